Context: an optimization exercise on an open-source flow, tuned for a short achievable clock period and few clock cycles per item. The choices shown serve that exercise and are no tape-out recipe.
Function was checked by simulation only, so behaviour that the tests miss may differ from the original.
The runs stand in the order in which they began. Some may have run side by side, so a run need not build on the results above it, and the first need not be the original design.
Not every run is shown, and edits may drop behaviour that the tests do not exercise.
Power and IR drop assume default switching activity.

[design.v]
package cache_pkg;
  typedef enum logic [2:0] {
    IDLE,
    LOOKUP,
    WRITEBACK,
    REFILL,
    RESP
  } state_t;
  localparam logic REQ_READ  = 1'b0;
  localparam logic REQ_WRITE = 1'b1;
  localparam int CNT_W = 16;
  function automatic logic [CNT_W-1:0] sat_inc(
    input logic [CNT_W-1:0] v
  );
    sat_inc = (&v) ? v : v + 1'b1;
  endfunction
endpackage
module cache_line_store #(
  parameter int DATA_W  = 32,
  parameter int INDEX_W = 6,
  parameter int TAG_W   = 6
) (
  input  logic               clk,
  input  logic               rst_n,
  input  logic [INDEX_W-1:0] rd_index,
  output logic               rd_valid,
  output logic               rd_dirty,
  output logic [TAG_W-1:0]   rd_tag,
  output logic [DATA_W-1:0]  rd_data,
  input  logic               wr_en,
  input  logic [INDEX_W-1:0] wr_index,
  input  logic [TAG_W-1:0]   wr_tag,
  input  logic [DATA_W-1:0]  wr_data,
  input  logic               wr_dirty
);
  localparam int LINES = 1 << INDEX_W;
  logic [LINES-1:0]  valid_q;
  logic [LINES-1:0]  dirty_q;
  logic [TAG_W-1:0]  tag_q  [LINES];
  logic [DATA_W-1:0] data_q [LINES];
  always_ff @(posedge clk or negedge rst_n) begin
    if (!rst_n) begin
      valid_q <= '0;
      dirty_q <= '0;
    end else if (wr_en) begin
      valid_q[wr_index] <= 1'b1;
      dirty_q[wr_index] <= wr_dirty;
    end
  end
  always_ff @(posedge clk) begin
    if (wr_en) begin
      tag_q[wr_index]  <= wr_tag;
      data_q[wr_index] <= wr_data;
    end
  end
  assign rd_valid = valid_q[rd_index];
  assign rd_dirty = dirty_q[rd_index];
  assign rd_tag   = tag_q[rd_index];
  assign rd_data  = data_q[rd_index];
endmodule
module cache_wb #(
  parameter int DATA_W  = 32,
  parameter int ADDR_W  = 12,
  parameter int INDEX_W = 6
) (
  input  logic              clk,
  input  logic              rst_n,
  input  logic              req_valid,
  output logic              req_ready,
  input  logic              req_we,
  input  logic [ADDR_W-1:0] req_addr,
  input  logic [DATA_W-1:0] req_wdata,
  output logic              rsp_valid,
  output logic [DATA_W-1:0] rsp_rdata,
  output logic              mem_valid,
  input  logic              mem_ready,
  output logic              mem_we,
  output logic [ADDR_W-1:0] mem_addr,
  output logic [DATA_W-1:0] mem_wdata,
  input  logic [DATA_W-1:0] mem_rdata,
  output logic [15:0]       hit_cnt,
  output logic [15:0]       miss_cnt
);
  localparam int TAG_W = ADDR_W - INDEX_W;
  cache_pkg::state_t state_q, state_d;
  logic              we_q;
  logic [ADDR_W-1:0] addr_q;
  logic [DATA_W-1:0] wdata_q;
  logic [DATA_W-1:0] rsp_q;
  logic [cache_pkg::CNT_W-1:0]  hit_q;
  logic [cache_pkg::CNT_W-1:0]  miss_q;
  logic [INDEX_W-1:0] idx;
  logic [TAG_W-1:0]   tag;
  logic               line_valid;
  logic               line_dirty;
  logic [TAG_W-1:0]   line_tag;
  logic [DATA_W-1:0]  line_data;
  logic               hit;
  logic               wr_en;
  logic               wr_dirty;
  logic [DATA_W-1:0]  wr_data;
  assign idx = addr_q[INDEX_W-1:0];
  assign tag = addr_q[ADDR_W-1:INDEX_W];
  assign hit = line_valid && (line_tag == tag);
  cache_line_store #(
    .DATA_W  (DATA_W),
    .INDEX_W (INDEX_W),
    .TAG_W   (TAG_W)
  ) u_store (
    .clk      (clk),
    .rst_n    (rst_n),
    .rd_index (idx),
    .rd_valid (line_valid),
    .rd_dirty (line_dirty),
    .rd_tag   (line_tag),
    .rd_data  (line_data),
    .wr_en    (wr_en),
    .wr_index (idx),
    .wr_tag   (tag),
    .wr_data  (wr_data),
    .wr_dirty (wr_dirty)
  );
  always_ff @(posedge clk or negedge rst_n) begin
    if (!rst_n) state_q <= cache_pkg::IDLE;
    else        state_q <= state_d;
  end
  always_comb begin
    state_d = state_q;
    case (state_q)
      cache_pkg::IDLE:
        if (req_valid) state_d = cache_pkg::LOOKUP;
      cache_pkg::LOOKUP:
        if (hit)
          state_d = cache_pkg::RESP;
        else if (line_valid && line_dirty)
          state_d = cache_pkg::WRITEBACK;
        else
          state_d = cache_pkg::REFILL;
      cache_pkg::WRITEBACK:
        if (mem_ready) state_d = cache_pkg::REFILL;
      cache_pkg::REFILL:
        if (mem_ready) state_d = cache_pkg::RESP;
      cache_pkg::RESP:
        state_d = cache_pkg::IDLE;
      default:
        state_d = cache_pkg::IDLE;
    endcase
  end
  always_comb begin
    req_ready = 1'b0;
    rsp_valid = 1'b0;
    mem_valid = 1'b0;
    mem_we    = 1'b0;
    mem_addr  = '0;
    mem_wdata = '0;
    case (state_q)
      cache_pkg::IDLE: req_ready = 1'b1;
      cache_pkg::WRITEBACK: begin
        mem_valid = 1'b1;
        mem_we    = 1'b1;
        mem_addr  = {line_tag, idx};
        mem_wdata = line_data;
      end
      cache_pkg::REFILL: begin
        mem_valid = 1'b1;
        mem_addr  = addr_q;
      end
      cache_pkg::RESP: rsp_valid = 1'b1;
      default: ;
    endcase
  end
  always_comb begin
    wr_en    = 1'b0;
    wr_data  = wdata_q;
    wr_dirty = 1'b1;
    case (state_q)
      cache_pkg::LOOKUP:
        wr_en = hit && (we_q == cache_pkg::REQ_WRITE);
      cache_pkg::REFILL: begin
        wr_en    = mem_ready;
        wr_dirty = (we_q == cache_pkg::REQ_WRITE);
        if (we_q == cache_pkg::REQ_READ) wr_data = mem_rdata;
      end
      default: ;
    endcase
  end
  always_ff @(posedge clk or negedge rst_n) begin
    if (!rst_n) begin
      we_q    <= cache_pkg::REQ_READ;
      addr_q  <= '0;
      wdata_q <= '0;
    end else if (state_q == cache_pkg::IDLE && req_valid) begin
      we_q    <= req_we;
      addr_q  <= req_addr;
      wdata_q <= req_wdata;
    end
  end
  always_ff @(posedge clk or negedge rst_n) begin
    if (!rst_n) begin
      rsp_q <= '0;
    end else if (state_q == cache_pkg::LOOKUP && hit) begin
      rsp_q <= (we_q == cache_pkg::REQ_WRITE) ? wdata_q : line_data;
    end else if (state_q == cache_pkg::REFILL && mem_ready) begin
      rsp_q <= wr_data;
    end
  end
  always_ff @(posedge clk or negedge rst_n) begin
    if (!rst_n) begin
      hit_q  <= '0;
      miss_q <= '0;
    end else if (state_q == cache_pkg::LOOKUP) begin
      if (hit) hit_q  <= cache_pkg::sat_inc(hit_q);
      else     miss_q <= cache_pkg::sat_inc(miss_q);
    end
  end
  assign rsp_rdata = rsp_q;
  assign hit_cnt   = hit_q;
  assign miss_cnt  = miss_q;
endmodule
[run.sh]
#!/bin/bash
# synth_recipe.tcl (not shown) runs the flow's synth.tcl, then flattens the netlist and writes it again
# the make line also repeats each setting of config.mk as NAME=value (left out here)
make -C /OpenROAD-flow-scripts/flow DESIGN_CONFIG=/design/flow/config.mk WORK_HOME=/design/flow/orfs CLKGATE_MAP_FILE= SYNTH_SCRIPT=/design/flow/synth_recipe.tcl finish
[config.mk]
export PLATFORM = sky130hd
export DESIGN_NAME = cache_wb
export DESIGN_NICKNAME = cache_wb
export VERILOG_FILES = /design/flow/design.v
export SDC_FILE = /design/flow/constraint.sdc
export NUM_CORES = 4
export LEC_CHECK = 0
export CAP_MARGIN = 20
export CORE_MARGIN = 2
export CORE_UTILIZATION = 40
export SLEW_MARGIN = 20
[constraint.sdc]
create_clock -name core_clock -period 7.5 [get_ports {clk}]
set_input_delay 1.5000 -clock core_clock [delete_from_list [all_inputs] [get_ports {clk}]]
set_output_delay 1.5000 -clock core_clock [all_outputs]
set_load 0.01 [all_outputs]
==> metrics.md, run 1 <==
| Metric | Value |
|---|---|
| Distinct cells, synth | `82` |
| Gate Count Post-Synth | `5990` |
| WP data required | `6000 ps` |
| Combined area of the multi-input logic cells | `21870 um2` |
| Number of DRC markers in iteration 0 | `12120` |
| Row count | `185` |
| Gr usage total | `26.90%` |
| Most used cell, CP | `buf_12` |
| Clock-pin slew on the worst setup and hold paths | `60 ps` |
| Hold slack | `452.8 ps` |
| Dpl ws | `1506 ps` |
| Synth cell count leaders | `edfxtp_1 (2432), a22oi_1 (594), nor2_1 (255)` |
| Post-synth EDFFs | `2432` |
| Syn Nets | `6077` |
| NumNets Final | `6472` |
| Clk Latency, worst-skew pair | `950 ps` |
| Core Area | `253900 um2` |
| Power Density | `417.0 nW/um2` |
| Pins Over Slew Limit | `0` |
| Final std cells w/o fill | `9937` |
| WP data arrival | `5650 ps` |
| Routed vias | `64050` |
| Inst Count DP | `9474` |
| Placed Instance Area | `110400 um2` |
| Most frequent cell after synthesis | `edfxtp_1` |
| Final setup fails | `0` |
| Post-CTS Setup Inserts | `0` |
| Critical Path, Cell by Cell | `buf_4 > nor3b_2 > buf_12 > buf_12 > a221oi_1 > a31oi_1 > nor3_1 > o211ai_1 > nor4_1 > nor2_1 > clkdlybuf4s50_1` |
| Initial Util | `40.21%` |
| Die Y | `509.2 um` |
| Slew headroom | `24.57%` |
| Share of the synthesized area in the top cell type | `71.53%` |
| CTS Buffer Depth | `4` |
| Setup Skew | `78.60 ps` |
| FMAX | `0.1399 GHz` |
| YS warnings | `2` |
| Crit path largest cell delay | `830 ps` |
| Synthesized flop and latch total | `2672` |
| H-Tree Depth | `5` |
| Post-CTS resize count | `0` |
| Design area | `118700 um2` |
| Vias in the first global route | `60160` |
| Final TNS setup | `0 ps` |
| Fraction of layout cells with a size suffix above 1 | `15.01%` |
| Cts hold-fix bufs | `0` |
| WL per Instance | `35.99 um` |
| FILL cells | `21220` |
| Status | `finished clean` |
| Pre-Repair DR Iteration Count | `9` |
| CTS buffer count | `275` |
| Tmin final | `7150 ps` |
| Largest cells by area after synthesis | `edfxtp_1 (72%), dfrtp_1 (5.9%), a22oi_1 (4.4%), mux2i_1 (2.4%), a221oi_1 (2.0%)` |
| TritonCTS clock tree | `built` |
| Critical path startpoint category | `register` |
| Crit Path Class | `reg -> out` |
| Hold Fails Final Rpt | `0` |
| Average cell area after synthesis | `17.05 um2` |
| Leakage | `38.16 nW` |
| Main synth FF type | `edfxtp_1` |
| Final Cycle Share | `95.33%` |
| RSZ-0062 raised after global routing | `no` |
| Mapped Area | `102100 um2` |
| First-pass GRT wire length | `489100 um` |
| Root Driver | `clkbuf_16` |
| Number of port buffers | `192` |
| Die footprint | `259300 um2` |
| Final GP Congestion | `0.9128` |
| Max-cap violations | `0` |
| Max VDD drop | `0.0003596 V` |
| Synth area leader | `edfxtp_1` |
| Die width | `509.2 um` |
| IO Pins | `193` |
| Clk sinks | `2672` |
| Part of the Yosys area used for sequential elements | `77.41%` |
| Hpwl dp | `205300 um` |
| Slowest CP cell | `dfrtp_4` |
| Final Worst Setup Slack | `350.1 ps` |
| Post-DRT Antenna Nets | `0` |
| Initial antenna violation count | `12` |
| Core Util, Final | `46.74%` |
| WL final | `357700 um` |
| DRC Markers | `0` |
| Register Area | `79060 um2` |
| Total grt overflow | `0` |
| Worst hold path class | `reg -> reg` |
| Async set-reset flop share out of synthesis | `8.982%` |
| Worst Path Max Fanout | `68` |
| Area Overhead vs Synth | `16.23%` |
| Setup crit end kind | `output port` |
| Total Power | `49.49 mW` |
| Largest net degree at the start of global routing | `139` |
| Vias per inst | `6.446` |
| Worst slew pin tran | `1121 ps` |
## state kept, by name, indices dropped and copies added (netlist names)
signal	flops
u_store.data_q	2048
wdata_q	32
addr_q	12
state_q	3
miss_q	16
u_store.tag_q	384
u_store.valid_q	64
u_store.dirty_q	64
rsp_q	32
we_q	1
hit_q	16
## per-layer routing
| metal | share of wire [%] | up-vias | GRT usage, % |
|---|---|---|---|
| li1 | - | 25400 | - |
| met1 | 38 | 33000 | 36.80 |
| met2 | 45 | 4869 | 41.47 |
| met3 | 12 | 774 | 6.177 |
| met4 | 4.6 | 4 | 11.14 |
| met5 | 0.0073 | - | 0 |
## power by group
| group | total, mW | internal [mW] | switching [mW] | leakage [nW] |
|---|---|---|---|---|
| logic | 16.7 | 4.49 | 12.2 | 9.22 |
| clock network | 12.9 | 7.41 | 5.53 | 4.01 |
| registers | 19.9 | 19.4 | 0.487 | 24.9 |
## cells by family after synthesis
logic type,synth area share (%)
xor gates and xnor gates,0.3174
and+or+nand+nor,3.550
muxes,4.622
DFF,77.41
AOI/OAI and AO/OA,12.19
adders and majority gates,0.07352
buffers and inverters,1.842
## cells in the final DEF (no fill, tap or decap), types with 69 or more instances in the layout
cell type	count
edfxtp_1	2432
a22oi_1	594
clkbuf_16	281
buf_4	266
mux2i_1	242
a221oi_1	229
dfrtp_1	227
clkdlybuf4s50_1	191
nor2_1	185
nand2_1	173
a22o_1	142
a21oi_1	133
o21ai_0	132
mux2_2	130
a31oi_1	126
nand3_1	79
nor2_4	69
## path summary, 6_finish.rpt
kind,startpoint,to,slack (ps),cells past startpoint
setup / recovery,addr_q[1],mem_wdata[27],350,11
hold / removal,u_store.valid_q[59],u_store.valid_q[59],450,1
setup reg to reg,addr_q[1],u_store.tag_q[23][2],1740,14
hold reg to reg,u_store.valid_q[59],u_store.valid_q[59],450,1
max in group asynchronous,rst_n,addr_q[2],5670,2
min in group asynchronous,rst_n,addr_q[11],580,1
## area by class of cell
cell class                 count  area share (%)
sequential                  2672           66.62
antenna                        7         0.01476
clock buffer                 347           6.159
timing repair buffer         523           4.409
tap                         3366           3.549
multi-input combinational   2901           18.43
clock inverter               109          0.7781
inverter                      12         0.03796
## worst max-delay path: cells and delay by family, from the launching register on
kind / cells / cell delay [ps]
and+or+nand+nor: 4 / 1470
DFF: 1 / 830
buffers and inverters: 4 / 1440
AOI/OAI and AO/OA: 3 / 860
Testbench counts, summed over its fixed seeds: cycles 48,730, requests 12,000.
==> run 2, diff against run 1 <==
==> design.v (replaced) <==
package cache_pkg;
  typedef enum logic [2:0] {
    IDLE,
    LOOKUP,
    WRITEBACK,
    REFILL,
    RESP
  } state_t;
  localparam logic REQ_READ  = 1'b0;
  localparam logic REQ_WRITE = 1'b1;
  localparam int CNT_W = 16;
  function automatic logic [CNT_W-1:0] sat_inc(
    input logic [CNT_W-1:0] v
  );
    sat_inc = (&v) ? v : v + 1'b1;
  endfunction
endpackage
module cache_line_store #(
  parameter int DATA_W  = 32,
  parameter int INDEX_W = 6,
  parameter int TAG_W   = 6
) (
  input  logic               clk,
  input  logic               rst_n,
  input  logic [INDEX_W-1:0] rd_index,
  output logic               rd_valid,
  output logic               rd_dirty,
  output logic [TAG_W-1:0]   rd_tag,
  output logic [DATA_W-1:0]  rd_data,
  input  logic               wr_en,
  input  logic [INDEX_W-1:0] wr_index,
  input  logic [TAG_W-1:0]   wr_tag,
  input  logic [DATA_W-1:0]  wr_data,
  input  logic               wr_dirty
);
  localparam int LINES = 1 << INDEX_W;
  logic [LINES-1:0]  valid_q;
  logic [LINES-1:0]  dirty_q;
  logic [TAG_W-1:0]  tag_q  [LINES];
  logic [DATA_W-1:0] data_q [LINES];
  always_ff @(posedge clk or negedge rst_n) begin
    if (!rst_n) begin
      valid_q <= '0;
      dirty_q <= '0;
    end else if (wr_en) begin
      valid_q[wr_index] <= 1'b1;
      dirty_q[wr_index] <= wr_dirty;
    end
  end
  always_ff @(posedge clk) begin
    if (wr_en) begin
      tag_q[wr_index]  <= wr_tag;
      data_q[wr_index] <= wr_data;
    end
  end
  assign rd_valid = valid_q[rd_index];
  assign rd_dirty = dirty_q[rd_index];
  assign rd_tag   = tag_q[rd_index];
  assign rd_data  = data_q[rd_index];
endmodule
module cache_wb #(
  parameter int DATA_W  = 32,
  parameter int ADDR_W  = 12,
  parameter int INDEX_W = 6
) (
  input  logic              clk,
  input  logic              rst_n,
  input  logic              req_valid,
  output logic              req_ready,
  input  logic              req_we,
  input  logic [ADDR_W-1:0] req_addr,
  input  logic [DATA_W-1:0] req_wdata,
  output logic              rsp_valid,
  output logic [DATA_W-1:0] rsp_rdata,
  output logic              mem_valid,
  input  logic              mem_ready,
  output logic              mem_we,
  output logic [ADDR_W-1:0] mem_addr,
  output logic [DATA_W-1:0] mem_wdata,
  input  logic [DATA_W-1:0] mem_rdata,
  output logic [15:0]       hit_cnt,
  output logic [15:0]       miss_cnt
);
  localparam int TAG_W = ADDR_W - INDEX_W;
  localparam int LINES = 1 << INDEX_W;
  localparam int NQ    = 64;               
  localparam int QW    = 6;                
  logic [LINES-1:0]  valid_q;
  logic [LINES-1:0]  dirty_q;
  logic [TAG_W-1:0]  tag_q   [LINES];
  logic [DATA_W-1:0] wlast_q [LINES];   
  logic [DATA_W-1:0] data_q  [LINES];
  logic              lv1_q;
  logic              l1_we_q;
  logic [ADDR_W-1:0] l1_addr_q;
  logic [DATA_W-1:0] l1_wdata_q;
  logic [LINES-1:0]  l1_oh_q;            
  logic              lv2_q;
  logic              l2_we_q;
  logic [ADDR_W-1:0] l2_addr_q;
  logic [DATA_W-1:0] l2_wdata_q;
  logic [LINES-1:0]  l2_oh_q;
  logic              l2_hit_q;
  logic              l2_lvalid_q;        
  logic              l2_ldirty_q;
  logic [TAG_W-1:0]  l2_ltag_q;
  logic [DATA_W-1:0] l2_lwlast_q;
  logic [NQ-1:0]      cv_q;
  logic [INDEX_W-1:0] cidx_q  [NQ];
  logic [NQ-1:0]      cwe_q;
  logic [NQ-1:0]      chit_q;
  logic [DATA_W-1:0]  cdata_q [NQ];
  logic [LINES-1:0]   coh0_q;            
  logic [ADDR_W-1:0]  maddr_q  [NQ];
  logic [NQ-1:0]      mwb_q;
  logic [TAG_W-1:0]   mvtag_q  [NQ];
  logic [DATA_W-1:0]  mvdata_q [NQ];
  logic [QW:0]        mhead_q, mtail_q;
  logic [NQ-1:0]      mhoh_q, mtoh_q;
  logic [NQ-1:0]      rv_q;
  logic [DATA_W-1:0]  rdata_q [NQ];
  logic               mrv_q;             
  logic [DATA_W-1:0]  mrd_q;
  typedef enum logic [1:0] {M_IDLE, M_WB, M_RF} mstate_t;
  mstate_t           mst_q;
  logic              mem_valid_q;
  logic              mem_we_q;
  logic [ADDR_W-1:0] mem_addr_q;
  logic [DATA_W-1:0] mem_wdata_q;
  logic [ADDR_W-1:0] m_raddr_q;
  logic              ready_q;
  logic              rsp_valid_q;
  logic [DATA_W-1:0] rsp_q;
  logic [15:0]       hit_q, miss_q;
  logic              rd_valid, rd_dirty;
  logic [TAG_W-1:0]  rd_tag;
  logic [DATA_W-1:0] rd_wlast;
  logic              byp;
  logic              l2_ndirty;
  logic [DATA_W-1:0] l2_nwlast;
  logic              e_valid, e_dirty;
  logic [TAG_W-1:0]  e_tag;
  logic [DATA_W-1:0] e_wlast;
  logic              l1_hit;
  always_comb begin
    rd_valid = |(l1_oh_q & valid_q);
    rd_dirty = |(l1_oh_q & dirty_q);
    rd_tag   = '0;
    rd_wlast = '0;
    for (int i = 0; i < LINES; i++) begin
      rd_tag   = rd_tag   | (tag_q[i]   & {TAG_W{l1_oh_q[i]}});
      rd_wlast = rd_wlast | (wlast_q[i] & {DATA_W{l1_oh_q[i]}});
    end
  end
  assign l2_ndirty = l2_hit_q ? (l2_ldirty_q || l2_we_q) : l2_we_q;
  assign l2_nwlast = l2_we_q ? l2_wdata_q : l2_lwlast_q;
  assign byp      = lv2_q && (l2_addr_q[INDEX_W-1:0] == l1_addr_q[INDEX_W-1:0]);
  assign e_valid  = byp ? 1'b1      : rd_valid;
  assign e_dirty  = byp ? l2_ndirty : rd_dirty;
  assign e_tag    = byp ? l2_addr_q[ADDR_W-1:INDEX_W] : rd_tag;
  assign e_wlast  = byp ? l2_nwlast : rd_wlast;
  assign l1_hit   = e_valid && (e_tag == l1_addr_q[ADDR_W-1:INDEX_W]);
  logic               r_go;
  logic               r_rd_hit;
  logic [DATA_W-1:0]  r_wdata;
  logic               r_rpop;
  logic [DATA_W-1:0]  r_rdata;
  assign r_go     = cv_q[0] && (chit_q[0] || rv_q[0]);
  assign r_rd_hit = chit_q[0] && !cwe_q[0];
  assign r_wdata  = cwe_q[0] ? cdata_q[0] : rdata_q[0];
  assign r_rpop   = r_go && !chit_q[0];
  always_comb begin
    r_rdata = '0;
    for (int i = 0; i < LINES; i++)
      r_rdata = r_rdata | (data_q[i] & {DATA_W{coh0_q[i]}});
  end
  logic              m_free, m_can, m_start, m_done;
  logic [ADDR_W-1:0] h_addr;
  logic              h_wb;
  logic [TAG_W-1:0]  h_vtag;
  logic [DATA_W-1:0] h_vdata;
  assign m_free  = (mst_q == M_IDLE) || (mst_q == M_RF && mem_ready);
  assign m_can   = (mhead_q != mtail_q);
  assign m_start = m_free && m_can;
  assign m_done  = (mst_q == M_RF) && mem_ready;
  always_comb begin
    h_addr  = '0;
    h_wb    = 1'b0;
    h_vtag  = '0;
    h_vdata = '0;
    for (int i = 0; i < NQ; i++) begin
      h_addr  = h_addr  | (maddr_q[i]  & {ADDR_W{mhoh_q[i]}});
      h_wb    = h_wb    | (mwb_q[i]    & mhoh_q[i]);
      h_vtag  = h_vtag  | (mvtag_q[i]  & {TAG_W{mhoh_q[i]}});
      h_vdata = h_vdata | (mvdata_q[i] & {DATA_W{mhoh_q[i]}});
    end
  end
  logic [NQ-1:0] cpos, rpos;
  always_comb begin
    for (int i = 0; i < NQ; i++) begin
      if (r_go)
        cpos[i] = cv_q[i] && (i == NQ-1 || !cv_q[(i+1) % NQ]);
      else
        cpos[i] = !cv_q[i] && (i == 0 || cv_q[(i+NQ-1) % NQ]);
      if (r_rpop)
        rpos[i] = rv_q[i] && (i == NQ-1 || !rv_q[(i+1) % NQ]);
      else
        rpos[i] = !rv_q[i] && (i == 0 || rv_q[(i+NQ-1) % NQ]);
    end
  end
  always_ff @(posedge clk) begin
    l1_we_q    <= req_we;
    l1_addr_q  <= req_addr;
    l1_wdata_q <= req_wdata;
    for (int i = 0; i < LINES; i++)
      l1_oh_q[i] <= (req_addr[INDEX_W-1:0] == INDEX_W'(i));
    l2_we_q     <= l1_we_q;
    l2_addr_q   <= l1_addr_q;
    l2_wdata_q  <= l1_wdata_q;
    l2_oh_q     <= l1_oh_q;
    l2_hit_q    <= l1_hit;
    l2_lvalid_q <= e_valid;
    l2_ldirty_q <= e_dirty;
    l2_ltag_q   <= e_tag;
    l2_lwlast_q <= e_wlast;
    for (int i = 0; i < LINES; i++) begin
      if (lv2_q && l2_oh_q[i]) begin
        tag_q[i] <= l2_addr_q[ADDR_W-1:INDEX_W];
        if (l2_we_q) wlast_q[i] <= l2_wdata_q;
      end
      if (r_go && !r_rd_hit && coh0_q[i]) data_q[i] <= r_wdata;
    end
    for (int i = 0; i < NQ; i++) begin
      if (lv2_q && mtoh_q[i]) begin
        maddr_q[i]  <= l2_addr_q;
        mwb_q[i]    <= l2_lvalid_q && l2_ldirty_q;
        mvtag_q[i]  <= l2_ltag_q;
        mvdata_q[i] <= l2_lwlast_q;
      end
    end
    for (int i = 0; i < NQ; i++) begin
      if (cpos[i]) begin
        cidx_q[i]  <= l2_addr_q[INDEX_W-1:0];
        cwe_q[i]   <= l2_we_q;
        chit_q[i]  <= l2_hit_q;
        cdata_q[i] <= l2_wdata_q;
      end else if (r_go && i < NQ-1) begin
        cidx_q[i]  <= cidx_q[(i+1) % NQ];
        cwe_q[i]   <= cwe_q[(i+1) % NQ];
        chit_q[i]  <= chit_q[(i+1) % NQ];
        cdata_q[i] <= cdata_q[(i+1) % NQ];
      end
      if (rpos[i])
        rdata_q[i] <= mrd_q;
      else if (r_rpop && i < NQ-1)
        rdata_q[i] <= rdata_q[(i+1) % NQ];
    end
    if (cpos[0])
      coh0_q <= l2_oh_q;
    else if (r_go)
      for (int i = 0; i < LINES; i++)
        coh0_q[i] <= (cidx_q[1] == INDEX_W'(i));
    mrd_q <= mem_rdata;
  end
  logic [NQ-1:0] cv_d;
  logic          acc;
  logic [1:0]    inl;     
  assign acc = req_valid && ready_q;
  assign inl = 2'(acc) + 2'(lv1_q);
  always_comb begin
    cv_d = cv_q;
    if (r_go && !lv2_q)      cv_d = cv_q >> 1;
    else if (lv2_q && !r_go) cv_d = {cv_q[NQ-2:0], 1'b1};
  end
  always_ff @(posedge clk or negedge rst_n) begin
    if (!rst_n) begin
      valid_q     <= '0;
      dirty_q     <= '0;
      lv1_q       <= 1'b0;
      lv2_q       <= 1'b0;
      cv_q        <= '0;
      rv_q        <= '0;
      mrv_q       <= 1'b0;
      mhead_q     <= '0;
      mtail_q     <= '0;
      mhoh_q      <= NQ'(1);
      mtoh_q      <= NQ'(1);
      mst_q       <= M_IDLE;
      mem_valid_q <= 1'b0;
      mem_we_q    <= 1'b0;
      mem_addr_q  <= '0;
      mem_wdata_q <= '0;
      m_raddr_q   <= '0;
      ready_q     <= 1'b0;
      rsp_valid_q <= 1'b0;
      rsp_q       <= '0;
      hit_q       <= '0;
      miss_q      <= '0;
    end else begin
      lv1_q <= acc;
      lv2_q <= lv1_q;
      if (lv2_q) begin
        valid_q <= valid_q | l2_oh_q;
        dirty_q <= (dirty_q & ~l2_oh_q) | (l2_oh_q & {LINES{l2_ndirty}});
        if (l2_hit_q) hit_q  <= (&hit_q)  ? hit_q  : hit_q  + 1'b1;
        else          miss_q <= (&miss_q) ? miss_q : miss_q + 1'b1;
      end
      if (lv2_q && !l2_hit_q) begin
        mtail_q <= mtail_q + 1'b1;
        mtoh_q  <= {mtoh_q[NQ-2:0], mtoh_q[NQ-1]};
      end
      cv_q  <= cv_d;
      mrv_q <= m_done;
      if (r_rpop && !mrv_q)      rv_q <= rv_q >> 1;
      else if (mrv_q && !r_rpop) rv_q <= {rv_q[NQ-2:0], 1'b1};
      rsp_valid_q <= r_go;
      if (r_go) rsp_q <= r_rd_hit ? r_rdata : r_wdata;
      if (m_start) begin
        mhead_q <= mhead_q + 1'b1;
        mhoh_q  <= {mhoh_q[NQ-2:0], mhoh_q[NQ-1]};
      end
      if (mst_q == M_WB && mem_ready) begin
        mst_q      <= M_RF;
        mem_we_q   <= 1'b0;
        mem_addr_q <= m_raddr_q;
      end else if (m_start) begin
        mem_valid_q <= 1'b1;
        m_raddr_q   <= h_addr;
        if (h_wb) begin
          mst_q       <= M_WB;
          mem_we_q    <= 1'b1;
          mem_addr_q  <= {h_vtag, h_addr[INDEX_W-1:0]};
          mem_wdata_q <= h_vdata;
        end else begin
          mst_q       <= M_RF;
          mem_we_q    <= 1'b0;
          mem_addr_q  <= h_addr;
        end
      end else if (m_done) begin
        mst_q       <= M_IDLE;
        mem_valid_q <= 1'b0;
      end
      ready_q <= !cv_d[NQ-1] && !(inl != 0 && cv_d[NQ-2]) &&
                 !(inl == 2 && cv_d[NQ-3]);
    end
  end
  assign req_ready = ready_q;
  assign rsp_valid = rsp_valid_q;
  assign rsp_rdata = rsp_q;
  assign mem_valid = mem_valid_q;
  assign mem_we    = mem_we_q;
  assign mem_addr  = mem_addr_q;
  assign mem_wdata = mem_wdata_q;
  assign hit_cnt   = hit_q;
  assign miss_cnt  = miss_q;
endmodule
--- a/config.mk
+++ b/config.mk
@@ -10,2 +10,4 @@
 export CORE_UTILIZATION = 40
+export SETUP_SLACK_MARGIN = 4.5
 export SLEW_MARGIN = 20
+export TNS_END_PERCENT = 0
==> metrics.md, run 2 <==
| Metric | Value |
|---|---|
| Crit path depth | `6 (was 11)` |
| H-Tree Depth | `7 (was 5)` |
| Initial antenna violation count | `141 (was 12)` |
| Row count | `412 (was 185)` |
| Final TNS setup | `0 ps (unchanged)` |
| IO Pins | `193 (unchanged)` |
| Distinct cells, synth | `54 (was 82)` |
| Hpwl dp | `911500 um (was 205300 um)` |
| Crit Path Class | `reg -> reg (was reg -> out)` |
| Final std cells w/o fill | `45590 (was 9937)` |
| R2r setup slk | `3630 ps (was 1740 ps)` |
| Final Cycle Share | `51.65% (was 95.33%)` |
| Fraction of layout cells with a size suffix above 1 | `23.30% (was 15.01%)` |
| Worst hold path class | `in -> async (was reg -> reg)` |
| Cells on worst reg2reg path | `6 (was 14)` |
| Inst Count DP | `42940 (was 9474)` |
| TritonCTS clock tree | `built (unchanged)` |
| Post-DRT Antenna Nets | `0 (unchanged)` |
| Total grt overflow | `0 (unchanged)` |
| CTS buffer count | `1424 (was 275)` |
| Average cell area after synthesis | `18.54 um2 (was 17.05 um2)` |
| Die width | `1126 um (was 509.2 um)` |
| Total Power | `198.0 mW (was 49.49 mW)` |
| Die footprint | `1268000 um2 (was 259300 um2)` |
| Worst Path Max Fanout | `15 (was 68)` |
| Pre-Repair DR Iteration Count | `9 (unchanged)` |
| Leakage | `185.0 nW (was 38.16 nW)` |
| CTS Buffer Depth | `6 (was 4)` |
| Reg-to-Reg End | `l2_lwlast_q[8] (was u_store.tag_q[23][2])` |
| Design area | `571700 um2 (was 118700 um2)` |
| First-pass GRT wire length | `2323000 um (was 489100 um)` |
| WP data required | `8490 ps (was 6000 ps)` |
| Post-synth EDFFs | `12440 (was 2432)` |
| Critical Path, Cell by Cell | `buf_4 > buf_4 > a22oi_1 > nand4_1 > nor4_1 > a31oi_1 (was buf_4 > nor3b_2 > buf_12 > buf_12 > a221oi_1 > a31oi_1 > nor3_1 > o211ai_1 > nor4_1 > nor2_1 > clkdlybuf4s50_1)` |
| YS warnings | `10 (was 2)` |
| RSZ-0062 raised after global routing | `yes (was no)` |
| Die Y | `1126 um (was 509.2 um)` |
| Largest net degree at the start of global routing | `142 (was 139)` |
| Pins Over Slew Limit | `0 (unchanged)` |
| Mapped Area | `503700 um2 (was 102100 um2)` |
| Most common cell after layout, fill and taps aside | `edfxtp_1 (unchanged)` |
| Vias in the first global route | `278300 (was 60160)` |
| Most frequent cell after synthesis | `edfxtp_1 (unchanged)` |
| Initial Util | `40.08% (was 40.21%)` |
| Status | `finished clean (unchanged)` |
| Gate family responsible for the most delay along the worst path | `compound AO/OA/AOI/OAI gates (was simple AND/OR/NAND/NOR gates)` |
| Gate Count Post-Synth | `27180 (was 5990)` |
| Number of DRC markers in iteration 0 | `55060 (was 12120)` |
| Clk sinks | `13230 (was 2672)` |
| DRC Markers | `0 (unchanged)` |
| Setup Skew | `223.7 ps (was 78.60 ps)` |
| Hold Fails Final Rpt | `0 (unchanged)` |
| WP data arrival | `4860 ps (was 5650 ps)` |
| Clk Latency, worst-skew pair | `1400 ps (was 950 ps)` |
| Final setup fails | `0 (unchanged)` |
| Synth area leader | `edfxtp_1 (unchanged)` |
| Max VDD drop | `0.0004238 V (was 0.0003596 V)` |
| Root Driver | `clkbuf_16 (unchanged)` |
| Critical path startpoint category | `register (unchanged)` |
| WL per Instance | `37.77 um (was 35.99 um)` |
| Synthesized flop and latch total | `13230 (was 2672)` |
| Synth cell count leaders | `edfxtp_1 (12440), mux2_2 (3264), a22o_1 (1409) (was edfxtp_1 (2432), a22oi_1 (594), nor2_1 (255))` |
| FMAX | `0.2582 GHz (was 0.1399 GHz)` |
| Worst slew pin tran | `1294 ps (was 1121 ps)` |
| Tmin final | `3874 ps (was 7150 ps)` |
| Crit path largest cell delay | `970 ps (was 830 ps)` |
| Async set-reset flop share out of synthesis | `3.984% (was 8.982%)` |
| Vias per inst | `6.395 (was 6.446)` |
| NumNets Final | `27740 (was 6472)` |
| FILL cells | `106000 (was 21220)` |
| Slowest CP cell | `a31oi_1 (was dfrtp_4)` |
| Placed Instance Area | `526500 um2 (was 110400 um2)` |
| Most used cell, CP | `buf_4 (was buf_12)` |
| Max-cap violations | `0 (unchanged)` |
| Number of port buffers | `192 (unchanged)` |
| Routed vias | `291500 (was 64050)` |
| Share of the synthesized area in the top cell type | `74.17% (was 71.53%)` |
| Core Area | `1257000 um2 (was 253900 um2)` |
| Main synth FF type | `edfxtp_1 (unchanged)` |
| Area Overhead vs Synth | `13.49% (was 16.23%)` |
| Largest cells by area after synthesis | `edfxtp_1 (74%), mux2_2 (7.3%), mux2_1 (3.0%), dfrtp_1 (2.6%), a22o_1 (2.4%) (was edfxtp_1 (72%), dfrtp_1 (5.9%), a22oi_1 (4.4%), mux2i_1 (2.4%), a221oi_1 (2.0%))` |
| Worst Path Buf+Inv | `2 (was 4)` |
| Syn Nets | `27260 (was 6077)` |
| Most frequent cells in the layout | `edfxtp_1 (12440), mux2_2 (3235), clkbuf_16 (1450) (was edfxtp_1 (2432), a22oi_1 (594), clkbuf_16 (281))` |
| Critical R2R Launch | `l1_oh_q[20] (was addr_q[1])` |
| WL final | `1722000 um (was 357700 um)` |
| Slew headroom | `13.73% (was 24.57%)` |
| Part of the Yosys area used for sequential elements | `77.82% (was 77.41%)` |
| Final GP Congestion | `0.8889 (was 0.9128)` |
| Clock-pin slew on the worst setup and hold paths | `60 ps (about the same)` |
| Setup crit end kind | `register (was output port)` |
| Gr usage total | `26.07% (was 26.90%)` |
| Power Density | `346.3 nW/um2 (was 417.0 nW/um2)` |
-- run 2: changes by cell type after synthesis, sizes merged, moves of 537 or more --
cell,previous run,this run
a221oi,230,1410
a22o,142,1409
clkbuf,177,1264
edfxtp,2432,12442
mux2,136,4629
nand2,176,996
nand4,66,603
-- run 2: worst register-to-register path, stage by stage, from the launching register on --
cell,delay [ps]
dfxtp_2,950
buf_4,530
buf_4,570
a22oi_1,210
nand4_1,170
nor4_1,90
a31oi_1,980
-- run 2: cell families (layout without fill, tap and decap cells) --
kind of cell             after synthesis  after routing  share of synthesized area, %
flip-flops                         13230          13230                         77.82
adder cells (fa/ha/maj)                7              7                       0.01739
AO/OA/AOI/OAI                       4411           4411                         7.118
other                                  0             91                             0
buffers and inverters               2101           3648                         1.822
AND/OR/NAND/NOR                     2672           2677                         2.609
multiplexers                        4696           4696                         10.51
XOR/XNOR                              60             60                        0.1043
-- run 2: area by class of cell --
class	instances	area [um2]	share of cell area, %
Tap cell	16770	20980	3.670
Sequential cell	13230	392600	68.68
Inverter	74	292.8	0.05121
Timing Repair Buffer	1073	9512	1.664
Clock buffer	1853	38310	6.701
Clock inverter	648	5170	0.9043
Multi-Input combinational cell	11850	104600	18.29
Antenna cell	91	227.7	0.03983
-- run 2: stage by stage --
step,worst slack [ps],util (%),hold WS (ps)
final,3626,45.49,248.4
after global routing,3839,45.48,293.0
after CTS,3775,45.38,257.5
after detailed placement,3208,41.90,311.8
after global placement,3234,41.87,310.4
after floorplan,3507,-,309.6
-- run 2: metal layers --
metal	GRT usage, %	vias up	part of all wire [%]
met4	13.14	66	6.2
met5	0	-	0.029
li1	-	111700	-
met1	35.20	149900	36
met3	7.890	5550	15
met2	38.32	24290	43
-- run 2: worst max-delay path by stage --
stage | start | endpoint
2_1_floorplan | chit_q[0] | rdata_q[63][0]
3_3_place_gp | l2_addr_q[1] | l2_lwlast_q[29]
3_5_place_dp | cv_q[0] | rdata_q[25][1]
4_1_cts | mem_we_q | mem_we
5_1_grt | mem_we_q | mem_we
6_report | l1_oh_q[20] | l2_lwlast_q[8]
-- run 2: where the power goes --
part,switching (mW),internal (mW)
sequential,3.94,99.3
combinational,18.8,8.76
clock,28.8,38.4
total,51.5,146
-- run 2: timing repair --
item,in CTS,in global routing
hold buffers,0,0
resized for setup,230,96
setup endpoints to repair,12380,11790
cloned,0,5
setup buffers,15,7
pin swaps,2,7
Testbench counts for the RTL of run 2, summed over its fixed seeds: cycles 13,323, requests 12,000.
==> run 3, diff against run 2 <==
--- a/design.v
+++ b/design.v
@@ -87,2 +87,5 @@
   localparam int QW    = 6;                
+  localparam int MQ    = 32;               
+  localparam int MW    = 5;                
+  localparam int RQ    = 32;               
   logic [LINES-1:0]  valid_q;
@@ -113,10 +116,12 @@
   logic [LINES-1:0]   coh0_q;            
-  logic [ADDR_W-1:0]  maddr_q  [NQ];
-  logic [NQ-1:0]      mwb_q;
-  logic [TAG_W-1:0]   mvtag_q  [NQ];
-  logic [DATA_W-1:0]  mvdata_q [NQ];
-  logic [QW:0]        mhead_q, mtail_q;
-  logic [NQ-1:0]      mhoh_q, mtoh_q;
-  logic [NQ-1:0]      rv_q;
-  logic [DATA_W-1:0]  rdata_q [NQ];
+  logic [ADDR_W-1:0]  maddr_q  [MQ];
+  logic [MQ-1:0]      mwb_q;
+  logic [TAG_W-1:0]   mvtag_q  [MQ];
+  logic [DATA_W-1:0]  mvdata_q [MQ];
+  logic [MW:0]        mhead_q, mtail_q;
+  logic [MQ-1:0]      mhoh_q, mtoh_q;
+  logic [DATA_W-1:0]  rdata_q [RQ];
+  logic [RQ-1:0]      rhoh_q, rtoh_q;
+  logic [MW:0]        rcnt_q;
+  logic               rne_q;             
   logic               mrv_q;             
@@ -167,5 +172,6 @@
   logic [DATA_W-1:0]  r_rdata;
-  assign r_go     = cv_q[0] && (chit_q[0] || rv_q[0]);
+  logic [DATA_W-1:0]  r_fill;
+  assign r_go     = cv_q[0] && (chit_q[0] || rne_q);
   assign r_rd_hit = chit_q[0] && !cwe_q[0];
-  assign r_wdata  = cwe_q[0] ? cdata_q[0] : rdata_q[0];
+  assign r_wdata  = cwe_q[0] ? cdata_q[0] : r_fill;
   assign r_rpop   = r_go && !chit_q[0];
@@ -175,2 +181,5 @@
       r_rdata = r_rdata | (data_q[i] & {DATA_W{coh0_q[i]}});
+    r_fill = '0;
+    for (int i = 0; i < RQ; i++)
+      r_fill = r_fill | (rdata_q[i] & {DATA_W{rhoh_q[i]}});
   end
@@ -182,3 +191,3 @@
   assign m_free  = (mst_q == M_IDLE) || (mst_q == M_RF && mem_ready);
-  assign m_can   = (mhead_q != mtail_q);
+  assign m_can   = (mhead_q != mtail_q) && (rcnt_q < (MW+1)'(RQ-2));
   assign m_start = m_free && m_can;
@@ -190,3 +199,3 @@
     h_vdata = '0;
-    for (int i = 0; i < NQ; i++) begin
+    for (int i = 0; i < MQ; i++) begin
       h_addr  = h_addr  | (maddr_q[i]  & {ADDR_W{mhoh_q[i]}});
@@ -197,3 +206,3 @@
   end
-  logic [NQ-1:0] cpos, rpos;
+  logic [NQ-1:0] cpos;
   always_comb begin
@@ -204,6 +213,2 @@
         cpos[i] = !cv_q[i] && (i == 0 || cv_q[(i+NQ-1) % NQ]);
-      if (r_rpop)
-        rpos[i] = rv_q[i] && (i == NQ-1 || !rv_q[(i+1) % NQ]);
-      else
-        rpos[i] = !rv_q[i] && (i == 0 || rv_q[(i+NQ-1) % NQ]);
     end
@@ -232,3 +237,3 @@
     end
-    for (int i = 0; i < NQ; i++) begin
+    for (int i = 0; i < MQ; i++) begin
       if (lv2_q && mtoh_q[i]) begin
@@ -252,7 +257,5 @@
       end
-      if (rpos[i])
-        rdata_q[i] <= mrd_q;
-      else if (r_rpop && i < NQ-1)
-        rdata_q[i] <= rdata_q[(i+1) % NQ];
     end
+    for (int i = 0; i < RQ; i++)
+      if (mrv_q && rtoh_q[i]) rdata_q[i] <= mrd_q;
     if (cpos[0])
@@ -269,2 +272,7 @@
   assign inl = 2'(acc) + 2'(lv1_q);
+  logic [MW:0] mcnt;
+  logic [3:0]  mroom;
+  assign mcnt = mtail_q - mhead_q;
+  always_comb
+    for (int k = 0; k < 4; k++) mroom[k] = (mcnt + (MW+1)'(k) < (MW+1)'(MQ));
   always_comb begin
@@ -281,3 +289,6 @@
       cv_q        <= '0;
-      rv_q        <= '0;
+      rhoh_q      <= RQ'(1);
+      rtoh_q      <= RQ'(1);
+      rcnt_q      <= '0;
+      rne_q       <= 1'b0;
       mrv_q       <= 1'b0;
@@ -285,4 +296,4 @@
       mtail_q     <= '0;
-      mhoh_q      <= NQ'(1);
-      mtoh_q      <= NQ'(1);
+      mhoh_q      <= MQ'(1);
+      mtoh_q      <= MQ'(1);
       mst_q       <= M_IDLE;
@@ -309,3 +320,3 @@
         mtail_q <= mtail_q + 1'b1;
-        mtoh_q  <= {mtoh_q[NQ-2:0], mtoh_q[NQ-1]};
+        mtoh_q  <= {mtoh_q[MQ-2:0], mtoh_q[MQ-1]};
       end
@@ -313,9 +324,11 @@
       mrv_q <= m_done;
-      if (r_rpop && !mrv_q)      rv_q <= rv_q >> 1;
-      else if (mrv_q && !r_rpop) rv_q <= {rv_q[NQ-2:0], 1'b1};
+      if (mrv_q)  rtoh_q <= {rtoh_q[RQ-2:0], rtoh_q[RQ-1]};
+      if (r_rpop) rhoh_q <= {rhoh_q[RQ-2:0], rhoh_q[RQ-1]};
+      rcnt_q <= rcnt_q + (MW+1)'(mrv_q) - (MW+1)'(r_rpop);
+      rne_q  <= (rcnt_q + (MW+1)'(mrv_q) - (MW+1)'(r_rpop)) != '0;
       rsp_valid_q <= r_go;
-      if (r_go) rsp_q <= r_rd_hit ? r_rdata : r_wdata;
+      rsp_q       <= r_rd_hit ? r_rdata : r_wdata;
       if (m_start) begin
         mhead_q <= mhead_q + 1'b1;
-        mhoh_q  <= {mhoh_q[NQ-2:0], mhoh_q[NQ-1]};
+        mhoh_q  <= {mhoh_q[MQ-2:0], mhoh_q[MQ-1]};
       end
@@ -343,3 +356,4 @@
       ready_q <= !cv_d[NQ-1] && !(inl != 0 && cv_d[NQ-2]) &&
-                 !(inl == 2 && cv_d[NQ-3]);
+                 !(inl == 2 && cv_d[NQ-3]) &&
+                 mroom[2'(lv2_q) + inl];
     end
==> flow/run.sh (new file) <==
#!/bin/bash
# The standard layout with two changes to how cells are chosen:
#  - the port buffers are buf_8 cells instead of the delay cells that
#    buffer_ports picks by default;
#  - MATCH_CELL_FOOTPRINT=0, so the resizer may also change a cell's
#    footprint (e.g. upsize a flip-flop or a port buffer).
cp config.mk config.mk.orig.txt
echo 'export BUFFER_PORTS_ARGS = -buffer_cell sky130_fd_sc_hd__buf_8' >> "$FLOW_CONFIG"
bash standard.sh MATCH_CELL_FOOTPRINT=0 finish > standard.log 2>&1
==> standard.sh (new file) <==
#!/bin/bash
# synth_recipe.tcl (not shown) runs the flow's synth.tcl, then flattens the netlist and writes it again
# the make line also repeats each setting of config.mk as NAME=value (left out here)
make -C /OpenROAD-flow-scripts/flow DESIGN_CONFIG=/design/flow/config.mk WORK_HOME=/design/flow/orfs CLKGATE_MAP_FILE= SYNTH_SCRIPT=/design/flow/synth_recipe.tcl "${@:-finish}"
--- a/config.mk
+++ b/config.mk
@@ -9,3 +9,6 @@
 export CORE_MARGIN = 2
-export CORE_UTILIZATION = 40
+export CORE_UTILIZATION = 60
+export CTS_CLUSTER_DIAMETER = 60
+export CTS_CLUSTER_SIZE = 30
+export PLACE_DENSITY = 0.7
 export SETUP_SLACK_MARGIN = 4.5
@@ -13 +16,2 @@
 export TNS_END_PERCENT = 0
+export BUFFER_PORTS_ARGS = -buffer_cell sky130_fd_sc_hd__buf_8
removed: run.sh
==> metrics.md, run 3 <==
| Metric | Value |
|---|---|
| Post-DRT Antenna Nets | `0 (unchanged)` |
| Critical path startpoint category | `register (unchanged)` |
| Row count | `296 (was 412)` |
| Cells on worst reg2reg path | `6 (unchanged)` |
| Leading registers by flop count | `cdata_q: 2048 flops, data_q: 2048 flops, wlast_q: 2048 flops` |
| R2r setup slk | `3730 ps (was 3630 ps)` |
| Main synth FF type | `edfxtp_1 (unchanged)` |
| Core Area | `649600 um2 (was 1257000 um2)` |
| Synthesized flop and latch total | `10510 (was 13230)` |
| Critical R2R Launch | `l1_oh_q[13] (was l1_oh_q[20])` |
| WP data arrival | `4560 ps (was 4860 ps)` |
| Total grt overflow | `0 (unchanged)` |
| Post-synth EDFFs | `9786 (was 12440)` |
| Mapped Area | `391000 um2 (was 503700 um2)` |
| IO Pins | `193 (unchanged)` |
| Async set-reset flop share out of synthesis | `4.452% (was 3.984%)` |
| Hold Fails Final Rpt | `0 (unchanged)` |
| Final Worst Setup Slack | `3733 ps (was 3626 ps)` |
| Worst hold path class | `in -> async (unchanged)` |
| Most frequent cells in the layout | `edfxtp_1 (9786), mux2_2 (2516), a22o_1 (1182) (was edfxtp_1 (12440), mux2_2 (3235), clkbuf_16 (1450))` |
| Syn Nets | `21310 (was 27260)` |
| Tmin final | `3767 ps (was 3874 ps)` |
| Clock-pin slew on the worst setup and hold paths | `100 ps (was 60 ps)` |
| Leakage | `135.9 nW (was 185.0 nW)` |
| CTS Buffer Depth | `4 (was 6)` |
| YS warnings | `10 (unchanged)` |
| Dpl ws | `2636 ps (was 3208 ps)` |
| Routed vias | `226600 (was 291500)` |
| Worst Path Max Fanout | `20 (was 15)` |
| Gate Count Post-Synth | `21210 (was 27180)` |
| Root Driver | `clkbuf_16 (unchanged)` |
| Most common cell after layout, fill and taps aside | `edfxtp_1 (unchanged)` |
| Gate power share | `8.4% (was 13.9%)` |
| Hpwl dp | `667800 um (was 911500 um)` |
| CTS buffer count | `563 (was 1424)` |
| Die Y | `811.2 um (was 1126 um)` |
| Vias per inst | `7.443 (was 6.395)` |
| Pint | `88.86 mW (was 146.5 mW)` |
| Slew headroom | `9.372% (was 13.73%)` |
| Power Density | `276.0 nW/um2 (was 346.3 nW/um2)` |
| Pre-Repair DR Iteration Count | `9 (unchanged)` |
| Final GP Congestion | `0.9376 (was 0.8889)` |
| Clk Latency, worst-skew pair | `1250 ps (was 1400 ps)` |
| TritonCTS clock tree | `built (unchanged)` |
| Initial Util | `60.19% (was 40.08%)` |
| WL final | `1266000 um (was 1722000 um)` |
| Seq pwr share | `60.5% (was 52.1%)` |
| Part of the Yosys area used for sequential elements | `79.49% (was 77.82%)` |
| Max VDD drop | `0.0003169 V (was 0.0004238 V)` |
| Largest cells by area after synthesis | `edfxtp_1 (75%), mux2_2 (7.2%), dfrtp_1 (3.0%), a22o_1 (2.6%), a221oi_1 (2.6%) (was edfxtp_1 (74%), mux2_2 (7.3%), mux2_1 (3.0%), dfrtp_1 (2.6%), a22o_1 (2.4%))` |
| DRC Markers | `0 (unchanged)` |
| Most frequent cell after synthesis | `edfxtp_1 (unchanged)` |
| Average cell area after synthesis | `18.43 um2 (was 18.54 um2)` |
| RSZ-0062 raised after global routing | `yes (unchanged)` |
| H-Tree Depth | `6 (was 7)` |
| Number of port buffers | `192 (unchanged)` |
| Synth cell count leaders | `edfxtp_1 (9786), mux2_2 (2516), a22o_1 (1182) (was edfxtp_1 (12440), mux2_2 (3264), a22o_1 (1409))` |
| Largest net degree at the start of global routing | `148 (was 142)` |
| Cts hold-fix bufs | `0 (unchanged)` |
| Crit Path Class | `reg -> reg (unchanged)` |
| Reg-to-Reg End | `l2_lwlast_q[0] (was l2_lwlast_q[8])` |
| Final setup fails | `0 (unchanged)` |
| Setup crit end kind | `register (unchanged)` |
| Vias in the first global route | `212400 (was 278300)` |
| NumNets Final | `21320 (was 27740)` |
| Sw Share | `24.69% (was 26.03%)` |
| Pins Over Slew Limit | `0 (unchanged)` |
| Area Overhead vs Synth | `9.344% (was 13.49%)` |
| FILL cells | `42570 (was 106000)` |
| Final Cycle Share | `50.23% (was 51.65%)` |
| Clock network fraction of design power | `31.1% (was 33.9%)` |
| Initial antenna violation count | `68 (was 141)` |
| FMAX | `0.2654 GHz (was 0.2582 GHz)` |
| NetSw | `29.13 mW (was 51.54 mW)` |
| Distinct cells, synth | `55 (was 54)` |
| WP data required | `8290 ps (was 8490 ps)` |
| Status | `finished clean (unchanged)` |
| Die footprint | `658100 um2 (was 1268000 um2)` |
| Number of DRC markers in iteration 0 | `45610 (was 55060)` |
| Gr usage total | `37.64% (was 26.07%)` |
| Worst slew pin tran | `1359 ps (was 1294 ps)` |
| Clk sinks | `10510 (was 13230)` |
| Final TNS setup | `0 ps (unchanged)` |
| Fraction of layout cells with a size suffix above 1 | `22.98% (was 23.30%)` |
| Synth area leader | `edfxtp_1 (unchanged)` |
| First-pass GRT wire length | `1716000 um (was 2323000 um)` |
| Max-cap violations | `0 (unchanged)` |
| Share of the synthesized area in the top cell type | `75.16% (was 74.17%)` |
| Setup Skew | `127.1 ps (was 223.7 ps)` |
| Worst setup startpoint | `l1_oh_q[13] (was l1_oh_q[20])` |
| Total Power | `118.0 mW (was 198.0 mW)` |
| Die width | `811.2 um (was 1126 um)` |
| WL per Instance | `41.60 um (was 37.77 um)` |
## run 3: cell types whose count changed after synthesis, moves of 63 or more
| cell | before | now |
|---|---|---|
| nand2_1 | 995 | 711 |
| clkbuf_1 | 1264 | 1056 |
| buf_2 | 316 | 72 |
| o21ai_0 | 208 | 129 |
| a22oi_1 | 1086 | 1170 |
| mux2i_1 | 67 | 4 |
| a21oi_1 | 110 | 247 |
| mux2_2 | 3264 | 2516 |
| a221oi_1 | 1407 | 1181 |
| edfxtp_1 | 12442 | 9786 |
| mux2_1 | 1321 | 0 |
| nand4_1 | 603 | 525 |
| buf_6 | 103 | 4 |
| a22o_1 | 1409 | 1182 |
## run 3: worst max path at each step
stage	cells after the start	slack (ps)	end
floorplan	7	3620	data_q[0][12]
global placement	13	2590	rne_q
detailed placement	13	2640	rne_q
CTS	1	4000	mem_valid
global route	1	3970	mem_valid
finish	6	3730	l2_lwlast_q[0]
## run 3: metal layers
layer  global-route usage [%]  vias up  part of all wire (%)
li1                         -    86670                     -
met1                    49.07   113800                    32
met2                    55.48    21140                    44
met3                    12.37     5013                    16
met4                    23.01       48                   8.0
met5                  0.01461        -                 0.062
## run 3: cell type report
class                           instances  area, um2  share of cell area [%]
Multi-Input combinational cell       9109      75950                   17.77
Clock buffer                          625      14830                   3.468
Antenna cell                          107      267.8                 0.06263
Timing Repair inverter                  2      10.01                0.002341
Tap cell                             8642      10810                   2.529
Timing Repair Buffer                  899       8966                   2.097
Clock inverter                        419       4979                   1.165
Inverter                              131      501.7                  0.1174
Sequential cell                     10510     311200                   72.79
## run 3: repair_timing
item,CTS,global route
setup endpoints to repair,6694,6436
resized for setup,114,27
endpoints found under the hold margin,0,0
pin swaps,24,4
setup buffers,9,14
cloned,28,1
## run 3: kinds of logic after synthesis
family	after synthesis	synth area share (%)
fa+ha+maj	24	0.08257
mux	2520	7.257
xor+xnor	57	0.1296
simple gates	2369	3.010
compound gates	4112	8.455
buf+inv	1613	1.580
flops	10510	79.49
## run 3: metrics by stage
stage | area, um2 | hold slack, ps | cells | util [%]
detailed placement | 406200 | 311.8 | 29230 | 62.53
global route | 427400 | 256.5 | 30390 | 65.79
floorplan | 391000 | 309.6 | 21210 | -
global placement | 406100 | 311.7 | 29230 | 62.51
finish | 427500 | 266.3 | 30450 | 65.81
CTS | 426700 | 250.2 | 30310 | 65.68
## run 3: worst max-delay path: stages (launching register included)
cell	delay (ps)
dfxtp_2	820
buf_4	440
buf_4	610
a221oi_1	220
nand4_1	160
nor4_2	90
a21oi_2	880
## run 3: power by group through the flow
stage	Combinational, mW	Clock (mW)	Sequential (mW)
final	9.95	36.7	71.4
after floorplan	5.97	0	72.0
after global placement	9.33	0	72.7
after detailed placement	9.58	0	72.7
after CTS	9.75	36.6	71.4
after global routing	10.5	38.5	71.7
Testbench counts for the RTL of run 3, summed over its fixed seeds: cycles 13,323, requests 12,000.
==> run 4, diff against run 3 <==
--- a/design.v
+++ b/design.v
@@ -100,2 +100,4 @@
   logic [LINES-1:0]  l1_oh_q;            
+  logic [LINES-1:0]  l1_eq_q;            
+  logic [DATA_W-1:0] l1_wlast_q;         
   logic              lv2_q;
@@ -106,2 +108,4 @@
   logic              l2_hit_q;
+  logic [LINES-1:0]  l2w_q;              
+  logic [LINES-1:0]  wlw_q;              
   logic              l2_lvalid_q;        
@@ -116,2 +120,3 @@
   logic [LINES-1:0]   coh0_q;            
+  logic [LINES-1:0]   dwe_q;             
   logic [ADDR_W-1:0]  maddr_q  [MQ];
@@ -122,6 +127,8 @@
   logic [MQ-1:0]      mhoh_q, mtoh_q;
+  logic [MQ-1:0]      mwe_q;             
   logic [DATA_W-1:0]  rdata_q [RQ];
   logic [RQ-1:0]      rhoh_q, rtoh_q;
-  logic [MW:0]        rcnt_q;
-  logic               rne_q;             
+  logic [MW:0]        rcnt_q;            
+  logic               rfv_q;             
+  logic [DATA_W-1:0]  rf_q;
   logic               mrv_q;             
@@ -139,8 +146,6 @@
   logic [15:0]       hit_q, miss_q;
-  logic              rd_valid, rd_dirty;
+  logic              rd_valid, rd_dirty, rd_hit;
   logic [TAG_W-1:0]  rd_tag;
-  logic [DATA_W-1:0] rd_wlast;
   logic              byp;
   logic              l2_ndirty;
-  logic [DATA_W-1:0] l2_nwlast;
   logic              e_valid, e_dirty;
@@ -152,11 +157,8 @@
     rd_dirty = |(l1_oh_q & dirty_q);
+    rd_hit   = |(l1_oh_q & valid_q & l1_eq_q);
     rd_tag   = '0;
-    rd_wlast = '0;
-    for (int i = 0; i < LINES; i++) begin
-      rd_tag   = rd_tag   | (tag_q[i]   & {TAG_W{l1_oh_q[i]}});
-      rd_wlast = rd_wlast | (wlast_q[i] & {DATA_W{l1_oh_q[i]}});
-    end
+    for (int i = 0; i < LINES; i++)
+      rd_tag = rd_tag | (tag_q[i] & {TAG_W{l1_oh_q[i]}});
   end
   assign l2_ndirty = l2_hit_q ? (l2_ldirty_q || l2_we_q) : l2_we_q;
-  assign l2_nwlast = l2_we_q ? l2_wdata_q : l2_lwlast_q;
   assign byp      = lv2_q && (l2_addr_q[INDEX_W-1:0] == l1_addr_q[INDEX_W-1:0]);
@@ -165,4 +167,22 @@
   assign e_tag    = byp ? l2_addr_q[ADDR_W-1:INDEX_W] : rd_tag;
-  assign e_wlast  = byp ? l2_nwlast : rd_wlast;
-  assign l1_hit   = e_valid && (e_tag == l1_addr_q[ADDR_W-1:INDEX_W]);
+  assign e_wlast  = (byp && l2_we_q) ? l2_wdata_q : l1_wlast_q;
+  assign l1_hit   = byp ? (l2_addr_q[ADDR_W-1:INDEX_W] == l1_addr_q[ADDR_W-1:INDEX_W])
+                        : rd_hit;
+  logic [INDEX_W-1:0] a_idx;
+  logic [TAG_W-1:0]   a_tag;
+  logic               a_l2tag;
+  logic [LINES-1:0]   a_eq;
+  logic [DATA_W-1:0]  a_wlast;
+  assign a_idx   = req_addr[INDEX_W-1:0];
+  assign a_tag   = req_addr[ADDR_W-1:INDEX_W];
+  assign a_l2tag = (l2_addr_q[ADDR_W-1:INDEX_W] == a_tag);
+  always_comb begin
+    a_wlast = '0;
+    for (int i = 0; i < LINES; i++) begin
+      a_eq[i] = l2w_q[i] ? a_l2tag : (tag_q[i] == a_tag);
+      a_wlast = a_wlast | (wlast_q[i] & {DATA_W{a_idx == INDEX_W'(i)}});
+    end
+    if (lv2_q && l2_we_q && l2_addr_q[INDEX_W-1:0] == a_idx)
+      a_wlast = l2_wdata_q;
+  end
   logic               r_go;
@@ -173,5 +193,5 @@
   logic [DATA_W-1:0]  r_fill;
-  assign r_go     = cv_q[0] && (chit_q[0] || rne_q);
+  assign r_go     = cv_q[0] && (chit_q[0] || rfv_q);
   assign r_rd_hit = chit_q[0] && !cwe_q[0];
-  assign r_wdata  = cwe_q[0] ? cdata_q[0] : r_fill;
+  assign r_wdata  = cwe_q[0] ? cdata_q[0] : rf_q;
   assign r_rpop   = r_go && !chit_q[0];
@@ -185,2 +205,6 @@
   end
+  logic rf_load, rf_pull, rf_push;
+  assign rf_load = !rfv_q || r_rpop;
+  assign rf_pull = rf_load && (rcnt_q != '0);
+  assign rf_push = mrv_q && !(rf_load && (rcnt_q == '0));
   logic              m_free, m_can, m_start, m_done;
@@ -221,2 +245,4 @@
       l1_oh_q[i] <= (req_addr[INDEX_W-1:0] == INDEX_W'(i));
+    l1_eq_q    <= a_eq;
+    l1_wlast_q <= a_wlast;
     l2_we_q     <= l1_we_q;
@@ -231,10 +257,8 @@
     for (int i = 0; i < LINES; i++) begin
-      if (lv2_q && l2_oh_q[i]) begin
-        tag_q[i] <= l2_addr_q[ADDR_W-1:INDEX_W];
-        if (l2_we_q) wlast_q[i] <= l2_wdata_q;
-      end
-      if (r_go && !r_rd_hit && coh0_q[i]) data_q[i] <= r_wdata;
+      if (l2w_q[i]) tag_q[i]   <= l2_addr_q[ADDR_W-1:INDEX_W];
+      if (wlw_q[i]) wlast_q[i] <= l2_wdata_q;
+      if (dwe_q[i]) data_q[i] <= r_wdata;
     end
     for (int i = 0; i < MQ; i++) begin
-      if (lv2_q && mtoh_q[i]) begin
+      if (mwe_q[i]) begin
         maddr_q[i]  <= l2_addr_q;
@@ -259,9 +283,7 @@
     for (int i = 0; i < RQ; i++)
-      if (mrv_q && rtoh_q[i]) rdata_q[i] <= mrd_q;
-    if (cpos[0])
-      coh0_q <= l2_oh_q;
-    else if (r_go)
-      for (int i = 0; i < LINES; i++)
-        coh0_q[i] <= (cidx_q[1] == INDEX_W'(i));
+      if (rf_push && rtoh_q[i]) rdata_q[i] <= mrd_q;
+    coh0_q <= coh0_d;
     mrd_q <= mem_rdata;
+    if (rf_load) rf_q <= (rcnt_q != '0) ? r_fill : mrd_q;
+    rsp_q <= r_rd_hit ? r_rdata : r_wdata;
   end
@@ -277,2 +299,17 @@
     for (int k = 0; k < 4; k++) mroom[k] = (mcnt + (MW+1)'(k) < (MW+1)'(MQ));
+  logic [LINES-1:0] coh0_d;
+  logic             nh_rdhit;
+  always_comb begin
+    if (cpos[0]) begin
+      coh0_d   = l2_oh_q;
+      nh_rdhit = l2_hit_q && !l2_we_q;
+    end else if (r_go) begin
+      for (int i = 0; i < LINES; i++)
+        coh0_d[i] = (cidx_q[1] == INDEX_W'(i));
+      nh_rdhit = chit_q[1] && !cwe_q[1];
+    end else begin
+      coh0_d   = coh0_q;
+      nh_rdhit = r_rd_hit;
+    end
+  end
   always_comb begin
@@ -288,2 +325,6 @@
       lv2_q       <= 1'b0;
+      l2w_q       <= '0;
+      wlw_q       <= '0;
+      mwe_q       <= '0;
+      dwe_q       <= '0;
       cv_q        <= '0;
@@ -292,3 +333,3 @@
       rcnt_q      <= '0;
-      rne_q       <= 1'b0;
+      rfv_q       <= 1'b0;
       mrv_q       <= 1'b0;
@@ -306,3 +347,2 @@
       rsp_valid_q <= 1'b0;
-      rsp_q       <= '0;
       hit_q       <= '0;
@@ -312,5 +352,10 @@
       lv2_q <= lv1_q;
+      l2w_q <= lv1_q ? l1_oh_q : '0;
+      wlw_q <= (lv1_q && l1_we_q) ? l1_oh_q : '0;
+      mwe_q <= !lv1_q ? '0 :
+               (lv2_q && !l2_hit_q) ? {mtoh_q[MQ-2:0], mtoh_q[MQ-1]} : mtoh_q;
+      dwe_q <= (cv_d[0] && !nh_rdhit) ? coh0_d : '0;
+      valid_q <= valid_q | l2w_q;
+      dirty_q <= (dirty_q & ~l2w_q) | (l2w_q & {LINES{l2_ndirty}});
       if (lv2_q) begin
-        valid_q <= valid_q | l2_oh_q;
-        dirty_q <= (dirty_q & ~l2_oh_q) | (l2_oh_q & {LINES{l2_ndirty}});
         if (l2_hit_q) hit_q  <= (&hit_q)  ? hit_q  : hit_q  + 1'b1;
@@ -324,8 +369,7 @@
       mrv_q <= m_done;
-      if (mrv_q)  rtoh_q <= {rtoh_q[RQ-2:0], rtoh_q[RQ-1]};
-      if (r_rpop) rhoh_q <= {rhoh_q[RQ-2:0], rhoh_q[RQ-1]};
-      rcnt_q <= rcnt_q + (MW+1)'(mrv_q) - (MW+1)'(r_rpop);
-      rne_q  <= (rcnt_q + (MW+1)'(mrv_q) - (MW+1)'(r_rpop)) != '0;
+      if (rf_push) rtoh_q <= {rtoh_q[RQ-2:0], rtoh_q[RQ-1]};
+      if (rf_pull) rhoh_q <= {rhoh_q[RQ-2:0], rhoh_q[RQ-1]};
+      rcnt_q <= rcnt_q + (MW+1)'(rf_push) - (MW+1)'(rf_pull);
+      if (rf_load) rfv_q <= (rcnt_q != '0) || mrv_q;
       rsp_valid_q <= r_go;
-      rsp_q       <= r_rd_hit ? r_rdata : r_wdata;
       if (m_start) begin
--- a/config.mk
+++ b/config.mk
@@ -10,4 +10,2 @@
 export CORE_UTILIZATION = 60
-export CTS_CLUSTER_DIAMETER = 60
-export CTS_CLUSTER_SIZE = 30
 export PLACE_DENSITY = 0.7
==> metrics.md, run 4 <==
| Metric | Value |
|---|---|
| Synthesized flop and latch total | `10870 (was 10510)` |
| R2r setup slk | `3810 ps (was 3730 ps)` |
| FILL cells | `43470 (was 42570)` |
| Hold Fails Final Rpt | `0 (unchanged)` |
| Number of port buffers | `192 (unchanged)` |
| Largest family of logic cells by synthesized area | `compound AO/OA/AOI/OAI gates (unchanged)` |
| Max-cap violations | `0 (unchanged)` |
| Die footprint | `685200 um2 (was 658100 um2)` |
| Synth cell count leaders | `edfxtp_1 (9722), mux2_2 (2672), a22oi_1 (2124) (was edfxtp_1 (9786), mux2_2 (2516), a22o_1 (1182))` |
| XOR/XNOR share of the synthesized area | `0.9679% (was 0.1296%)` |
| Slowest CP cell | `nor2_4 (was a21oi_2)` |
| Gate Count Post-Synth | `22790 (was 21210)` |
| Area Overhead vs Synth | `12.85% (was 9.344%)` |
| FMAX | `0.2661 GHz (was 0.2654 GHz)` |
| Leakage | `150.9 nW (was 135.9 nW)` |
| Async set-reset flop share out of synthesis | `6.075% (was 4.452%)` |
| Die width | `827.8 um (was 811.2 um)` |
| Largest net degree at the start of global routing | `135 (was 148)` |
| DRC Markers | `0 (unchanged)` |
| Final Worst Setup Slack | `3742 ps (was 3733 ps)` |
| YS warnings | `10 (unchanged)` |
| Gr usage total | `42.43% (was 37.64%)` |
| Clk Latency, worst-skew pair | `1280 ps (was 1250 ps)` |
| Final GP Congestion | `1.072 (was 0.9376)` |
| Synth area leader | `edfxtp_1 (unchanged)` |
| Share of the synthesized area in the top cell type | `71.70% (was 75.16%)` |
| Syn Nets | `22900 (was 21310)` |
| H-Tree Depth | `7 (was 6)` |
| Root Driver | `clkbuf_16 (unchanged)` |
| Die Y | `827.8 um (was 811.2 um)` |
| Leading registers by flop count | `cdata_q: 2048 flops, data_q: 2048 flops, wlast_q: 2048 flops (unchanged)` |
| WL final | `1477000 um (was 1266000 um)` |
| Post-synthesis adder-cell area fraction | `0.08542% (was 0.08257%)` |
| CTS Buffer Depth | `5 (was 4)` |
| Row count | `302 (was 296)` |
| Main synth FF type | `edfxtp_1 (unchanged)` |
| Pre-Repair DR Iteration Count | `30 (was 9)` |
| Setup Skew | `105.8 ps (was 127.1 ps)` |
| Critical path startpoint category | `input pin (was register)` |
| Power Density | `314.3 nW/um2 (was 276.0 nW/um2)` |
| Cts hold-fix bufs | `0 (unchanged)` |
| Mapped Area | `407200 um2 (was 391000 um2)` |
| Initial Util | `60.20% (was 60.19%)` |
| Final Cycle Share | `50.11% (was 50.23%)` |
| Fraction of layout cells with a size suffix above 1 | `24.29% (was 22.98%)` |
| Most frequent cell after synthesis | `edfxtp_1 (unchanged)` |
| NumNets Final | `23450 (was 21320)` |
| Clk sinks | `10870 (was 10510)` |
| Worst Path Max Fanout | `52 (was 20)` |
| Distinct cells, synth | `80 (was 55)` |
| Post-synth EDFFs | `9722 (was 9786)` |
| Vias in the first global route | `234800 (was 212400)` |
| Part of the Yosys area used for sequential elements | `78.13% (was 79.49%)` |
| Average cell area after synthesis | `17.87 um2 (was 18.43 um2)` |
| Setup crit end kind | `register (unchanged)` |
| Clock-pin slew on the worst setup and hold paths | `60 ps (was 100 ps)` |
| WL per Instance | `44.38 um (was 41.60 um)` |
| TritonCTS clock tree | `built (unchanged)` |
| Reg-to-Reg End | `l2_lvalid_q (was l2_lwlast_q[0])` |
| Compound-gate portion of the synthesized area | `7.921% (was 8.455%)` |
| Critical Path, Cell by Cell | `buf_8 > nand4b_2 > nor2_4 > buf_4 > a32oi_1 > nand4_1 > nor4_1 > a21oi_1 (was buf_4 > buf_4 > a221oi_1 > nand4_1 > nor4_2 > a21oi_2)` |
| Most frequent cells in the layout | `edfxtp_1 (9722), mux2_2 (2672), a22oi_1 (2124) (was edfxtp_1 (9786), mux2_2 (2516), a22o_1 (1182))` |
| Worst hold path class | `in -> async (unchanged)` |
| Number of DRC markers in iteration 0 | `52590 (was 45610)` |
| Design area | `459500 um2 (was 427500 um2)` |
| Crit path largest cell delay | `770 ps (was 880 ps)` |
| Hpwl dp | `800000 um (was 667800 um)` |
| Status | `finished clean (unchanged)` |
| Final TNS setup | `0 ps (unchanged)` |
| Core Area | `676400 um2 (was 649600 um2)` |
| Worst slew pin tran | `1355 ps (was 1359 ps)` |
| Post-DRT Antenna Nets | `0 (unchanged)` |
| Initial antenna violation count | `142 (was 68)` |
| Largest cells by area after synthesis | `edfxtp_1 (72%), mux2_2 (7.4%), dfrtp_1 (4.0%), a22oi_1 (3.9%), dfxtp_1 (2.4%) (was edfxtp_1 (75%), mux2_2 (7.2%), dfrtp_1 (3.0%), a22o_1 (2.6%), a221oi_1 (2.6%))` |
| Pins Over Slew Limit | `0 (unchanged)` |
| CTS buffer count | `1139 (was 563)` |
| Tmin final | `3758 ps (was 3767 ps)` |
| Simple-Gate Fraction of Synth Area | `3.780% (was 3.010%)` |
| First-pass GRT wire length | `1975000 um (was 1716000 um)` |
| Total grt overflow | `0 (unchanged)` |
| Max VDD drop | `0.0002899 V (was 0.0003169 V)` |
| Most common cell after layout, fill and taps aside | `edfxtp_1 (unchanged)` |
| Cells on worst reg2reg path | `5 (was 6)` |
| Dpl ws | `2109 ps (was 2636 ps)` |
| Final setup fails | `0 (unchanged)` |
| IO Pins | `193 (unchanged)` |
| Mux contribution to synthesized area | `7.519% (was 7.257%)` |
| RSZ-0062 raised after global routing | `yes (unchanged)` |
| WP data required | `8620 ps (was 8290 ps)` |
| Routed vias | `252300 (was 226600)` |
| Crit Path Class | `in -> reg (was reg -> reg)` |
| Critical R2R Launch | `l1_oh_q[40] (was l1_oh_q[13])` |
| WP data arrival | `4880 ps (was 4560 ps)` |
| Slew headroom | `9.657% (was 9.372%)` |
| Placed Instance Area | `423100 um2 (was 406200 um2)` |
| Worst Path Buf+Inv | `2 (unchanged)` |
| Vias per inst | `7.582 (was 7.443)` |
| Gate family responsible for the most delay along the worst path | `simple AND/OR/NAND/NOR gates (was compound AO/OA/AOI/OAI gates)` |
## run 4: cell count changes after synthesis, sizes merged, moves of 102 or more
cell | before | now
a221oi | 1181 | 625
a22o | 1182 | 656
a22oi | 1170 | 2124
and3 | 75 | 314
buf | 426 | 561
dfrtp | 464 | 656
dfxtp | 259 | 483
inv | 131 | 29
mux2 | 2516 | 2677
nand2 | 711 | 497
nand3 | 158 | 342
nor2 | 414 | 546
xnor2 | 42 | 301
xor2 | 15 | 149
## run 4: cell families after synthesis
| family | count (synthesis) |
|---|---|
| DFF | 10870 |
| adders and majority gates | 26 |
| xor gates and xnor gates | 450 |
| buffers and inverters | 1609 |
| AOI/OAI and AO/OA | 4183 |
| and+or+nand+nor | 2933 |
| muxes | 2722 |
## run 4: worst register-to-register path, cell delays in order (launching register included)
cell and delay, ps:
dfxtp_1 680, a22o_1 490, a221oi_1 1020, nand4_1 400, nor4_1 670, nand2_1 250
## run 4: stage by stage
| step | cells | total power [mW] | util, % | hold WS (ps) |
|---|---|---|---|---|
| 2_1_floorplan | 22790 | 84.00 | - | 309.6 |
| 3_3_place_gp | 31110 | 90.34 | 62.49 | 309.7 |
| 3_5_place_dp | 31130 | 90.66 | 62.55 | 311.8 |
| 4_1_cts | 33110 | 144.0 | 67.79 | 203.0 |
| 5_1_grt | 33210 | 147.5 | 67.91 | 214.2 |
| 6_report | 33280 | 144.4 | 67.94 | 198.7 |
## run 4: how the worst max path moves through the flow
stage | startpoint | endpoint | cells after the start
global placement | req_addr[4] | l1_wlast_q[11] | 9
detailed placement | req_addr[4] | l1_wlast_q[2] | 9
global route | rsp_valid_q | rsp_valid | 1
CTS | rsp_valid_q | rsp_valid | 1
floorplan | cv_q[0] | rcnt_q[4] | 15
finish | req_addr[2] | l1_wlast_q[12] | 8
## run 4: routing by layer
layer | global-route usage (%) | vias to the layer above | share of wire, %
li1 | - | 93440 | -
met1 | 55.62 | 126300 | 33
met2 | 59.87 | 25950 | 42
met3 | 17.39 | 6581 | 17
met4 | 25.02 | 107 | 7.8
met5 | 0.6864 | - | 0.10
## run 4: where the power goes
part,leakage (nW),switching [mW],internal (mW)
Clock,17.2,22.9,31.5
Combinational,33.9,9.45,3.93
Sequential,99.9,2.41,74.2
Total,151,34.8,110
## run 4: final cells by class
type / count / area [um2] / area share [%]
timing repair buffer: 982 / 9410 / 2.048
multi-input combinational: 10330 / 84450 / 18.38
clock buffer: 1514 / 31170 / 6.784
inverter: 29 / 111.4 / 0.02423
sequential: 10870 / 318900 / 69.39
tap: 8968 / 11220 / 2.442
clock inverter: 449 / 3906 / 0.8501
antenna: 147 / 367.9 / 0.08005
## run 4: timing repair
| action | CTS | global route |
|---|---|---|
| setup endpoints to repair | 4192 | 3928 |
| endpoints found under the hold margin | 0 | 0 |
| gates cloned | 16 | 2 |
| gates resized for setup | 49 | 41 |
| setup buffers | 7 | 9 |
| pin swaps | 11 | 4 |
Testbench counts for the RTL of run 4, summed over its fixed seeds: cycles 13,323, requests 12,000.

==> afterwards: timing with drivers on the ports <==
In the flow no input, the clock included, has a driving cell. The finished layouts below were timed again as built, in two steps. Step 1 assumes that a clkbuf_16 drives the clock port and a buf_2 every other input. Step 2 also shifts input and output timing later by t, the mid clock arrival at the registers, as if the neighbouring blocks saw the same clock. Three values: no drivers, after step 1, after step 2; two values: the first two.
run	t, ns	setup WS [ns]	worst setup path after step 2	worst data-port slew with drivers (ns)
run 1	1.018	0.350 / 0.245 / 1.264	register to output	0.09
run 2	1.462	3.626 / 3.626 / 3.405	input to register	0.37
run 3	1.347	3.733 / 3.733 / 3.733	register to register	0.31
run 4	1.381	3.742 / 3.682 / 2.300	input to register	0.25
After both steps setup and hold are still met in every run listed. For run 4, which loses most, drivers alone change the setup slack by -0.060 ns; drivers and shift together by -1.442 ns.
